This design comes from an exercise in tuning for small area on the open sky130 flow, not from production work.
RTL that was checked went through simulation tests only; none was proved equivalent to the original.
Runs are listed by start time; runs that overlapped did not see each other's results, and the first one shown may already differ from the original design.
Not every run is shown, and edits may drop behaviour that the tests do not exercise.
The RTL of runs 2 and 3 was laid out without a check of its function.

[flow/run.sh]
#!/bin/bash
# synth_recipe.tcl (not shown) runs the flow's synth.tcl, then flattens the netlist and writes it again
# the make line also repeats each setting of config.mk as NAME=value (left out here)
make -C /OpenROAD-flow-scripts/flow DESIGN_CONFIG=/design/flow/config.mk WORK_HOME=/design/flow/orfs CLKGATE_MAP_FILE= SYNTH_SCRIPT=/design/flow/synth_recipe.tcl finish
[flow/config.mk]
export PLATFORM = sky130hd
export DESIGN_NAME = sliding_window_event_assigner_core
export DESIGN_NICKNAME = sliding_window_event_assigner_core
export VERILOG_FILES = /design/flow/design.v
export SDC_FILE = /design/flow/constraint.sdc
export NUM_CORES = 4
export LEC_CHECK = 0
export CAP_MARGIN = 20
export CORE_MARGIN = 2
export CORE_UTILIZATION = 40
export SLEW_MARGIN = 20
[flow/design.v]
`timescale 1ns / 1ps
package swea_pkg;
	localparam int TIME_W = 31;
	localparam int REF_W = 32;
	localparam int TAG_W = 31;
	localparam int RANK_CNT_W = 9;
	localparam int RANK_W = 8;
	localparam int MAX_WINDOWS_PER_EVENT = 32;
	localparam int CNT_W = $clog2(MAX_WINDOWS_PER_EVENT + 1);
	localparam int DIV_W = 31;
	localparam int DIV_STEP_W = $clog2(DIV_W);
	localparam int ADDR_W = 4;
	localparam int DATA_W = 32;
	localparam logic [RANK_CNT_W-1:0] RANK_LIMIT = RANK_CNT_W'(256);
	localparam logic [1:0] REG_SLIDE = 2'd0;
	localparam logic [1:0] REG_RANGE = 2'd1;
	localparam logic [1:0] REG_RANKS = 2'd2;
	localparam logic KIND_ASSIGN = 1'b0;
	localparam logic KIND_SUMMARY = 1'b1;
	typedef struct packed {
		logic [TIME_W-1:0] evt_stamp;
		logic [REF_W-1:0] event_ref;
		logic [TAG_W-1:0] message_tag;
		logic end_of_message;
	} evt_item_t;
	typedef struct packed {
		logic result_kind;
		logic [TIME_W-1:0] window_id;
		logic [RANK_W-1:0] target_rank;
		logic [REF_W-1:0] out_event_ref;
		logic [TAG_W-1:0] out_message_tag;
		logic [TIME_W-1:0] span_low;
		logic [TIME_W-1:0] span_high;
		logic last;
	} res_item_t;
	typedef struct packed {
		logic start;
		logic [DIV_W-1:0] dividend;
		logic [DIV_W-1:0] divisor;
	} div_req_t;
	typedef struct packed {
		logic busy;
		logic done;
		logic [DIV_W-1:0] quot;
		logic [DIV_W-1:0] rem;
	} div_rsp_t;
endpackage
`timescale 1ns / 1ps
`timescale 1ns / 1ps
module sliding_window_event_assigner_core (
	input  logic                              clk,
	input  logic                              arst_n,
	input  logic                              evt_valid,
	output logic                              evt_ready,
	input  logic [swea_pkg::TIME_W-1:0]       evt_stamp,
	input  logic [swea_pkg::REF_W-1:0]        evt_ref,
	input  logic [swea_pkg::TAG_W-1:0]        evt_tag,
	input  logic                              evt_eom,
	output logic                              res_valid,
	input  logic                              res_ready,
	output logic                              res_kind,
	output logic [swea_pkg::TIME_W-1:0]       res_window_id,
	output logic [swea_pkg::RANK_W-1:0]       res_rank,
	output logic [swea_pkg::REF_W-1:0]        res_ref,
	output logic [swea_pkg::TAG_W-1:0]        res_tag,
	output logic [swea_pkg::TIME_W-1:0]       res_span_low,
	output logic [swea_pkg::TIME_W-1:0]       res_span_high,
	output logic                              res_last,
	input  logic                              psel,
	input  logic                              penable,
	input  logic                              pwrite,
	input  logic [swea_pkg::ADDR_W-1:0]       paddr,
	input  logic [swea_pkg::DATA_W-1:0]       pwdata,
	output logic [swea_pkg::DATA_W-1:0]       prdata,
	output logic                              pready
);
	localparam int TW = swea_pkg::TIME_W;
	localparam logic [2:0] ST_IDLE = 3'd0;
	localparam logic [2:0] ST_DIVN = 3'd1;
	localparam logic [2:0] ST_DIVC = 3'd2;
	localparam logic [2:0] ST_DIVR = 3'd3;
	localparam logic [2:0] ST_DEC  = 3'd4;
	localparam logic [2:0] ST_EMIT = 3'd5;
	localparam logic [2:0] ST_SUMM = 3'd6;
	logic [2:0] st_q;
	logic [TW-1:0] slide_q;
	logic [TW-1:0] range_q;
	logic [8:0] ranks_q;
	logic [TW-1:0] low_q;
	logic [TW-1:0] high_q;
	logic [swea_pkg::REF_W-1:0] ref_q;
	logic [swea_pkg::TAG_W-1:0] tag_q;
	logic eom_q;
	logic [TW-1:0] w_q;
	logic [TW-1:0] r_q;
	logic [5:0] k_q;
	logic [4:0] j_q;
	logic [TW-1:0] slide_eff;
	logic [8:0] ranks_eff;
	logic [TW-1:0] dsr;
	logic in_bit;
	logic [TW:0] sh;
	logic [TW+1:0] diff;
	logic ge;
	logic last_step;
	logic [5:0] k_nxt;
	logic [TW-1:0] win;
	logic dec_done;
	logic taken;
	logic [8:0] r_inc;
	logic [7:0] r_up;
	logic [7:0] r_dn;
	logic summ;
	logic cfg_wr;
	always_comb begin
		slide_eff = {slide_q[TW-1:1], slide_q[0] | (slide_q == '0)};
		ranks_eff = ranks_q[8] ? 9'd256 : {ranks_q[7:1], ranks_q[0] | (ranks_q[7:0] == '0)};
		dsr = (st_q == ST_DIVR) ? TW'(ranks_eff) : slide_eff;
		in_bit = (st_q == ST_DIVC) ? range_q[TW-1] : w_q[TW-1];
		sh = {r_q, in_bit};
		diff = {1'b0, sh} - {2'b0, dsr};
		ge = !diff[TW+1];
		last_step = j_q == 5'd30;
		k_nxt = k_q[5] ? k_q : (k_q[4] ? 6'd32 : {k_q[4:0], ge});
		win = w_q - TW'(j_q);
		dec_done = (({1'b0, j_q} + 6'd1) == k_q) || ((w_q[TW-1:5] == '0) && (w_q[4:0] == j_q));
		taken = res_ready;
		r_inc = {1'b0, r_q[7:0]} + 9'd1;
		r_up = (r_inc == ranks_eff) ? 8'd0 : r_inc[7:0];
		r_dn = (r_q[7:0] == 8'd0) ? 8'(ranks_eff - 9'd1) : r_q[7:0] - 8'd1;
		summ = st_q == ST_SUMM;
		cfg_wr = psel && penable && pwrite;
	end
	assign evt_ready = st_q == ST_IDLE;
	assign res_valid = (st_q == ST_EMIT) || summ;
	assign res_kind = summ;
	assign res_window_id = summ ? '0 : win;
	assign res_rank = r_q[7:0];
	assign res_ref = summ ? '0 : ref_q;
	assign res_tag = tag_q;
	assign res_span_low = summ ? low_q : '0;
	assign res_span_high = summ ? high_q : '0;
	assign res_last = summ || ((j_q == '0) && !eom_q);
	assign pready = st_q != ST_DIVC;
	always_comb begin
		case (paddr[3:2])
			swea_pkg::REG_SLIDE: prdata = {1'b0, slide_q};
			swea_pkg::REG_RANGE: prdata = {1'b0, range_q};
			swea_pkg::REG_RANKS: prdata = {23'd0, ranks_q};
			default: prdata = '0;
		endcase
	end
	always_ff @(posedge clk or negedge arst_n) begin
		if (!arst_n) begin
			st_q <= ST_IDLE;
			slide_q <= TW'(1);
			range_q <= TW'(1);
			ranks_q <= 9'd1;
			low_q <= '1;
			high_q <= '0;
		end else begin
			if (cfg_wr) begin
				case (paddr[3:2])
					swea_pkg::REG_SLIDE: slide_q <= pwdata[TW-1:0];
					swea_pkg::REG_RANGE: range_q <= pwdata[TW-1:0];
					swea_pkg::REG_RANKS: ranks_q <= pwdata[8:0];
					default: begin
					end
				endcase
			end
			case (st_q)
				ST_IDLE: begin
					if (evt_valid) st_q <= ST_DIVN;
				end
				ST_DIVN: begin
					if (last_step) st_q <= ST_DIVC;
				end
				ST_DIVC: begin
					range_q <= {range_q[TW-2:0], range_q[TW-1]};
					if (last_step) begin
						if (k_nxt == '0) st_q <= eom_q ? ST_SUMM : ST_IDLE;
						else st_q <= ST_DIVR;
					end
				end
				ST_DIVR: begin
					if (last_step) st_q <= ST_DEC;
				end
				ST_DEC: begin
					if (dec_done) begin
						if (w_q > high_q) high_q <= w_q;
						if (win < low_q) low_q <= win;
						st_q <= ST_EMIT;
					end
				end
				ST_EMIT: begin
					if (taken && (j_q == '0)) st_q <= eom_q ? ST_SUMM : ST_IDLE;
				end
				ST_SUMM: begin
					if (taken) begin
						low_q <= '1;
						high_q <= '0;
						st_q <= ST_IDLE;
					end
				end
				default: st_q <= ST_IDLE;
			endcase
		end
	end
	always_ff @(posedge clk) begin
		case (st_q)
			ST_IDLE: begin
				if (evt_valid) begin
					ref_q <= evt_ref;
					tag_q <= evt_tag;
					eom_q <= evt_eom;
					w_q <= evt_stamp;
					r_q <= '0;
					j_q <= '0;
				end
			end
			ST_DIVN: begin
				w_q <= {w_q[TW-2:0], ge};
				r_q <= last_step ? '0 : (ge ? diff[TW-1:0] : sh[TW-1:0]);
				j_q <= last_step ? 5'd0 : j_q + 5'd1;
				k_q <= '0;
			end
			ST_DIVC: begin
				r_q <= last_step ? '0 : (ge ? diff[TW-1:0] : sh[TW-1:0]);
				j_q <= last_step ? 5'd0 : j_q + 5'd1;
				k_q <= k_nxt;
			end
			ST_DIVR: begin
				w_q <= {w_q[TW-2:0], w_q[TW-1]};
				r_q <= ge ? diff[TW-1:0] : sh[TW-1:0];
				j_q <= last_step ? 5'd0 : j_q + 5'd1;
			end
			ST_DEC: begin
				if (!dec_done) begin
					j_q <= j_q + 5'd1;
					r_q[7:0] <= r_dn;
				end
			end
			ST_EMIT: begin
				if (taken) begin
					if (j_q == '0) begin
						r_q <= '0;
					end else begin
						j_q <= j_q - 5'd1;
						r_q[7:0] <= r_up;
					end
				end
			end
			default: begin
			end
		endcase
	end
endmodule
[flow/constraint.sdc]
create_clock -name core_clock -period 10.0 [get_ports {clk}]
set_input_delay 2.0000 -clock core_clock [delete_from_list [all_inputs] [get_ports {clk}]]
set_output_delay 2.0000 -clock core_clock [all_outputs]
set_load 0.01 [all_outputs]
==> flow_metrics.py, run 1 <==
metrics = {
    "synthesis": {
        "synth_area_leader_cell": "edfxtp_1",
        "synth.area.top_cells": "edfxtp_1 (24%), dfrtp_1 (15%), ha_1 (7.6%)",
        "synth_nets": 2009,
        "synthCells": 1766,
        "synth_simple_gate_area_frac": 0.160,
        "synth_enable_flop_cells": 137,
        "yosys_warnings": 1,
        "synth_xor_area_frac": 0.0383,
        "synth_compound_area_frac": 0.130,
        "syn_area_sq_um": 16900,
        "synth_top_area_share": 0.243,
        "ys_seq_area_frac": 0.447,
        "ys.flop_type": "edfxtp_1",
        "synth-async-reset-ratio": 0.498,
        "synth_comb_area_leader": "simple AND/OR/NAND/NOR gates",
        "synth_cell_types": 77,
        "postSynthAreaPerCell_sq_um": 9.58,
        "muxShareOfSynthArea": 0.0864,
        "synth-seq-cells": 273,
        "synth_fa_ha_area_frac": 0.0785,
    },
    "drt": {
        "drc_errors": 0,
        "wl_mm": 51.1,
        "via_count": 14200,
        "drt_iter0_markers": 949,
        "first_pass_iters": 5,
        "wl_per_cell_um": 19.5,
        "via_per_inst": 5.41,
        "ant_nets": 0,
    },
    "global_routing": {
        "antenna_found_initial": 3,
        "grt_max_degree": 96,
        "grt_pass1_vias": 13900,
        "grt.overflow.total": 0,
        "grt_usage": 0.229,
        "grt_pass1_wl_mm": 79.3,
    },
    "timing": {
        "finalSetupViolCount": 0,
        "finalCritPeriodShare": 0.645,
        "fin_skew_ns": 0.0218,
        "worst-slew-pin-transition_ns": 1.08,
        "timing.fmax_mhz": 155,
        "fin_ws_ns": 3.55,
        "tns_ns": 0,
        "rsz0062_at_grt": "false",
        "final_max_slew_viol_count": 0,
        "final_hold_viol_count": 0,
        "min_period_ns": 6.45,
        "relSlewSlack": 0.279,
    },
    "final_layout": {
        "nets": 2301,
        "seq_area_sq_um": 7560,
        "drive_gt1_frac": 0.0826,
        "multi_input_area_sq_um": 8390,
        "syn_to_final_growth_pct": 28.8,
        "fillers": 3829,
    },
    "clock_tree": {
        "cts_buffers": 34,
        "cts-hold-fix-buffers": 0,
        "insertion_delay_ns": 0.55,
        "cts_tree": "built",
        "ctsResizeCount": 0,
        "clkTransAtPathRegs_ns": 0.06,
        "h-tree-depth": 2,
        "ctsRootBufferMaster": "clkbuf_16",
        "numClockSinks": 273,
        "cts_setup_buffers": 0,
        "clk_path_buf_depth": 3,
    },
    "critical_path": {
        "cp_max_fo": 8,
        "worst_setup_path_end_kind": "output pin",
        "reg2regPathDepth": 14,
        "r2r_slack_ns": 3.81,
        "r2r-start": "st_q[2]",
        "cp-endpoint": "res_window_id[30]",
        "path_depth": 13,
        "crit_slowest_cell": "clkdlybuf4s50_1",
        "critical_path.top_delay_family": "simple AND/OR/NAND/NOR gates",
        "cp.required_ns": 8.00,
        "worst_ep_arrival_time_ns": 4.45,
        "crit_path_start": "j_q[0]",
        "worst_setup_path_start_kind": "register",
        "worstSetupPathType": "reg2out",
        "timing.rr.end": "r_q[19]",
        "crit_chain": "ha_1, inv_1, fa_1, nand2_1, nand2_1, a21oi_1, o21ai_0, nor2_1, nand2_1, nor3_1, xnor2_1, nor2_1, clkdlybuf4s50_1",
        "critical-path-max-stage-delay_ns": 0.60,
        "path_buf_inv": 2,
        "critPathMostFrequentCell": "nand2_1",
    },
    "floorplanning": {
        "die_y_um": 210,
        "initial_core_util": 0.404,
        "dieWidth_um": 210,
        "dieArea_sq_um": 44000,
        "io_pins": 339,
        "fp.coreArea_sq_um": 41900,
        "num_rows": 75,
    },
    "hold_path": {
        "hold_class": "reg2reg",
        "holdPathStages": 1,
    },
    "placement": {
        "place_hpwl_mm": 37.2,
        "globalplace.congestion": 0.871,
        "post-place-ws_ns": 3.50,
        "buffer_ports.inserted": 334,
    },
    "flow_run": {
        "maxCapViolations": 0,
    },
    "run_status": {
        "status": "complete, no violations",
    },
}
[synth_stat cells, drive strengths merged, types with 34 or more instances]
cell type / count
xnor2: 54
inv: 146
nor2: 176
ha: 103
o21ai: 111
a21oi: 91
dfstp: 34
edfxtp: 137
mux2: 40
mux2i: 101
and2: 37
clkbuf: 64
dfrtp: 102
nand2: 209
[worst register-to-register path: stages, from the launching register on]
cell,delay (ns)
dfrtp_1,0.86
nand2b_4,0.68
or2_2,0.80
a21oi_1,0.16
ha_1,0.28
fa_1,0.40
nand2b_1,0.20
a21oi_1,0.39
o2111ai_1,0.27
a21oi_1,0.29
o31ai_2,0.16
o21ai_2,0.51
inv_2,0.30
or4b_1,0.59
a21oi_1,0.15
[cell type report]
type / count / share of cell area
diodes: 2 / 0.000230
inverters: 149 / 0.0257
flip-flops and latches: 273 / 0.347
multi-input cells: 1249 / 0.385
clock inverters: 12 / 0.00643
clock buffers: 49 / 0.0459
well taps: 539 / 0.0309
repair buffers: 351 / 0.159
[worst min-delay path by stage]
| stage | slack, ns | startpoint | to |
|---|---|---|---|
| after floorplan | 0.47 | range_q[9] | range_q[10] |
| after global placement | 0.49 | range_q[22] | range_q[23] |
| after detailed placement | 0.49 | low_q[22] | low_q[22] |
| after CTS | 0.50 | low_q[5] | low_q[5] |
| after global routing | 0.51 | low_q[23] | low_q[23] |
| final | 0.50 | low_q[6] | low_q[6] |
[layout by cell type, fill, tap and decap left out, types with 6 or more instances in the layout]
cell type	instances
edfxtp_1	137
nor4_1	16
nor2_1	174
nand2b_1	11
dfstp_2	34
mux2i_1	101
a211oi_1	8
a31oi_1	7
nand2_1	208
and3_1	9
nor3b_1	7
clkbuf_1	9
buf_4	17
a2bb2oi_1	31
xor2_1	20
dfrtp_1	102
inv_1	145
o22ai_1	8
nor2b_1	11
o221ai_1	7
a21oi_1	90
nand3_1	23
o21a_1	6
o21ai_0	110
a21o_1	30
clkdlybuf4s50_1	333
ha_1	103
clkbuf_16	37
nor3_1	19
nand4_1	21
o211ai_1	8
or3_1	10
xnor2_1	54
mux2_2	40
and2_1	35
[routing by layer]
metal  share of wire  global-route usage  vias to the layer above
li1                -                   -                     6781
met1            0.45               0.318                     6893
met2            0.46               0.362                      457
met3           0.061              0.0431                       67
met4           0.026              0.0765                        0
met5               0                   0                        -
[state kept, by name, indices dropped and copies added, names as in the netlist, 3 cells and up]
register,count
ref_q,32
range_q,31
ranks_q,9
k_q,6
st_q,3
high_q,31
slide_q,31
tag_q,31
r_q,31
low_q,31
w_q,31
j_q,5
[kinds of logic after synthesis]
logic type / Yosys count
buf+inv: 244
flops: 273
fa+ha+maj: 105
simple gates: 580
xor+xnor: 74
mux: 141
other cells: 1
compound gates: 348
[per-stage QoR]
step | cells | utilization | hold WS, ns | cell area (sq um)
3_5_place_dp | 2561 | 0.493 | 0.493 | 20600
6_report | 2624 | 0.521 | 0.501 | 21800
3_3_place_gp | 2561 | 0.493 | 0.487 | 20600
4_1_cts | 2622 | 0.520 | 0.502 | 21800
2_1_floorplan | 1766 | - | 0.470 | 16900
5_1_grt | 2624 | 0.521 | 0.508 | 21800
Power of run 1 is not shown: the default activity estimate is doubtful for this run.
==> run 2, diff against run 1 <==
--- a/flow/design.v
+++ b/flow/design.v
@@ -75,19 +75,21 @@
 	output logic                              pready
 );
 	localparam int TW = swea_pkg::TIME_W;
-	localparam logic [2:0] ST_IDLE = 3'd0;
-	localparam logic [2:0] ST_DIVN = 3'd1;
-	localparam logic [2:0] ST_DIVC = 3'd2;
-	localparam logic [2:0] ST_DIVR = 3'd3;
-	localparam logic [2:0] ST_DEC  = 3'd4;
-	localparam logic [2:0] ST_EMIT = 3'd5;
-	localparam logic [2:0] ST_SUMM = 3'd6;
+	localparam logic [2:0] ST_IDLE  = 3'd0;
+	localparam logic [2:0] ST_DIVC  = 3'd1;
+	localparam logic [2:0] ST_DIVN  = 3'd2;
+	localparam logic [2:0] ST_SKIP  = 3'd3;
+	localparam logic [2:0] ST_DIVR  = 3'd4;
+	localparam logic [2:0] ST_EMIT  = 3'd5;
+	localparam logic [2:0] ST_SUMM  = 3'd6;
+	localparam logic [2:0] ST_CLRP  = 3'd7;
 	logic [2:0] st_q;
 	logic [TW-1:0] slide_q;
 	logic [TW-1:0] range_q;
 	logic [8:0] ranks_q;
 	logic [TW-1:0] low_q;
 	logic [TW-1:0] high_q;
+	logic hgt_q, hlt_q, lgt_q, llt_q;
 	logic [swea_pkg::REF_W-1:0] ref_q;
 	logic [swea_pkg::TAG_W-1:0] tag_q;
 	logic eom_q;
@@ -98,36 +100,39 @@
 	logic [TW-1:0] slide_eff;
 	logic [8:0] ranks_eff;
 	logic [TW-1:0] dsr;
+	logic [TW-1:0] win;
+	logic win_neg;
+	logic win_bit;
 	logic in_bit;
 	logic [TW:0] sh;
 	logic [TW+1:0] diff;
 	logic ge;
 	logic last_step;
 	logic [5:0] k_nxt;
-	logic [TW-1:0] win;
-	logic dec_done;
 	logic taken;
-	logic [8:0] r_inc;
-	logic [7:0] r_up;
-	logic [7:0] r_dn;
+	logic hbit;
+	logic lbit;
 	logic summ;
 	logic cfg_wr;
 	always_comb begin
 		slide_eff = {slide_q[TW-1:1], slide_q[0] | (slide_q == '0)};
 		ranks_eff = ranks_q[8] ? 9'd256 : {ranks_q[7:1], ranks_q[0] | (ranks_q[7:0] == '0)};
+		{win_neg, win} = {1'b0, w_q} - (TW+1)'(k_q[4:0]);
+		win_bit = win[5'd30 - j_q];
 		dsr = (st_q == ST_DIVR) ? TW'(ranks_eff) : slide_eff;
-		in_bit = (st_q == ST_DIVC) ? range_q[TW-1] : w_q[TW-1];
+		case (st_q)
+			ST_DIVC: in_bit = range_q[TW-1];
+			ST_DIVN: in_bit = w_q[TW-1];
+			default: in_bit = win_bit;
+		endcase
 		sh = {r_q, in_bit};
 		diff = {1'b0, sh} - {2'b0, dsr};
 		ge = !diff[TW+1];
 		last_step = j_q == 5'd30;
 		k_nxt = k_q[5] ? k_q : (k_q[4] ? 6'd32 : {k_q[4:0], ge});
-		win = w_q - TW'(j_q);
-		dec_done = (({1'b0, j_q} + 6'd1) == k_q) || ((w_q[TW-1:5] == '0) && (w_q[4:0] == j_q));
 		taken = res_ready;
-		r_inc = {1'b0, r_q[7:0]} + 9'd1;
-		r_up = (r_inc == ranks_eff) ? 8'd0 : r_inc[7:0];
-		r_dn = (r_q[7:0] == 8'd0) ? 8'(ranks_eff - 9'd1) : r_q[7:0] - 8'd1;
+		hbit = hgt_q ? ge : (hlt_q ? high_q[TW-1] : (ge | high_q[TW-1]));
+		lbit = lgt_q ? low_q[TW-1] : (llt_q ? win_bit : (win_bit & low_q[TW-1]));
 		summ = st_q == ST_SUMM;
 		cfg_wr = psel && penable && pwrite;
 	end
@@ -140,7 +145,7 @@
 	assign res_tag = tag_q;
 	assign res_span_low = summ ? low_q : '0;
 	assign res_span_high = summ ? high_q : '0;
-	assign res_last = summ || ((j_q == '0) && !eom_q);
+	assign res_last = summ || ((k_q[4:0] == '0) && !eom_q);
 	assign pready = st_q != ST_DIVC;
 	always_comb begin
 		case (paddr[3:2])
@@ -152,13 +157,14 @@
 	end
 	always_ff @(posedge clk or negedge arst_n) begin
 		if (!arst_n) begin
-			st_q <= ST_IDLE;
+			st_q <= ST_CLRP;
+			j_q <= '0;
 			slide_q <= TW'(1);
 			range_q <= TW'(1);
 			ranks_q <= 9'd1;
-			low_q <= '1;
-			high_q <= '0;
 		end else begin
+			if ((st_q == ST_DIVC) || (st_q == ST_DIVN) || (st_q == ST_DIVR) || (st_q == ST_CLRP))
+				j_q <= last_step ? 5'd0 : j_q + 5'd1;
 			if (cfg_wr) begin
 				case (paddr[3:2])
 					swea_pkg::REG_SLIDE: slide_q <= pwdata[TW-1:0];
@@ -170,37 +176,35 @@
 			end
 			case (st_q)
 				ST_IDLE: begin
-					if (evt_valid) st_q <= ST_DIVN;
-				end
-				ST_DIVN: begin
-					if (last_step) st_q <= ST_DIVC;
+					if (evt_valid) st_q <= ST_DIVC;
 				end
 				ST_DIVC: begin
 					range_q <= {range_q[TW-2:0], range_q[TW-1]};
 					if (last_step) begin
 						if (k_nxt == '0) st_q <= eom_q ? ST_SUMM : ST_IDLE;
+						else st_q <= ST_DIVN;
+					end
+				end
+				ST_DIVN: begin
+					if (last_step) st_q <= ST_SKIP;
+				end
+				ST_SKIP: begin
+					if (!win_neg) st_q <= ST_DIVR;
+				end
+				ST_DIVR: begin
+					if (last_step) st_q <= ST_EMIT;
+				end
+				ST_EMIT: begin
+					if (taken) begin
+						if (k_q[4:0] == '0) st_q <= eom_q ? ST_SUMM : ST_IDLE;
 						else st_q <= ST_DIVR;
 					end
 				end
-				ST_DIVR: begin
-					if (last_step) st_q <= ST_DEC;
-				end
-				ST_DEC: begin
-					if (dec_done) begin
-						if (w_q > high_q) high_q <= w_q;
-						if (win < low_q) low_q <= win;
-						st_q <= ST_EMIT;
-					end
-				end
-				ST_EMIT: begin
-					if (taken && (j_q == '0)) st_q <= eom_q ? ST_SUMM : ST_IDLE;
-				end
 				ST_SUMM: begin
-					if (taken) begin
-						low_q <= '1;
-						high_q <= '0;
-						st_q <= ST_IDLE;
-					end
+					if (taken) st_q <= ST_CLRP;
+				end
+				ST_CLRP: begin
+					if (last_step) st_q <= ST_IDLE;
 				end
 				default: st_q <= ST_IDLE;
 			endcase
@@ -215,40 +219,49 @@
 					eom_q <= evt_eom;
 					w_q <= evt_stamp;
 					r_q <= '0;
-					j_q <= '0;
-				end
+					k_q <= '0;
+				end
+			end
+			ST_DIVC: begin
+				r_q <= last_step ? '0 : (ge ? diff[TW-1:0] : sh[TW-1:0]);
+				k_q <= k_nxt;
+				hgt_q <= 1'b0;
+				hlt_q <= 1'b0;
 			end
 			ST_DIVN: begin
 				w_q <= {w_q[TW-2:0], ge};
+				high_q <= {high_q[TW-2:0], hbit};
 				r_q <= last_step ? '0 : (ge ? diff[TW-1:0] : sh[TW-1:0]);
-				j_q <= last_step ? 5'd0 : j_q + 5'd1;
-				k_q <= '0;
-			end
-			ST_DIVC: begin
-				r_q <= last_step ? '0 : (ge ? diff[TW-1:0] : sh[TW-1:0]);
-				j_q <= last_step ? 5'd0 : j_q + 5'd1;
-				k_q <= k_nxt;
+				if (last_step) k_q <= k_q - 6'd1;
+				if (!hgt_q && !hlt_q) begin
+					hgt_q <= ge & !high_q[TW-1];
+					hlt_q <= !ge & high_q[TW-1];
+				end
+			end
+			ST_SKIP: begin
+				if (win_neg) k_q <= k_q - 6'd1;
+				lgt_q <= 1'b0;
+				llt_q <= 1'b0;
 			end
 			ST_DIVR: begin
-				w_q <= {w_q[TW-2:0], w_q[TW-1]};
 				r_q <= ge ? diff[TW-1:0] : sh[TW-1:0];
-				j_q <= last_step ? 5'd0 : j_q + 5'd1;
-			end
-			ST_DEC: begin
-				if (!dec_done) begin
-					j_q <= j_q + 5'd1;
-					r_q[7:0] <= r_dn;
+				low_q <= {low_q[TW-2:0], lbit};
+				if (!lgt_q && !llt_q) begin
+					lgt_q <= win_bit & !low_q[TW-1];
+					llt_q <= !win_bit & low_q[TW-1];
 				end
 			end
 			ST_EMIT: begin
 				if (taken) begin
-					if (j_q == '0) begin
-						r_q <= '0;
-					end else begin
-						j_q <= j_q - 5'd1;
-						r_q[7:0] <= r_up;
-					end
-				end
+					r_q <= '0;
+					k_q <= k_q - 6'd1;
+					lgt_q <= 1'b0;
+					llt_q <= 1'b0;
+				end
+			end
+			ST_CLRP: begin
+				low_q <= {low_q[TW-2:0], 1'b1};
+				high_q <= {high_q[TW-2:0], 1'b0};
 			end
 			default: begin
 			end
--- a/flow/config.mk
+++ b/flow/config.mk
@@ -5,7 +5,9 @@
 export SDC_FILE = /design/flow/constraint.sdc
 export NUM_CORES = 4
 export LEC_CHECK = 0
+export ABC_AREA = 1
 export CAP_MARGIN = 20
 export CORE_MARGIN = 2
 export CORE_UTILIZATION = 40
+export CTS_BUF_LIST = sky130_fd_sc_hd__clkbuf_4
 export SLEW_MARGIN = 20
==> flow_metrics.py, run 2 <==
metrics = {
    "clock_tree": {
        "clk_path_buf_depth": 3,
        "insertion_delay_ns": 0.76,
        "cts-hold-fix-buffers": 0,
        "cts_tree": "built",
        "clkTransAtPathRegs_ns": 0.06,
        "ctsRootBufferMaster": "clkbuf_4",
        "ctsResizeCount": 0,
        "cts_setup_buffers": 0,
        "h-tree-depth": 3,
        "numClockSinks": 277,
        "cts_buffers": 79,
    },
    "critical_path": {
        "worst_setup_path_start_kind": "input pin",
        "cp_max_fo": 27,
        "worstSetupPathType": "in2out",
        "worst_setup_path_end_kind": "output pin",
        "worst_ep_arrival_time_ns": 4.74,
        "cp.required_ns": 8.00,
    },
    "final_layout": {
        "largest_register_ffs": 32,
        "fin_area_sq_um": 20300,
        "drive_gt1_frac": 0.0965,
        "fillers": 3552,
        "final_cell_mix": "nand2_1 (349), clkdlybuf4s50_1 (333), inv_1 (276), nor2_1 (228), edfxtp_1 (198)",
        "nets": 2344,
        "largest_register": "ref_q",
        "syn_to_final_growth_pct": 31.8,
        "postLayoutCoreUtil": 0.537,
        "final_common_cell": "nand2_1",
    },
    "drt": {
        "ant_nets": 0,
        "drc_errors": 0,
        "drt_iter0_markers": 822,
        "via_per_inst": 4.96,
        "wl_mm": 45.3,
        "wl_per_cell_um": 16.5,
        "first_pass_iters": 5,
        "via_count": 13600,
    },
    "synthesis": {
        "postSynthAreaPerCell_sq_um": 8.53,
        "synth_area_leader_cell": "edfxtp_1",
        "synth_top_area_share": 0.386,
        "synthCells": 1806,
        "yosysMostFrequentCell": "nand2_1",
        "synth_nets": 1986,
        "synth_cell_types": 56,
        "ys.flop_type": "edfxtp_1",
        "synth-seq-cells": 277,
        "syn_area_sq_um": 15400,
        "ys_seq_area_frac": 0.515,
        "yosys_warnings": 1,
        "synth-async-reset-ratio": 0.285,
        "synthTopCellsByCount": "nand2_1 (350), inv_1 (277), nor2_1 (232)",
        "synth.area.top_cells": "edfxtp_1 (39%), dfrtp_1 (12%), nand2_1 (8.5%)",
        "synth_enable_flop_cells": 198,
    },
    "timing": {
        "final_hold_viol_count": 0,
        "timing.fmax_mhz": 148,
        "tns_ns": 0,
        "fin_skew_ns": 0.0502,
        "worst-slew-pin-transition_ns": 1.06,
        "min_period_ns": 6.74,
        "finalSetupViolCount": 0,
        "hold_ws_ns": 0.431,
        "final_max_slew_viol_count": 0,
        "rsz0062_at_grt": "false",
        "finalCritPeriodShare": 0.674,
        "relSlewSlack": 0.291,
    },
    "floorplanning": {
        "dieArea_sq_um": 40100,
        "num_rows": 71,
        "initial_core_util": 0.408,
        "die_y_um": 200,
        "io_pins": 339,
        "dieWidth_um": 200,
        "fp.coreArea_sq_um": 37800,
    },
    "placement": {
        "place_area_sq_um": 19200,
        "buffer_ports.inserted": 334,
        "globalplace.congestion": 0.895,
        "place_hpwl_mm": 33.1,
    },
    "global_routing": {
        "antenna_found_initial": 2,
        "grt_max_degree": 80,
        "grt.overflow.total": 0,
        "grt_pass1_vias": 13200,
        "grt_usage": 0.224,
        "grt_pass1_wl_mm": 71.4,
    },
    "run_status": {
        "status": "complete, no violations",
    },
    "flow_run": {
        "maxCapViolations": 0,
    },
    "hold_path": {
        "hold_class": "reg2reg",
    },
}
## run 2: cell count changes in the layout (fill, tap and decap cells not counted), moves of 54 or more
cell,delta
edfxtp_1,+61
nand2_1,+141
mux2i_1,-101
ha_1,-64
inv_1,+131
nand3_1,+66
nor2_1,+54
o21ai_0,+56
clkbuf_4,+121
## run 2: area by class of cell
type                       instances  area, sq um  area share
multi-input combinational       1171         6090       0.300
tap                              511          639      0.0315
clock inverter                    24          150     0.00740
sequential                       277         7930       0.391
clock buffer                     121          908      0.0448
timing repair buffer             349         3490       0.172
antenna                            2         5.00    0.000247
inverter                         286         1070      0.0529
## run 2: metal layers
metal | global-route usage | vias to the layer above | wire length (um)
li1 | - | 6740 | -
met1 | 0.284 | 6340 | 19400
met2 | 0.374 | 423 | 22100
met3 | 0.0452 | 89 | 2460
met4 | 0.0888 | 0 | 1340
met5 | 0 | - | 0
## run 2: final timing paths
| path | endpoint | slack, ns | cells past startpoint | from |
|---|---|---|---|---|
| min reg2reg | low_q[6] | 0.43 | 0 | low_q[5] |
| max | prdata[20] | 3.26 | 6 | paddr[2] |
| max reg2reg | r_q[30] | 3.66 | 28 | j_q[0] |
| min | low_q[6] | 0.43 | 0 | low_q[5] |
| min in group asynchronous | slide_q[18] | 1.18 | 1 | arst_n |
| max in group asynchronous | ranks_q[0] | 8.18 | 2 | arst_n |
## run 2: stage by stage
stage | instances | setup WS [ns]
after floorplan | 1806 | 4.81
after global routing | 2741 | 3.08
after global placement | 2592 | 3.25
final | 2741 | 3.26
after detailed placement | 2592 | 3.27
after CTS | 2737 | 3.27
## run 2: cell families (layout without fill, tap and decap cells)
logic type | count (synthesis) | in the layout | synth area share
other cells | 1 | 3 | 0.000243
simple gates | 733 | 733 | 0.197
fa+ha+maj | 42 | 42 | 0.0356
buf+inv | 358 | 780 | 0.0918
flops | 277 | 277 | 0.515
xor+xnor | 37 | 37 | 0.0220
compound gates | 339 | 339 | 0.125
mux | 19 | 19 | 0.0139
## run 2: worst max-delay path, stage by stage
cell             delay, ns
clkdlybuf4s50_1       0.47
inv_1                 0.05
nor2_1                0.32
clkinv_1              0.73
o21ai_0               0.53
clkdlybuf4s50_1       0.62
Power of run 2 is not shown: the default activity estimate is doubtful for this run.
==> run 3, diff against run 2 <==
--- a/flow/config.mk
+++ b/flow/config.mk
@@ -9,5 +9,6 @@
 export CAP_MARGIN = 20
 export CORE_MARGIN = 2
 export CORE_UTILIZATION = 40
-export CTS_BUF_LIST = sky130_fd_sc_hd__clkbuf_4
+export CTS_BUF_LIST = sky130_fd_sc_hd__clkbuf_8
+export CTS_CLUSTER_SIZE = 30
 export SLEW_MARGIN = 20
==> flow_metrics.py, run 3 <==
metrics = {
    "run_status": {
        "status": "complete, no violations",
    },
    "synthesis": {
        "ys.flop_type": "edfxtp_1",
        "synthCells": 1806,
        "synth.area.top_cells": "edfxtp_1 (39%), dfrtp_1 (12%), nand2_1 (8.5%)",
        "synth_enable_flop_cells": 198,
        "synth_cell_types": 56,
        "synthTopCellsByCount": "nand2_1 (350), inv_1 (277), nor2_1 (232)",
        "synth_nets": 1986,
        "ys_seq_area_frac": 0.515,
        "synth_top_area_share": 0.386,
        "postSynthAreaPerCell_sq_um": 8.53,
        "syn_area_sq_um": 15400,
        "synth_area_leader_cell": "edfxtp_1",
        "yosysMostFrequentCell": "nand2_1",
        "synth-async-reset-ratio": 0.285,
        "yosys_warnings": 1,
        "synth-seq-cells": 277,
    },
    "floorplanning": {
        "num_rows": 71,
        "die_y_um": 200,
        "dieWidth_um": 200,
        "initial_core_util": 0.408,
        "fp.coreArea_sq_um": 37800,
        "dieArea_sq_um": 40100,
        "io_pins": 339,
    },
    "global_routing": {
        "grt_usage": 0.220,
        "antenna_found_initial": 0,
        "grt_pass1_wl_mm": 70.6,
        "grt.overflow.total": 0,
        "grt_max_degree": 80,
        "grt_pass1_vias": 12900,
    },
    "drt": {
        "via_per_inst": 4.97,
        "drt_iter0_markers": 906,
        "wl_mm": 45.0,
        "wl_per_cell_um": 16.8,
        "ant_nets": 0,
        "via_count": 13400,
        "drc_errors": 0,
        "first_pass_iters": 5,
    },
    "final_layout": {
        "final_cell_mix": "nand2_1 (349), clkdlybuf4s50_1 (333), inv_1 (292), nor2_1 (228), edfxtp_1 (198)",
        "antennaDiodeCount": 0,
        "drive_gt1_frac": 0.0666,
        "largest_register_ffs": 32,
        "final_common_cell": "nand2_1",
        "nets": 2316,
        "largest_register": "ref_q",
        "syn_to_final_growth_pct": 30.7,
    },
    "timing": {
        "min_period_ns": 6.74,
        "relSlewSlack": 0.228,
        "timing.fmax_mhz": 148,
        "finalCritPeriodShare": 0.674,
        "fin_skew_ns": 0.0420,
        "tns_ns": 0,
        "finalSetupViolCount": 0,
        "worst-slew-pin-transition_ns": 1.15,
        "rsz0062_at_grt": "false",
        "final_hold_viol_count": 0,
        "final_max_slew_viol_count": 0,
    },
    "placement": {
        "place_hpwl_mm": 33.1,
        "buffer_ports.inserted": 334,
        "globalplace.congestion": 0.895,
    },
    "clock_tree": {
        "h-tree-depth": 2,
        "cts_tree": "built",
        "ctsRootBufferMaster": "clkbuf_8",
        "cts_buffers": 51,
        "cts-hold-fix-buffers": 0,
        "clk_path_buf_depth": 3,
        "clkTransAtPathRegs_ns": 0.06,
        "insertion_delay_ns": 0.65,
        "cts_setup_buffers": 0,
        "numClockSinks": 277,
        "ctsResizeCount": 0,
    },
    "critical_path": {
        "worstSetupPathType": "in2out",
        "crit_chain": "clkdlybuf4s50_1, inv_1, nor2_1, clkinv_1, o21ai_0, clkdlybuf4s50_1",
        "worst_setup_path_start_kind": "input pin",
        "critPathMostFrequentCell": "clkdlybuf4s50_1",
        "cp.required_ns": 8.00,
        "worst_ep_arrival_time_ns": 4.74,
        "path_buf_inv": 4,
        "critical_path.top_delay_family": "buffers and inverters",
        "cp_max_fo": 27,
        "crit_slowest_cell": "clkinv_1",
        "critical-path-max-stage-delay_ns": 0.73,
        "worst_setup_path_end_kind": "output pin",
    },
    "flow_run": {
        "maxCapViolations": 0,
    },
    "hold_path": {
        "hold_class": "reg2reg",
    },
}
-- run 3: final timing paths --
kind / from / to / slack (ns) / cells after the start
max in group asynchronous: arst_n / ranks_q[0] / 8.09 / 2
min reg2reg: low_q[5] / low_q[6] / 0.44 / 0
max: paddr[2] / prdata[29] / 3.26 / 6
min: low_q[5] / low_q[6] / 0.44 / 0
max reg2reg: j_q[0] / r_q[30] / 3.65 / 28
min in group asynchronous: arst_n / range_q[19] / 1.28 / 1
-- run 3: worst reg2reg max path, delay by kind of cell (launching register included) --
family	cells	cell delay, ns
DFF	1	0.77
adders and majority gates	3	1.21
buffers and inverters	7	1.88
AOI/OAI and AO/OA	6	0.82
and+or+nand+nor	12	1.38
-- run 3: per-layer routing --
metal  wire, um  track usage  part of all wire
met1      19500        0.286              0.43
met4       1640       0.0973             0.036
met3       2160       0.0311             0.048
met2      21700        0.368              0.48
met5          0            0                 0
-- run 3: through the flow --
| step | hold WS, ns | instances | worst slack (ns) | cell area, sq um | utilization |
|---|---|---|---|---|---|
| after global placement | 0.435 | 2592 | 3.25 | 19200 | 0.508 |
| after detailed placement | 0.432 | 2592 | 3.27 | 19200 | 0.508 |
| after global routing | 0.457 | 2687 | 3.08 | 20100 | 0.533 |
| after floorplan | 0.426 | 1806 | 4.81 | 15400 | - |
| after CTS | 0.451 | 2685 | 3.27 | 20100 | 0.532 |
| final | 0.435 | 2687 | 3.26 | 20100 | 0.533 |
-- run 3: final cells by class --
class	instances	area (sq um)
clock buffer	51	702
sequential	277	7930
multi-input combinational	1171	6090
fill	3539	17600
inverter	286	1070
tap	511	639
timing repair buffer	349	3490
clock inverter	42	200
-- run 3: cell families (layout without fill, tap and decap cells) --
kind of cell,after synthesis,after routing,synth area share
AOI/OAI and AO/OA,339,339,0.125
xor gates and xnor gates,37,37,0.0220
adders and majority gates,42,42,0.0356
buffers and inverters,358,728,0.0918
DFF,277,277,0.515
muxes,19,19,0.0139
other,1,1,0.000243
and+or+nand+nor,733,733,0.197
Power of run 3 is not shown: the default activity estimate is doubtful for this run.
==> run 4, diff against run 3 <==
--- a/flow/design.v
+++ b/flow/design.v
@@ -75,20 +75,22 @@
 	output logic                              pready
 );
 	localparam int TW = swea_pkg::TIME_W;
-	localparam logic [2:0] ST_IDLE  = 3'd0;
-	localparam logic [2:0] ST_DIVC  = 3'd1;
-	localparam logic [2:0] ST_DIVN  = 3'd2;
-	localparam logic [2:0] ST_SKIP  = 3'd3;
-	localparam logic [2:0] ST_DIVR  = 3'd4;
-	localparam logic [2:0] ST_EMIT  = 3'd5;
-	localparam logic [2:0] ST_SUMM  = 3'd6;
-	localparam logic [2:0] ST_CLRP  = 3'd7;
-	logic [2:0] st_q;
+	localparam logic [3:0] ST_IDLE = 4'd0;
+	localparam logic [3:0] ST_DIVC = 4'd1;
+	localparam logic [3:0] ST_DIVN = 4'd2;
+	localparam logic [3:0] ST_SUBP = 4'd3;
+	localparam logic [3:0] ST_INCP = 4'd4;
+	localparam logic [3:0] ST_DIVR = 4'd5;
+	localparam logic [3:0] ST_EMIT = 4'd6;
+	localparam logic [3:0] ST_SUMM = 4'd7;
+	localparam logic [3:0] ST_CLRP = 4'd8;
+	localparam logic [3:0] ST_ZERO = 4'd9;
+	logic [3:0] st_q;
 	logic [TW-1:0] slide_q;
 	logic [TW-1:0] range_q;
 	logic [8:0] ranks_q;
-	logic [TW-1:0] low_q;
-	logic [TW-1:0] high_q;
+	logic [TW-1:0] lown_q;
+	logic [TW-1:0] hign_q;
 	logic hgt_q, hlt_q, lgt_q, llt_q;
 	logic [swea_pkg::REF_W-1:0] ref_q;
 	logic [swea_pkg::TAG_W-1:0] tag_q;
@@ -97,19 +99,26 @@
 	logic [TW-1:0] r_q;
 	logic [5:0] k_q;
 	logic [4:0] j_q;
+	logic cy_q;
+	logic neg_q;
 	logic [TW-1:0] slide_eff;
 	logic [8:0] ranks_eff;
-	logic [TW-1:0] dsr;
-	logic [TW-1:0] win;
-	logic win_neg;
-	logic win_bit;
 	logic in_bit;
 	logic [TW:0] sh;
-	logic [TW+1:0] diff;
+	logic [TW:0] diff;
+	logic [9:0] diff_lo;
+	logic [TW-8:0] diff_hi;
+	logic [8:0] dsr_lo;
 	logic ge;
 	logic last_step;
 	logic [5:0] k_nxt;
+	logic kb;
+	logic ab;
+	logic sum_bit;
+	logic cy_nxt;
 	logic taken;
+	logic [8:0] r_inc;
+	logic [7:0] r_up;
 	logic hbit;
 	logic lbit;
 	logic summ;
@@ -117,35 +126,37 @@
 	always_comb begin
 		slide_eff = {slide_q[TW-1:1], slide_q[0] | (slide_q == '0)};
 		ranks_eff = ranks_q[8] ? 9'd256 : {ranks_q[7:1], ranks_q[0] | (ranks_q[7:0] == '0)};
-		{win_neg, win} = {1'b0, w_q} - (TW+1)'(k_q[4:0]);
-		win_bit = win[5'd30 - j_q];
-		dsr = (st_q == ST_DIVR) ? TW'(ranks_eff) : slide_eff;
-		case (st_q)
-			ST_DIVC: in_bit = range_q[TW-1];
-			ST_DIVN: in_bit = w_q[TW-1];
-			default: in_bit = win_bit;
-		endcase
+		dsr_lo = (st_q == ST_DIVR) ? ranks_eff : slide_eff[8:0];
+		in_bit = (st_q == ST_DIVC) ? range_q[TW-1] : w_q[TW-1];
 		sh = {r_q, in_bit};
-		diff = {1'b0, sh} - {2'b0, dsr};
-		ge = !diff[TW+1];
+		diff_lo = {1'b0, sh[8:0]} - {1'b0, dsr_lo};
+		diff_hi = {1'b0, sh[TW:9]} - {2'b0, slide_eff[TW-1:9]} - (TW-7)'(diff_lo[9]);
+		diff = {diff_hi[TW-9:0], diff_lo[8:0]};
+		ge = (st_q == ST_DIVR) ? !diff_lo[9] : !diff_hi[TW-8];
 		last_step = j_q == 5'd30;
 		k_nxt = k_q[5] ? k_q : (k_q[4] ? 6'd32 : {k_q[4:0], ge});
+		kb = (j_q < 5'd5) ? k_q[j_q[2:0]] : 1'b0;
+		ab = (st_q == ST_SUBP) && !kb;
+		sum_bit = w_q[0] ^ ab ^ cy_q;
+		cy_nxt = (w_q[0] & ab) | (cy_q & (w_q[0] ^ ab));
 		taken = res_ready;
-		hbit = hgt_q ? ge : (hlt_q ? high_q[TW-1] : (ge | high_q[TW-1]));
-		lbit = lgt_q ? low_q[TW-1] : (llt_q ? win_bit : (win_bit & low_q[TW-1]));
+		r_inc = {1'b0, r_q[7:0]} + 9'd1;
+		r_up = (r_inc == ranks_eff) ? 8'd0 : r_inc[7:0];
+		hbit = hgt_q ? ge : (hlt_q ? !hign_q[TW-1] : (ge | !hign_q[TW-1]));
+		lbit = lgt_q ? !lown_q[TW-1] : (llt_q ? w_q[TW-1] : (w_q[TW-1] & !lown_q[TW-1]));
 		summ = st_q == ST_SUMM;
 		cfg_wr = psel && penable && pwrite;
 	end
 	assign evt_ready = st_q == ST_IDLE;
 	assign res_valid = (st_q == ST_EMIT) || summ;
 	assign res_kind = summ;
-	assign res_window_id = summ ? '0 : win;
+	assign res_window_id = w_q;
 	assign res_rank = r_q[7:0];
 	assign res_ref = summ ? '0 : ref_q;
 	assign res_tag = tag_q;
-	assign res_span_low = summ ? low_q : '0;
-	assign res_span_high = summ ? high_q : '0;
-	assign res_last = summ || ((k_q[4:0] == '0) && !eom_q);
+	assign res_span_low = ~(lown_q | {TW{!summ}});
+	assign res_span_high = ~(hign_q | {TW{!summ}});
+	assign res_last = summ || ((k_q == '0) && !eom_q);
 	assign pready = st_q != ST_DIVC;
 	always_comb begin
 		case (paddr[3:2])
@@ -163,7 +174,8 @@
 			range_q <= TW'(1);
 			ranks_q <= 9'd1;
 		end else begin
-			if ((st_q == ST_DIVC) || (st_q == ST_DIVN) || (st_q == ST_DIVR) || (st_q == ST_CLRP))
+			if ((st_q == ST_DIVC) || (st_q == ST_DIVN) || (st_q == ST_SUBP) || (st_q == ST_INCP)
+					|| (st_q == ST_DIVR) || (st_q == ST_CLRP) || (st_q == ST_ZERO))
 				j_q <= last_step ? 5'd0 : j_q + 5'd1;
 			if (cfg_wr) begin
 				case (paddr[3:2])
@@ -181,23 +193,26 @@
 				ST_DIVC: begin
 					range_q <= {range_q[TW-2:0], range_q[TW-1]};
 					if (last_step) begin
-						if (k_nxt == '0) st_q <= eom_q ? ST_SUMM : ST_IDLE;
+						if (k_nxt == '0) st_q <= eom_q ? ST_ZERO : ST_IDLE;
 						else st_q <= ST_DIVN;
 					end
 				end
 				ST_DIVN: begin
-					if (last_step) st_q <= ST_SKIP;
-				end
-				ST_SKIP: begin
-					if (!win_neg) st_q <= ST_DIVR;
+					if (last_step) st_q <= ST_SUBP;
+				end
+				ST_SUBP: begin
+					if (last_step) st_q <= cy_nxt ? ST_DIVR : ST_INCP;
+				end
+				ST_INCP: begin
+					if (last_step) st_q <= !neg_q ? ST_EMIT : (cy_nxt ? ST_DIVR : ST_INCP);
 				end
 				ST_DIVR: begin
 					if (last_step) st_q <= ST_EMIT;
 				end
 				ST_EMIT: begin
 					if (taken) begin
-						if (k_q[4:0] == '0) st_q <= eom_q ? ST_SUMM : ST_IDLE;
-						else st_q <= ST_DIVR;
+						if (k_q == '0) st_q <= eom_q ? ST_ZERO : ST_IDLE;
+						else st_q <= ST_INCP;
 					end
 				end
 				ST_SUMM: begin
@@ -205,6 +220,9 @@
 				end
 				ST_CLRP: begin
 					if (last_step) st_q <= ST_IDLE;
+				end
+				ST_ZERO: begin
+					if (last_step) st_q <= ST_SUMM;
 				end
 				default: st_q <= ST_IDLE;
 			endcase
@@ -230,38 +248,51 @@
 			end
 			ST_DIVN: begin
 				w_q <= {w_q[TW-2:0], ge};
-				high_q <= {high_q[TW-2:0], hbit};
+				hign_q <= {hign_q[TW-2:0], !hbit};
 				r_q <= last_step ? '0 : (ge ? diff[TW-1:0] : sh[TW-1:0]);
 				if (last_step) k_q <= k_q - 6'd1;
 				if (!hgt_q && !hlt_q) begin
-					hgt_q <= ge & !high_q[TW-1];
-					hlt_q <= !ge & high_q[TW-1];
-				end
-			end
-			ST_SKIP: begin
-				if (win_neg) k_q <= k_q - 6'd1;
+					hgt_q <= ge & hign_q[TW-1];
+					hlt_q <= !ge & !hign_q[TW-1];
+				end
+				cy_q <= 1'b1;
+			end
+			ST_SUBP: begin
+				w_q <= {sum_bit, w_q[TW-1:1]};
+				cy_q <= last_step ? 1'b1 : cy_nxt;
+				neg_q <= !cy_nxt;
 				lgt_q <= 1'b0;
 				llt_q <= 1'b0;
 			end
+			ST_INCP: begin
+				w_q <= {sum_bit, w_q[TW-1:1]};
+				cy_q <= last_step ? 1'b1 : cy_nxt;
+				if (last_step) begin
+					k_q <= k_q - 6'd1;
+					neg_q <= neg_q & !cy_nxt;
+				end
+			end
 			ST_DIVR: begin
+				w_q <= {w_q[TW-2:0], w_q[TW-1]};
 				r_q <= ge ? diff[TW-1:0] : sh[TW-1:0];
-				low_q <= {low_q[TW-2:0], lbit};
+				lown_q <= {lown_q[TW-2:0], !lbit};
 				if (!lgt_q && !llt_q) begin
-					lgt_q <= win_bit & !low_q[TW-1];
-					llt_q <= !win_bit & low_q[TW-1];
+					lgt_q <= w_q[TW-1] & lown_q[TW-1];
+					llt_q <= !w_q[TW-1] & !lown_q[TW-1];
 				end
 			end
 			ST_EMIT: begin
 				if (taken) begin
-					r_q <= '0;
-					k_q <= k_q - 6'd1;
-					lgt_q <= 1'b0;
-					llt_q <= 1'b0;
+					if (k_q == '0) r_q <= '0;
+					else r_q[7:0] <= r_up;
 				end
 			end
 			ST_CLRP: begin
-				low_q <= {low_q[TW-2:0], 1'b1};
-				high_q <= {high_q[TW-2:0], 1'b0};
+				lown_q <= {lown_q[TW-2:0], 1'b0};
+				hign_q <= {hign_q[TW-2:0], 1'b1};
+			end
+			ST_ZERO: begin
+				w_q <= {w_q[TW-2:0], 1'b0};
 			end
 			default: begin
 			end
==> flow/flow/run.sh (new file) <==
#!/bin/bash
# own layout flow: the standard flow (standard.sh) unchanged for synthesis, then the
# rest of the standard flow with two layout choices made explicit:
#  - every input and output port still gets its own buffer, but a small one (buf_1)
#  - the clock tree uses clkbuf_8 buffers, larger sink clusters and no dummy loads
# each step writes its full output to a log file in the work folder
set -euo pipefail
bash standard.sh synth > synth.log 2>&1
bash standard.sh \
	"BUFFER_PORTS_ARGS=-buffer_cell sky130_fd_sc_hd__buf_1" \
	"CTS_ARGS=-sink_clustering_enable -repair_clock_nets -dont_use_dummy_load -buf_list sky130_fd_sc_hd__clkbuf_8 -sink_clustering_size 20 -sink_clustering_max_diameter 50" \
	finish > layout.log 2>&1
==> flow/standard.sh (new file) <==
#!/bin/bash
# synth_recipe.tcl (not shown) runs the flow's synth.tcl, then flattens the netlist and writes it again
# the make line also repeats each setting of config.mk as NAME=value (left out here)
make -C /OpenROAD-flow-scripts/flow DESIGN_CONFIG=/design/flow/config.mk WORK_HOME=/design/flow/orfs CLKGATE_MAP_FILE= SYNTH_SCRIPT=/design/flow/synth_recipe.tcl "${@:-finish}"
--- a/flow/config.mk
+++ b/flow/config.mk
@@ -9,6 +9,4 @@
 export CAP_MARGIN = 20
 export CORE_MARGIN = 2
 export CORE_UTILIZATION = 40
-export CTS_BUF_LIST = sky130_fd_sc_hd__clkbuf_8
-export CTS_CLUSTER_SIZE = 30
 export SLEW_MARGIN = 20
removed: flow/run.sh
==> flow_metrics.py, run 4 <==
metrics = {
    "drt": {
        "via_count": 12300,
        "first_pass_iters": 5,
        "wl_per_cell_um": 16.6,
        "ant_nets": 0,
        "wl_mm": 40.6,
        "drc_errors": 0,
        "drt_iter0_markers": 781,
        "via_per_inst": 5.03,
    },
    "critical_path": {
        "worst_setup_path_end_kind": "output pin",
        "worstSetupPathType": "in2out",
        "crit_slowest_cell": "inv_1",
        "critPathMostFrequentCell": "buf_1",
        "worst_ep_arrival_time_ns": 3.89,
        "reg2regPathDepth": 27,
        "cp_max_fo": 23,
        "crit_chain": "buf_1, nor2_1, inv_1, o221ai_1, buf_1",
        "cp.required_ns": 8.00,
        "worst_setup_path_start_kind": "input pin",
        "critical-path-max-stage-delay_ns": 0.57,
    },
    "timing": {
        "rsz0062_at_grt": "false",
        "finalSetupViolCount": 0,
        "finalCritPeriodShare": 0.589,
        "relSlewSlack": 0.307,
        "timing.fmax_mhz": 170,
        "tns_ns": 0,
        "final_hold_viol_count": 0,
        "min_period_ns": 5.89,
        "worst-slew-pin-transition_ns": 1.04,
        "fin_skew_ns": 0.0582,
        "final_max_slew_viol_count": 0,
    },
    "floorplanning": {
        "die_y_um": 197,
        "initial_core_util": 0.407,
        "io_pins": 339,
        "dieArea_sq_um": 38800,
        "fp.coreArea_sq_um": 36600,
        "dieWidth_um": 197,
        "num_rows": 70,
    },
    "final_layout": {
        "largest_register_ffs": 32,
        "fillers": 3624,
        "final_cell_mix": "buf_1 (333), nand2_1 (320), inv_1 (276), edfxtp_1 (200), o21ai_0 (169)",
        "drive_gt1_frac": 0.0542,
        "largest_register": "ref_q",
        "final_common_cell": "buf_1",
        "nets": 2175,
        "syn_to_final_growth_pct": 14.3,
        "postLayoutCoreUtil": 0.465,
    },
    "synthesis": {
        "yosys_warnings": 1,
        "ys.flop_type": "edfxtp_1",
        "yosysMostFrequentCell": "nand2_1",
        "synth_enable_flop_cells": 200,
        "synthTopCellsByCount": "nand2_1 (320), inv_1 (276), edfxtp_1 (200)",
        "synthCells": 1657,
        "synth.area.top_cells": "edfxtp_1 (40%), dfrtp_1 (13%), nand2_1 (8.1%)",
        "synth-seq-cells": 280,
        "syn_area_sq_um": 14900,
        "synth_top_area_share": 0.403,
        "synth_area_leader_cell": "edfxtp_1",
        "postSynthAreaPerCell_sq_um": 8.99,
        "synth-async-reset-ratio": 0.286,
        "ys_seq_area_frac": 0.538,
        "synth_cell_types": 54,
        "synth_nets": 1856,
    },
    "clock_tree": {
        "cts_setup_buffers": 0,
        "cts_buffers": 34,
        "ctsResizeCount": 0,
        "insertion_delay_ns": 0.61,
        "h-tree-depth": 2,
        "clk_path_buf_depth": 3,
        "numClockSinks": 280,
        "clkTransAtPathRegs_ns": 0.11,
        "cts-hold-fix-buffers": 0,
        "ctsRootBufferMaster": "clkbuf_8",
        "cts_tree": "built",
    },
    "global_routing": {
        "grt_max_degree": 65,
        "grt_pass1_wl_mm": 63.8,
        "grt.overflow.total": 0,
        "antenna_found_initial": 1,
        "grt_pass1_vias": 11900,
        "grt_usage": 0.208,
    },
    "placement": {
        "globalplace.congestion": 0.928,
        "buffer_ports.inserted": 334,
        "place_hpwl_mm": 30.5,
    },
    "flow_run": {
        "maxCapViolations": 0,
    },
    "hold_path": {
        "hold_class": "reg2reg",
        "holdPathStages": 0,
    },
    "run_status": {
        "status": "complete, no violations",
    },
}
run 4: cell types whose count changed after synthesis, sizes merged, moves of 5 or more:
cell | before | now
nor2 | 239 | 180
ha | 39 | 57
mux2 | 19 | 0
a21oi | 80 | 61
o211ai | 35 | 13
o22ai | 12 | 21
o221ai | 11 | 6
a31oi | 2 | 8
buf | 29 | 24
nor3 | 17 | 9
inv | 281 | 288
nand2 | 359 | 327
o21ai | 177 | 194
nand3 | 92 | 60
run 4: stage by stage:
step / instance area (sq um) / hold slack, ns / setup slack, ns / std cells
global route: 17000 / 0.431 / 3.95 / 2443
detailed placement: 16500 / 0.435 / 4.07 / 2406
global placement: 16500 / 0.434 / 4.07 / 2406
CTS: 17000 / 0.418 / 4.08 / 2440
finish: 17000 / 0.414 / 4.11 / 2443
floorplan: 14900 / 0.427 / 4.82 / 1657
run 4: layer usage:
layer / part of all wire / global-route usage
met1: 0.46 / 0.282
met2: 0.46 / 0.336
met3: 0.062 / 0.0474
met4: 0.024 / 0.0604
met5: 0 / 0
run 4: final cells by class:
class,count,area [sq um],share of cell area
Multi-Input combinational cell,1025,5500,0.323
Timing Repair Buffer,346,1370,0.0802
Inverter,289,1090,0.0643
Tap cell,468,586,0.0344
Antenna cell,1,2.50,0.000147
Sequential cell,280,8010,0.471
Clock buffer,34,468,0.0275
run 4: logic make-up after synthesis:
family / Yosys count / synth area share
AOI/OAI and AO/OA: 329 / 0.124
other: 1 / 0.000252
xor gates and xnor gates: 30 / 0.0176
adders and majority gates: 61 / 0.0532
DFF: 280 / 0.538
and+or+nand+nor: 604 / 0.171
buffers and inverters: 352 / 0.0955
run 4: worst max-delay path: cells and delay by family:
family          cells  cell delay, ns
compound gates      1            0.40
buf+inv             3            0.95
simple gates        1            0.53
run 4: path summary, 6_finish.rpt:
check                      startpoint     endpoint  slack [ns]
setup / recovery             paddr[2]    prdata[6]        4.11
hold / removal              hign_q[4]    hign_q[5]        0.41
setup reg to reg              st_q[3]      r_q[25]        4.76
hold reg to reg             hign_q[4]    hign_q[5]        0.41
max in group asynchronous      arst_n       j_q[3]        7.51
min in group asynchronous      arst_n  range_q[26]        1.37
Power of run 4 is not shown: the default activity estimate is doubtful for this run.
==> run 5, diff against run 4 <==
--- a/flow/flow/run.sh
+++ b/flow/flow/run.sh
@@ -8,5 +8,5 @@
 bash standard.sh synth > synth.log 2>&1
 bash standard.sh \
 	"BUFFER_PORTS_ARGS=-buffer_cell sky130_fd_sc_hd__buf_1" \
-	"CTS_ARGS=-sink_clustering_enable -repair_clock_nets -dont_use_dummy_load -buf_list sky130_fd_sc_hd__clkbuf_8 -sink_clustering_size 20 -sink_clustering_max_diameter 50" \
+	"CTS_ARGS=-sink_clustering_enable -repair_clock_nets -dont_use_dummy_load -buf_list sky130_fd_sc_hd__clkbuf_8 -sink_clustering_size 16 -sink_clustering_max_diameter 60" \
 	finish > layout.log 2>&1
==> flow_metrics.py, run 5 <==
metrics = {
    "synthesis": {
        "ys_seq_area_frac": 0.538,
        "ys.flop_type": "edfxtp_1",
        "yosysMostFrequentCell": "nand2_1",
        "synthTopCellsByCount": "nand2_1 (320), inv_1 (276), edfxtp_1 (200)",
        "postSynthAreaPerCell_sq_um": 8.99,
        "synth_nets": 1856,
        "syn_area_sq_um": 14900,
        "synth_area_leader_cell": "edfxtp_1",
        "synth_cell_types": 54,
        "synth_enable_flop_cells": 200,
        "yosys_warnings": 1,
        "synth_top_area_share": 0.403,
        "synth-seq-cells": 280,
        "synthCells": 1657,
        "synth.area.top_cells": "edfxtp_1 (40%), dfrtp_1 (13%), nand2_1 (8.1%)",
        "synth-async-reset-ratio": 0.286,
    },
    "flow_run": {
        "maxCapViolations": 0,
    },
    "run_status": {
        "status": "complete, no violations",
    },
    "timing": {
        "finalCritPeriodShare": 0.588,
        "final_hold_viol_count": 0,
        "fin_skew_ns": 0.0730,
        "tns_ns": 0,
        "rsz0062_at_grt": "false",
        "finalSetupViolCount": 0,
        "final_max_slew_viol_count": 0,
        "worst-slew-pin-transition_ns": 1.05,
        "timing.fmax_mhz": 170,
        "min_period_ns": 5.88,
        "relSlewSlack": 0.301,
    },
    "final_layout": {
        "nets": 2171,
        "final_cell_mix": "buf_1 (333), nand2_1 (320), inv_1 (276), edfxtp_1 (200), o21ai_0 (169)",
        "seq_area_sq_um": 8010,
        "largest_register_ffs": 32,
        "final_common_cell": "buf_1",
        "fillers": 3611,
        "syn_to_final_growth_pct": 13.9,
        "postLayoutCoreUtil": 0.464,
        "drive_gt1_frac": 0.0523,
        "multi_input_area_sq_um": 5500,
        "largest_register": "ref_q",
    },
    "clock_tree": {
        "cts-hold-fix-buffers": 0,
        "ctsRootBufferMaster": "clkbuf_8",
        "ctsResizeCount": 0,
        "cts_buffers": 30,
        "h-tree-depth": 1,
        "cts_tree": "built",
        "insertion_delay_ns": 0.63,
        "numClockSinks": 280,
        "cts_setup_buffers": 0,
        "clk_path_buf_depth": 3,
        "clkTransAtPathRegs_ns": 0.08,
    },
    "global_routing": {
        "grt.overflow.total": 0,
        "antenna_found_initial": 1,
        "grt_pass1_vias": 11900,
        "grt_max_degree": 65,
        "grt_pass1_wl_mm": 63.6,
        "grt_usage": 0.206,
    },
    "critical_path": {
        "worstSetupPathType": "in2out",
        "cp.required_ns": 8.00,
        "timing.rr.end": "r_q[25]",
        "worst_setup_path_end_kind": "output pin",
        "worst_ep_arrival_time_ns": 3.88,
        "r2r_slack_ns": 4.72,
        "cp_max_fo": 23,
        "reg2regPathDepth": 28,
        "r2r-start": "st_q[0]",
        "worst_setup_path_start_kind": "input pin",
    },
    "drt": {
        "wl_per_cell_um": 16.6,
        "via_count": 12300,
        "first_pass_iters": 5,
        "via_per_inst": 5.04,
        "drc_errors": 0,
        "ant_nets": 0,
        "wl_mm": 40.4,
        "drt_iter0_markers": 747,
    },
    "floorplanning": {
        "dieWidth_um": 197,
        "die_y_um": 197,
        "fp.coreArea_sq_um": 36600,
        "num_rows": 70,
        "initial_core_util": 0.407,
        "io_pins": 339,
        "dieArea_sq_um": 38800,
    },
    "hold_path": {
        "worst_hold_path.endpoint": "hign_q[27]",
        "hp-start": "hign_q[26]",
        "holdPathStages": 0,
        "hold_class": "reg2reg",
    },
    "placement": {
        "place_hpwl_mm": 30.5,
        "buffer_ports.inserted": 334,
        "globalplace.congestion": 0.928,
    },
}
-- run 5: layout make-up --
class / count / area share
inverters: 289 / 0.0645
flip-flops and latches: 280 / 0.472
well taps: 468 / 0.0345
diodes: 1 / 0.000147
repair buffers: 346 / 0.0804
multi-input cells: 1025 / 0.324
clock buffers: 30 / 0.0243
-- run 5: cell families (layout without fill, tap and decap cells) --
| kind of cell | count (synthesis) | in the layout | share of synthesized area |
|---|---|---|---|
| AO/OA/AOI/OAI | 329 | 329 | 0.124 |
| XOR/XNOR | 30 | 30 | 0.0176 |
| adder cells (fa/ha/maj) | 61 | 61 | 0.0532 |
| buffers and inverters | 352 | 665 | 0.0955 |
| flip-flops | 280 | 280 | 0.538 |
| other | 1 | 2 | 0.000252 |
| AND/OR/NAND/NOR | 604 | 604 | 0.171 |
-- run 5: worst max-delay path by stage --
stage | from | endpoint | slack [ns]
after global routing | paddr[2] | prdata[4] | 3.95
after global placement | paddr[2] | prdata[5] | 4.07
after CTS | paddr[2] | prdata[6] | 4.08
after detailed placement | paddr[2] | prdata[6] | 4.07
after floorplan | evt_valid | eom_q | 4.82
final | paddr[2] | prdata[6] | 4.12
-- run 5: through the flow --
step	hold WS, ns	instance area [sq um]	setup slack, ns	std cells
floorplan	0.427	14900	4.82	1657
global placement	0.434	16500	4.07	2406
detailed placement	0.435	16500	4.07	2406
CTS	0.439	16900	4.08	2436
global route	0.442	17000	3.95	2439
finish	0.435	17000	4.12	2439
-- run 5: critical path, stage by stage --
cell and delay [ns]:
buf_1 0.10, nor2_1 0.53, inv_1 0.56, o221ai_1 0.39, buf_1 0.29
-- run 5: routing by layer --
layer	GRT usage	wire length [um]
met4	0.0512	771
met3	0.0452	2690
met1	0.280	18400
met2	0.335	18500
met5	0	0
Power of run 5 is not shown: the default activity estimate is doubtful for this run.
==> run 6, diff against run 5 <==
--- a/flow/config.mk
+++ b/flow/config.mk
@@ -5,7 +5,6 @@
 export SDC_FILE = /design/flow/constraint.sdc
 export NUM_CORES = 4
 export LEC_CHECK = 0
-export ABC_AREA = 1
 export CAP_MARGIN = 20
 export CORE_MARGIN = 2
 export CORE_UTILIZATION = 40
==> flow_metrics.py, run 6 <==
metrics = {
    "critical_path": {
        "worst_setup_path_end_kind": "register",
        "worst_setup_path_start_kind": "register",
        "worstSetupPathType": "reg2reg",
        "crit_path_start": "st_q[0]",
        "reg2regPathDepth": 21,
        "r2r_slack_ns": 3.30,
        "r2r-start": "st_q[0]",
        "cp-endpoint": "r_q[3]",
        "cp.required_ns": 10.38,
        "cp_max_fo": 62,
        "timing.rr.end": "r_q[3]",
        "worst_ep_arrival_time_ns": 7.08,
    },
    "global_routing": {
        "grt_pass1_vias": 11100,
        "grt.overflow.total": 0,
        "use_met2": 0.312,
        "grt_max_degree": 81,
        "grtUsageMet1": 0.285,
        "antenna_found_initial": 0,
        "use_met3": 0.0444,
        "grt_pass1_wl_mm": 61.5,
        "busiest_layer": "met2",
        "grt_usage": 0.201,
    },
    "synthesis": {
        "synth.area.top_cells": "edfxtp_1 (41%), dfrtp_1 (13%), ha_1 (4.9%)",
        "yosys_warnings": 1,
        "postSynthAreaPerCell_sq_um": 10.8,
        "synthCells": 1353,
        "syn_area_sq_um": 14600,
        "synth_cell_types": 74,
        "synth-async-reset-ratio": 0.286,
        "yosysMostFrequentCell": "edfxtp_1",
        "synth_area_leader_cell": "edfxtp_1",
        "synth_nets": 1552,
        "synth-seq-cells": 280,
        "synth_top_area_share": 0.411,
        "synthTopCellsByCount": "edfxtp_1 (200), nand2_1 (178), nor2_1 (129)",
        "synth_enable_flop_cells": 200,
        "ys.flop_type": "edfxtp_1",
        "ys_seq_area_frac": 0.549,
    },
    "timing": {
        "finalSetupViolCount": 0,
        "min_period_ns": 6.70,
        "final_hold_viol_count": 0,
        "worst-slew-pin-transition_ns": 1.07,
        "fin_ws_ns": 3.30,
        "relSlewSlack": 0.290,
        "rsz0062_at_grt": "false",
        "tns_ns": 0,
        "fin_skew_ns": 0.0854,
        "final_max_slew_viol_count": 0,
        "finalCritPeriodShare": 0.670,
        "timing.fmax_mhz": 149,
    },
    "final_layout": {
        "syn_to_final_growth_pct": 14.2,
        "drive_gt1_frac": 0.0704,
        "antennaDiodeCount": 0,
        "largest_register": "ref_q",
        "multi_input_area_sq_um": 5990,
        "final_cell_mix": "buf_1 (331), edfxtp_1 (200), nand2_1 (177), nor2_1 (127), inv_1 (85)",
        "nets": 1862,
        "seq_area_sq_um": 8010,
        "final_cell_count_no_fill": 2122,
        "largest_register_ffs": 32,
        "fillers": 3460,
        "final_common_cell": "buf_1",
    },
    "placement": {
        "dpl.cell_count": 2093,
        "post-place-ws_ns": 3.31,
        "buffer_ports.inserted": 334,
        "globalplace.congestion": 0.848,
        "place_hpwl_mm": 28.3,
    },
    "floorplanning": {
        "dieWidth_um": 195,
        "initial_core_util": 0.409,
        "io_pins": 339,
        "die_y_um": 195,
        "dieArea_sq_um": 38100,
        "fp.coreArea_sq_um": 35700,
        "num_rows": 69,
    },
    "clock_tree": {
        "cts_buffers": 29,
        "h-tree-depth": 1,
        "cts-hold-fix-buffers": 0,
        "insertion_delay_ns": 0.62,
        "clkTransAtPathRegs_ns": 0.10,
        "cts_setup_buffers": 0,
        "clk_path_buf_depth": 3,
        "ctsRootBufferMaster": "clkbuf_8",
        "numClockSinks": 280,
        "cts_tree": "built",
        "ctsResizeCount": 0,
    },
    "flow_run": {
        "maxCapViolations": 0,
    },
    "run_status": {
        "status": "complete, no violations",
    },
    "drt": {
        "wl_mm": 39.0,
        "via_count": 11300,
        "wl_per_cell_um": 18.4,
        "drt_iter0_markers": 670,
        "drc_errors": 0,
        "first_pass_iters": 5,
        "ant_nets": 0,
        "via_per_inst": 5.31,
    },
    "hold_path": {
        "hold_class": "reg2reg",
    },
}
run 6: kinds of logic after synthesis:
logic type,count (synthesis),synth area share
AOI/OAI and AO/OA,258,0.111
xor gates and xnor gates,33,0.0198
adders and majority gates,61,0.0543
buffers and inverters,156,0.0438
DFF,280,0.549
muxes,110,0.0798
other,1,0.000257
and+or+nand+nor,454,0.142
run 6: per-layer routing:
layer / routed length (um) / vias up
met3: 2440 / 67
met5: 0 / -
met4: 1050 / 0
met2: 17600 / 357
met1: 17900 / 5445
li1: - / 5401
run 6: layout make-up:
cell class / instances / share of cell area
Sequential cell: 280 / 0.480
Multi-Input combinational cell: 917 / 0.359
Timing Repair Buffer: 349 / 0.0825
Tap cell: 461 / 0.0346
Clock buffer: 29 / 0.0239
Inverter: 86 / 0.0194
run 6: worst min path at each step:
stage | startpoint | to | slack [ns] | cells after the start
final | hign_q[20] | hign_q[21] | 0.46 | 0
after CTS | lown_q[3] | lown_q[4] | 0.46 | 0
after detailed placement | hign_q[20] | hign_q[21] | 0.44 | 0
after global placement | hign_q[12] | hign_q[13] | 0.43 | 0
after floorplan | hign_q[9] | hign_q[10] | 0.43 | 0
after global routing | lown_q[27] | lown_q[28] | 0.47 | 0
run 6: metrics by stage:
| stage | hold WS (ns) | instance area [sq um] | utilization |
|---|---|---|---|
| after floorplan | 0.427 | 14600 | - |
| after global placement | 0.432 | 16300 | 0.455 |
| after detailed placement | 0.435 | 16300 | 0.455 |
| after CTS | 0.458 | 16700 | 0.466 |
| after global routing | 0.470 | 16700 | 0.467 |
| final | 0.458 | 16700 | 0.467 |
run 6: worst max-delay path, cell delays in order, from the launching register on:
cell       delay [ns]
dfrtp_1          0.76
nor2b_1          0.44
and2_2           0.33
buf_4            0.50
nand2_1          0.27
a21boi_0         0.22
ha_1             0.27
nor2b_1          0.17
o2111ai_1        0.17
a31oi_1          0.26
a31o_2           0.23
fa_1             0.43
inv_1            0.07
ha_1             0.17
o21ai_2          0.09
a2111oi_2        0.40
o2111ai_2        0.17
a21boi_2         0.26
a2111oi_4        0.14
nor2_4           0.62
mux2_1           0.38
o22ai_1          0.12
Power of run 6 is not shown: the default activity estimate is doubtful for this run.
==> run 7, diff against run 6 <==
==> flow/flow/run.sh (replaced) <==
#!/bin/bash
# own layout flow:
#  1. the standard synthesis, unchanged (standard.sh synth)
#  2. the logic between the flip-flops mapped again by abc with an area script
#     (flow/resyn.tcl); every flip-flop keeps its instance, name and cell type
#  3. the rest of the standard flow, with two layout choices made explicit:
#     every input and output port still gets its own buffer, but a small one (buf_1),
#     and the clock tree uses clkbuf_8 buffers, small sink clusters and no dummy loads
# each step writes its full output to a log file in the work folder
set -euo pipefail
RES=orfs/results/$FLOW_PLATFORM/sliding_window_event_assigner_core/base
bash standard.sh synth > synth.log 2>&1
cp $RES/1_2_yosys.v 1_2_yosys.standard.v
export RESYN_LIB=$FLOW_HOME/platforms/$FLOW_PLATFORM/lib/sky130_fd_sc_hd__tt_025C_1v80.lib
export RESYN_FF_CELLS="$(grep -o 'sky130_fd_sc_hd__[a-z]*df[a-z]*_[0-9]*' 1_2_yosys.standard.v | sort -u | tr '\n' ' ')"
export RESYN_DONT_USE="$(sed -n '/DONT_USE_CELLS/,/^$/p' $FLOW_HOME/platforms/$FLOW_PLATFORM/config.mk | grep -o 'sky130_fd_sc_hd__[a-z0-9_]*' | sed 's/^/-dont_use /' | tr '\n' ' ')"
export RESYN_IN=$PWD/1_2_yosys.standard.v
export RESYN_OUT=$PWD/1_2_yosys.resyn.v
${YOSYS_EXE:-yosys} -c flow/resyn.tcl > resyn.log 2>&1
cp 1_2_yosys.resyn.v $RES/1_2_yosys.v
rm -f $RES/1_synth.odb $RES/1_synth.sdc
bash standard.sh synth > synth_odb.log 2>&1
bash standard.sh \
	"BUFFER_PORTS_ARGS=-buffer_cell sky130_fd_sc_hd__buf_1" \
	"CTS_ARGS=-sink_clustering_enable -repair_clock_nets -dont_use_dummy_load -buf_list sky130_fd_sc_hd__clkbuf_8 -sink_clustering_size 16 -sink_clustering_max_diameter 60" \
	finish > layout.log 2>&1
==> flow/flow/resyn.tcl (new file) <==
# combinational re-mapping of the standard synthesis netlist, for area
# the flip-flops are kept as they are (same instances, names and cell types): they are
# black boxes here, and only the logic between them is mapped again by abc
yosys read_liberty -ignore_miss_func $::env(RESYN_LIB)
yosys blackbox {*}$::env(RESYN_FF_CELLS)
yosys read_verilog $::env(RESYN_IN)
yosys hierarchy -top $::env(FLOW_TOP)
yosys flatten
yosys rename -hide w:*.*
yosys opt_clean -purge
set a3 "strash;dc2;dch,-f;amap;strash;dc2;dch,-f;amap;strash;dch,-f;amap"
yosys abc -liberty $::env(RESYN_LIB) {*}$::env(RESYN_DONT_USE) -script "+$a3;topo"
yosys opt_clean -purge
yosys hilomap -singleton -hicell sky130_fd_sc_hd__conb_1 HI -locell sky130_fd_sc_hd__conb_1 LO
yosys splitnets
yosys opt_clean -purge
yosys insbuf -buf sky130_fd_sc_hd__buf_1 A X
yosys stat -liberty $::env(RESYN_LIB)
yosys write_verilog -noattr -nohex -nodec $::env(RESYN_OUT)
==> flow_metrics.py, run 7 <==
metrics = {
    "hold_path": {
        "hold_class": "reg2reg",
        "hp-start": "hign_q[13]",
    },
    "final_layout": {
        "drive_gt1_frac": 0.0415,
        "final_cell_count_no_fill": 2103,
        "nets": 1801,
        "antennaDiodeCount": 0,
        "postLayoutCoreUtil": 0.477,
        "largest_register": "ref_q",
        "final_common_cell": "buf_1",
        "final_cell_mix": "buf_1 (333), nor2_1 (294), edfxtp_1 (200), clkinv_1 (154), nand2_1 (90)",
        "syn_to_final_growth_pct": 18.3,
        "largest_register_ffs": 32,
    },
    "critical_path": {
        "cp.required_ns": 10.30,
        "r2r-start": "slide_q[11]",
        "r2r_slack_ns": 1.02,
        "crit_path_start": "slide_q[11]",
        "critical_path.top_delay_family": "simple AND/OR/NAND/NOR gates",
        "worstSetupPathType": "reg2reg",
        "timing.rr.end": "r_q[17]",
        "worst_setup_path_end_kind": "register",
        "cp-endpoint": "r_q[17]",
        "crit_slowest_cell": "or4_1",
        "cp_max_fo": 23,
        "path_buf_inv": 4,
        "path_depth": 47,
        "worst_setup_path_start_kind": "register",
        "reg2regPathDepth": 47,
        "worst_ep_arrival_time_ns": 9.28,
        "critical-path-max-stage-delay_ns": 0.54,
    },
    "synthesis": {
        "synth_nets": 1424,
        "syn_area_sq_um": 13000,
        "yosys_warnings": 1,
        "synthCells": 1286,
        "postSynthAreaPerCell_sq_um": 10.1,
    },
    "global_routing": {
        "grt_pass1_wl_mm": 56.4,
        "antenna_found_initial": 0,
        "grt_usage": 0.209,
        "grt_pass1_vias": 10600,
        "grt_max_degree": 69,
        "grt.overflow.total": 0,
    },
    "clock_tree": {
        "h-tree-depth": 1,
        "insertion_delay_ns": 0.59,
        "clk_path_buf_depth": 3,
        "numClockSinks": 280,
        "clkTransAtPathRegs_ns": 0.09,
        "cts_buffers": 27,
        "cts_tree": "built",
        "ctsRootBufferMaster": "clkbuf_8",
    },
    "placement": {
        "buffer_ports.inserted": 334,
        "globalplace.congestion": 0.862,
        "dpl.cell_count": 2075,
        "place_hpwl_mm": 26.3,
    },
    "floorplanning": {
        "die_y_um": 184,
        "initial_core_util": 0.403,
        "io_pins": 339,
        "fp.coreArea_sq_um": 32300,
        "num_rows": 66,
        "dieArea_sq_um": 34000,
        "dieWidth_um": 184,
    },
    "drt": {
        "wl_mm": 36.6,
        "first_pass_iters": 7,
        "wl_per_cell_um": 17.4,
        "drt_iter0_markers": 852,
        "ant_nets": 0,
        "via_count": 11200,
        "drc_errors": 0,
        "via_per_inst": 5.32,
    },
    "timing": {
        "fin_skew_ns": 0.0476,
        "final_max_slew_viol_count": 0,
        "finalSetupViolCount": 0,
        "tns_ns": 0,
        "min_period_ns": 8.98,
        "timing.fmax_mhz": 111,
        "relSlewSlack": 0.300,
        "final_hold_viol_count": 0,
        "worst-slew-pin-transition_ns": 1.05,
        "finalCritPeriodShare": 0.898,
    },
    "flow_run": {
        "maxCapViolations": 0,
    },
    "run_status": {
        "status": "complete, no violations",
    },
}
[run 7: metrics by stage]
| stage | hold WS [ns] | instance area, sq um | setup WS (ns) |
|---|---|---|---|
| 6_report | 0.446 | 15400 | 1.02 |
| 3_5_place_dp | 0.433 | 15000 | 0.562 |
| 5_1_grt | 0.467 | 15400 | -0.0486 |
| 2_1_floorplan | 0.427 | 13000 | 1.74 |
| 3_3_place_gp | 0.431 | 15000 | 0.772 |
| 4_1_cts | 0.447 | 15400 | 0.489 |
[run 7: how the worst min path moves through the flow]
stage	slack, ns	to	cells after the start
floorplan	0.43	hign_q[10]	0
global placement	0.43	lown_q[14]	0
detailed placement	0.43	hign_q[21]	0
CTS	0.45	lown_q[4]	0
global route	0.47	lown_q[4]	0
finish	0.45	hign_q[14]	0
[run 7: worst register-to-register path, delay by kind of cell, from the launching register on]
kind,cells,cell delay [ns]
AOI/OAI and AO/OA,21,3.65
buffers and inverters,4,0.72
DFF,1,0.46
and+or+nand+nor,22,3.86
[run 7: cell type report]
cell class | count | area, sq um
Fill cell | 3154 | 16900
Sequential cell | 280 | 8010
Multi-Input combinational cell | 842 | 4450
Timing Repair Buffer | 356 | 1430
Inverter | 156 | 586
Tap cell | 442 | 553
Clock buffer | 27 | 372
[run 7: metal layers]
metal | track usage | vias up | routed length (um) | part of all wire
met5 | 0 | - | 0 | 0
met3 | 0.0417 | 49 | 2570 | 0.070
met4 | 0.0522 | 0 | 810 | 0.022
li1 | - | 5415 | - | -
met2 | 0.347 | 392 | 17400 | 0.48
met1 | 0.282 | 5341 | 15800 | 0.43
[run 7: what timing repair did]
| item | CTS | global route |
|---|---|---|
| endpoints found under the setup margin | 0 | 37 |
| hold buffers | 0 | 0 |
| setup buffers | 0 | 0 |
| gates resized for setup | 0 | 7 |
Power of run 7 is not shown: the default activity estimate is doubtful for this run.
==> run 8, diff against run 7 <==
--- a/flow/config.mk
+++ b/flow/config.mk
@@ -5,7 +5,7 @@
 export SDC_FILE = /design/flow/constraint.sdc
 export NUM_CORES = 4
 export LEC_CHECK = 0
-export CAP_MARGIN = 20
+export CAP_MARGIN = 0
 export CORE_MARGIN = 2
-export CORE_UTILIZATION = 40
-export SLEW_MARGIN = 20
+export CORE_UTILIZATION = 65
+export SLEW_MARGIN = 0
==> flow_metrics.py, run 8 <==
metrics = {
    "hold_path": {
        "holdPathStages": 0,
        "hold_class": "reg2reg",
        "worst_hold_path.endpoint": "hign_q[8]",
        "hp-start": "hign_q[7]",
    },
    "drt": {
        "drc_errors": 0,
        "via_per_inst": 5.96,
        "wl_mm": 34.8,
        "via_count": 11500,
        "first_pass_iters": 6,
        "drt_iter0_markers": 1179,
        "ant_nets": 0,
        "wl_per_cell_um": 18.1,
    },
    "placement": {
        "buffer_ports.inserted": 334,
        "globalplace.congestion": 1.01,
        "post-place-ws_ns": -0.0776,
        "place_hpwl_mm": 24.7,
    },
    "final_layout": {
        "final_cell_mix": "buf_1 (333), nor2_1 (293), edfxtp_1 (200), clkinv_1 (155), nand2_1 (90)",
        "nets": 1798,
        "final_common_cell": "buf_1",
        "fillers": 1390,
        "syn_to_final_growth_pct": 16.4,
        "largest_register": "ref_q",
        "largest_register_ffs": 32,
        "drive_gt1_frac": 0.0398,
    },
    "critical_path": {
        "reg2regPathDepth": 47,
        "critical-path-max-stage-delay_ns": 0.55,
        "cp.required_ns": 10.29,
        "r2r-start": "slide_q[8]",
        "worstSetupPathType": "reg2reg",
        "worst_setup_path_end_kind": "register",
        "r2r_slack_ns": 0.85,
        "worst_setup_path_start_kind": "register",
        "timing.rr.end": "r_q[4]",
        "worst_ep_arrival_time_ns": 9.43,
        "crit_slowest_cell": "or4_1",
        "cp_max_fo": 27,
    },
    "timing": {
        "finalCritPeriodShare": 0.915,
        "worst-slew-pin-transition_ns": 1.18,
        "fin_skew_ns": 0.0388,
        "fin_ws_ns": 0.854,
        "final_hold_viol_count": 0,
        "rsz0062_at_grt": "false",
        "relSlewSlack": 0.210,
        "min_period_ns": 9.15,
        "finalSetupViolCount": 0,
        "timing.fmax_mhz": 109,
        "final_max_slew_viol_count": 0,
    },
    "clock_tree": {
        "clk_path_buf_depth": 3,
        "insertion_delay_ns": 0.57,
        "numClockSinks": 280,
        "ctsRootBufferMaster": "clkbuf_8",
        "cts_buffers": 25,
        "clkTransAtPathRegs_ns": 0.09,
        "cts_tree": "built",
        "h-tree-depth": 1,
    },
    "synthesis": {
        "synth_nets": 1424,
        "syn_area_sq_um": 13000,
        "synthCells": 1286,
        "yosys_warnings": 1,
        "postSynthAreaPerCell_sq_um": 10.1,
    },
    "global_routing": {
        "grt_pass1_wl_mm": 55.3,
        "grt_usage": 0.326,
        "grt.overflow.total": 0,
        "grt_max_degree": 81,
        "grt_pass1_vias": 11000,
        "antenna_found_initial": 3,
    },
    "floorplanning": {
        "fp.coreArea_sq_um": 19500,
        "io_pins": 339,
        "dieArea_sq_um": 21200,
        "die_y_um": 146,
        "num_rows": 51,
        "initial_core_util": 0.667,
        "dieWidth_um": 146,
    },
    "run_status": {
        "status": "complete, no violations",
    },
    "flow_run": {
        "maxCapViolations": 0,
    },
}
run 8: cell count changes in the layout (fill, tap and decap cells not counted), moves of 2 or more:
cell	previous run	this run
diode_2	0	3
clkbuf_8	27	25
inv_2	2	0
nor2_2	4	6
run 8: worst max-delay path, delay by kind of cell (launching register included):
family | cells | cell delay (ns)
buffers and inverters | 3 | 0.56
AOI/OAI and AO/OA | 22 | 3.88
DFF | 1 | 0.44
and+or+nand+nor | 22 | 3.99
run 8: per-layer routing:
| metal | up-vias | global-route usage | share of wire |
|---|---|---|---|
| met5 | - | 0 | 0 |
| met1 | 5393 | 0.419 | 0.38 |
| met2 | 585 | 0.539 | 0.49 |
| met4 | 0 | 0.150 | 0.040 |
| li1 | 5415 | - | - |
| met3 | 92 | 0.0661 | 0.090 |
run 8: cell type report:
cell class	instances	area, sq um	area share
sequential	280	8010	0.529
clock buffer	25	344	0.0227
multi-input combinational	842	4450	0.294
antenna	3	7.51	0.000496
tap	265	332	0.0219
inverter	156	591	0.0390
timing repair buffer	355	1420	0.0934
run 8: metrics by stage:
step           instance area, sq um   util  std cells  setup TNS (ns)  hold WS, ns
2_1_floorplan                 13000      -       1286               0        0.427
3_3_place_gp                  14800  0.755       1897               0        0.432
3_5_place_dp                  14800  0.755       1897          -0.142        0.435
4_1_cts                       15100  0.773       1922               0        0.444
5_1_grt                       15100  0.776       1926               0        0.457
6_report                      15100  0.776       1926               0        0.442
run 8: worst max-delay path by stage:
| stage | depth (start not counted) | slack (ns) | end | startpoint |
|---|---|---|---|---|
| after floorplan | 47 | 1.74 | r_q[4] | st_q[1] |
| after global placement | 46 | 0.46 | r_q[4] | st_q[1] |
| after detailed placement | 46 | -0.08 | r_q[4] | st_q[1] |
| after CTS | 46 | 0.37 | r_q[4] | st_q[1] |
| after global routing | 46 | 0.04 | r_q[4] | st_q[1] |
| final | 47 | 0.85 | r_q[4] | slide_q[8] |
run 8: repair_timing:
action / in CTS / in global routing
pin swaps: 0 / 1
hold buffers: 0 / 0
setup buffers: 0 / 1
setup endpoints to repair: 4 / 37
gates resized for setup: 1 / 9
Power of run 8 is not shown: the default activity estimate is doubtful for this run.

[afterwards: timing with drivers on the ports]
No port has a modelled driver above. Below, the same layouts with a new extraction and two added sets of constraints. Step 1 (the two cells are an assumption about what drives the block):
set clk [get_ports {clk}]
set_driving_cell -lib_cell sky130_fd_sc_hd__clkbuf_16 $clk
set_driving_cell -lib_cell sky130_fd_sc_hd__buf_2 [delete_from_list [all_inputs] $clk]
Step 2 times the ports against the registers' clock, not the clock port: input delays grow and output delays shrink by t, the midpoint of the rising clock arrivals with the driver on. Slacks: ideal / step 1 / step 2; pairs: ideal / step 1.
run	t (ns)	setup slack, ns	worst hold slack (ns)	worst setup path after step 2	pins driven straight from the clock port
run 1	0.587	3.546 / 3.493 / 3.664	0.501 / 0.501 / 0.501	input to output	1
run 2	0.789	3.261 / 3.237 / 3.237	0.431 / 0.431 / 0.431	input to output	1
run 3	0.685	3.264 / 3.240 / 3.240	0.435 / 0.435 / 0.435	input to output	1
run 4	0.619	4.112 / 4.060 / 4.060	0.414 / 0.414 / 0.414	input to output	1
run 5	0.646	4.123 / 4.071 / 4.071	0.435 / 0.435 / 0.435	input to output	1
run 6	0.626	3.305 / 3.305 / 3.305	0.458 / 0.458 / 0.458	register to register	1
run 7	0.618	1.022 / 1.022 / 1.022	0.446 / 0.446 / 0.446	register to register	1
run 8	0.595	0.854 / 0.854 / 0.854	0.442 / 0.442 / 0.442	register to register	1
After both steps every run listed still meets setup and hold.
